Background: an optimization exercise with open tools, aiming at a short achievable clock period and few clock cycles per item. Do not read the settings as production practice.
In this exercise RTL edits were held to simulation tests only and were not proved equivalent to the original.
The runs stand in the order in which they began. Some may have run side by side, so a run need not build on the results above it, and the first need not be the original design.
The series may have gaps, and a smaller design here may also do less where the tests do not look.
Power and IR drop assume default switching activity.

$ cat design.v
package hssl_pkg;
  typedef logic [32-1:0]      key_t;
  typedef logic [3-1:0]    route_t;
  typedef logic [6-1:0]    shift_t;
  typedef logic [8-1:0] cfg_addr_t;
  typedef logic [8*32-1:0] key_array_t;
  typedef logic [8*3-1:0] route_array_t;
  typedef logic [4*32-1:0] fmsk_array_t;
  typedef logic [4*6-1:0] fsft_array_t;
endpackage
`timescale 1ns/10ps
module config_regs
(
  input  logic         pl_clk0_buf_int,
  input  logic         rst_n,
  input  hssl_pkg::cfg_addr_t    cfg_addr,
  input  hssl_pkg::key_t         cfg_wdata,
  input  logic         cfg_en,
  input  logic         cnt_routed,
  input  logic         cnt_dropped,
  output hssl_pkg::key_t         mp_key,
  output hssl_pkg::fmsk_array_t  mp_fmsk,
  output hssl_pkg::fsft_array_t  mp_fsft,
  output hssl_pkg::key_array_t   rt_key,
  output hssl_pkg::key_array_t   rt_mask,
  output hssl_pkg::route_array_t rt_route,
  output hssl_pkg::key_t         drop_wait,
  output hssl_pkg::key_t         routed_count,
  output hssl_pkg::key_t         dropped_count
);
  always_ff @(posedge pl_clk0_buf_int)
  begin
    if (!rst_n)
    begin
      mp_key    <= '0;
      mp_fmsk   <= '0;
      mp_fsft   <= '0;
      rt_key    <= '0;
      rt_mask   <= '0;
      rt_route  <= '0;
      drop_wait <= '0;
    end
    else if (cfg_en)
    begin
      if (cfg_addr == 8'h00)
        mp_key <= cfg_wdata;
      if (cfg_addr == 8'h50)
        drop_wait <= cfg_wdata;
      for (int i = 0; i < 4; i++)
      begin
        if (cfg_addr == hssl_pkg::cfg_addr_t'(8'h10 + i))
          mp_fmsk[i*32 +: 32] <= cfg_wdata;
        if (cfg_addr == hssl_pkg::cfg_addr_t'(8'h14 + i))
          mp_fsft[i*6 +: 6] <= cfg_wdata[6-1:0];
      end
      for (int i = 0; i < 8; i++)
      begin
        if (cfg_addr == hssl_pkg::cfg_addr_t'(8'h20 + i))
          rt_key[i*32 +: 32] <= cfg_wdata;
        if (cfg_addr == hssl_pkg::cfg_addr_t'(8'h30 + i))
          rt_mask[i*32 +: 32] <= cfg_wdata;
        if (cfg_addr == hssl_pkg::cfg_addr_t'(8'h40 + i))
          rt_route[i*3 +: 3] <= cfg_wdata[3-1:0];
      end
    end
  end
  always_ff @(posedge pl_clk0_buf_int)
  begin
    if (!rst_n)
    begin
      routed_count  <= '0;
      dropped_count <= '0;
    end
    else
    begin
      if (cnt_routed)
        routed_count <= routed_count + hssl_pkg::key_t'(1);
      if (cnt_dropped)
        dropped_count <= dropped_count + hssl_pkg::key_t'(1);
    end
  end
endmodule
`timescale 1ns/10ps
module event_mapper
(
  input  logic        pl_clk0_buf_int,
  input  logic        rst_n,
  input  hssl_pkg::key_t        evt_data,
  input  logic        evt_vld,
  output logic        evt_rdy,
  input  hssl_pkg::key_t        mp_key,
  input  hssl_pkg::fmsk_array_t mp_fmsk,
  input  hssl_pkg::fsft_array_t mp_fsft,
  output hssl_pkg::key_t        map_key,
  output logic        map_vld,
  input  logic        map_rdy
);
  hssl_pkg::key_t map_key_nxt;
  always_comb
  begin
    map_key_nxt = mp_key;
    for (int i = 0; i < 4; i++)
      map_key_nxt = map_key_nxt | ((evt_data & mp_fmsk[i*32 +: 32]) >> mp_fsft[i*6 +: 6]);
  end
  assign evt_rdy = !map_vld || map_rdy;
  always_ff @(posedge pl_clk0_buf_int)
  begin
    if (!rst_n)
      map_vld <= 1'b0;
    else if (evt_vld && evt_rdy)
      map_vld <= 1'b1;
    else if (map_rdy)
      map_vld <= 1'b0;
  end
  always_ff @(posedge pl_clk0_buf_int)
  begin
    if (evt_vld && evt_rdy)
      map_key <= map_key_nxt;
  end
endmodule
`timescale 1ns/10ps
module route_table
(
  input  logic         pl_clk0_buf_int,
  input  logic         rst_n,
  input  hssl_pkg::key_t         map_key,
  input  logic         map_vld,
  output logic         map_rdy,
  input  hssl_pkg::key_array_t   rt_key,
  input  hssl_pkg::key_array_t   rt_mask,
  input  hssl_pkg::route_array_t rt_route,
  output hssl_pkg::key_t         rtd_key,
  output hssl_pkg::route_t       rtd_route,
  output logic         rtd_hit,
  output logic         rtd_vld,
  input  logic         rtd_rdy
);
  logic   hit_nxt;
  hssl_pkg::route_t route_nxt;
  always_comb
  begin
    hit_nxt   = 1'b0;
    route_nxt = '0;
    for (int i = 8 - 1; i >= 0; i--)
    begin
      if ((map_key & rt_mask[i*32 +: 32]) == rt_key[i*32 +: 32])
      begin
        hit_nxt   = 1'b1;
        route_nxt = rt_route[i*3 +: 3];
      end
    end
  end
  assign map_rdy = !rtd_vld || rtd_rdy;
  always_ff @(posedge pl_clk0_buf_int)
  begin
    if (!rst_n)
      rtd_vld <= 1'b0;
    else if (map_vld && map_rdy)
      rtd_vld <= 1'b1;
    else if (rtd_rdy)
      rtd_vld <= 1'b0;
  end
  always_ff @(posedge pl_clk0_buf_int)
  begin
    if (map_vld && map_rdy)
    begin
      rtd_key   <= map_key;
      rtd_route <= route_nxt;
      rtd_hit   <= hit_nxt;
    end
  end
endmodule
`timescale 1ns/10ps
module drop_timer
(
  input  logic pl_clk0_buf_int,
  input  logic rst_n,
  input  hssl_pkg::key_t drop_wait,
  input  logic timer_start,
  input  logic timer_stop,
  output logic timer_expired
);
  hssl_pkg::key_t count;
  logic running;
  assign timer_expired = running && (count == hssl_pkg::key_t'(1));
  always_ff @(posedge pl_clk0_buf_int)
  begin
    if (!rst_n)
      running <= 1'b0;
    else if (timer_stop)
      running <= 1'b0;
    else if (timer_start)
      running <= (drop_wait != '0);
    else if (timer_expired)
      running <= 1'b0;
  end
  always_ff @(posedge pl_clk0_buf_int)
  begin
    if (timer_start)
      count <= drop_wait;
    else if (running)
      count <= count - hssl_pkg::key_t'(1);
  end
endmodule
`timescale 1ns/10ps
module router_ctrl
(
  input  logic                          pl_clk0_buf_int,
  input  logic                          rst_n,
  input  hssl_pkg::key_t                          rtd_key,
  input  hssl_pkg::route_t                        rtd_route,
  input  logic                          rtd_hit,
  input  logic                          rtd_vld,
  output logic                          rtd_rdy,
  output hssl_pkg::key_t                          out_key,
  output logic [8-1:0] out_vld,
  input  logic [8-1:0] out_rdy,
  output logic                          timer_start,
  output logic                          timer_stop,
  input  logic                          timer_expired,
  output logic                          cnt_routed,
  output logic                          cnt_dropped
);
  typedef enum logic {IDLE, OFFER} state_t;
  state_t state;
  logic   take;
  logic   chan_rdy;
  assign rtd_rdy  = (state == IDLE);
  assign take     = rtd_vld && rtd_rdy;
  assign chan_rdy = |(out_vld & out_rdy);
  assign timer_start = take && rtd_hit;
  assign cnt_routed  = (state == OFFER) && chan_rdy;
  assign timer_stop  = cnt_routed;
  assign cnt_dropped = (take && !rtd_hit) ||
                       ((state == OFFER) && !chan_rdy && timer_expired);
  always_ff @(posedge pl_clk0_buf_int)
  begin
    if (!rst_n)
    begin
      state   <= IDLE;
      out_vld <= '0;
    end
    else
    begin
      case (state)
        IDLE:
        begin
          if (take && rtd_hit)
          begin
            state            <= OFFER;
            out_vld          <= '0;
            out_vld[rtd_route] <= 1'b1;
          end
        end
        default:
        begin
          if (chan_rdy || timer_expired)
          begin
            state   <= IDLE;
            out_vld <= '0;
          end
        end
      endcase
    end
  end
  always_ff @(posedge pl_clk0_buf_int)
  begin
    if (take)
      out_key <= rtd_key;
  end
endmodule
`timescale 1ns/10ps
module dvs_hssl_router_top
(
  input  logic                          pl_clk0_buf_int,
  input  logic                          rst_n,
  input  hssl_pkg::cfg_addr_t                     cfg_addr,
  input  hssl_pkg::key_t                          cfg_wdata,
  input  logic                          cfg_en,
  input  hssl_pkg::key_t                          evt_data,
  input  logic                          evt_vld,
  output logic                          evt_rdy,
  output hssl_pkg::key_t                          out_key,
  output logic [8-1:0] out_vld,
  input  logic [8-1:0] out_rdy,
  output hssl_pkg::key_t                          routed_count,
  output hssl_pkg::key_t                          dropped_count
);
  hssl_pkg::key_t         mp_key;
  hssl_pkg::fmsk_array_t  mp_fmsk;
  hssl_pkg::fsft_array_t  mp_fsft;
  hssl_pkg::key_array_t   rt_key;
  hssl_pkg::key_array_t   rt_mask;
  hssl_pkg::route_array_t rt_route;
  hssl_pkg::key_t         drop_wait;
  hssl_pkg::key_t         map_key;
  logic         map_vld;
  logic         map_rdy;
  hssl_pkg::key_t         rtd_key;
  hssl_pkg::route_t       rtd_route;
  logic         rtd_hit;
  logic         rtd_vld;
  logic         rtd_rdy;
  logic         timer_start;
  logic         timer_stop;
  logic         timer_expired;
  logic         cnt_routed;
  logic         cnt_dropped;
  config_regs cr (
      .pl_clk0_buf_int (pl_clk0_buf_int)
    , .rst_n           (rst_n)
    , .cfg_addr        (cfg_addr)
    , .cfg_wdata       (cfg_wdata)
    , .cfg_en          (cfg_en)
    , .cnt_routed      (cnt_routed)
    , .cnt_dropped     (cnt_dropped)
    , .mp_key          (mp_key)
    , .mp_fmsk         (mp_fmsk)
    , .mp_fsft         (mp_fsft)
    , .rt_key          (rt_key)
    , .rt_mask         (rt_mask)
    , .rt_route        (rt_route)
    , .drop_wait       (drop_wait)
    , .routed_count    (routed_count)
    , .dropped_count   (dropped_count)
    );
  event_mapper em (
      .pl_clk0_buf_int (pl_clk0_buf_int)
    , .rst_n           (rst_n)
    , .evt_data        (evt_data)
    , .evt_vld         (evt_vld)
    , .evt_rdy         (evt_rdy)
    , .mp_key          (mp_key)
    , .mp_fmsk         (mp_fmsk)
    , .mp_fsft         (mp_fsft)
    , .map_key         (map_key)
    , .map_vld         (map_vld)
    , .map_rdy         (map_rdy)
    );
  route_table rt (
      .pl_clk0_buf_int (pl_clk0_buf_int)
    , .rst_n           (rst_n)
    , .map_key         (map_key)
    , .map_vld         (map_vld)
    , .map_rdy         (map_rdy)
    , .rt_key          (rt_key)
    , .rt_mask         (rt_mask)
    , .rt_route        (rt_route)
    , .rtd_key         (rtd_key)
    , .rtd_route       (rtd_route)
    , .rtd_hit         (rtd_hit)
    , .rtd_vld         (rtd_vld)
    , .rtd_rdy         (rtd_rdy)
    );
  drop_timer dt (
      .pl_clk0_buf_int (pl_clk0_buf_int)
    , .rst_n           (rst_n)
    , .drop_wait       (drop_wait)
    , .timer_start     (timer_start)
    , .timer_stop      (timer_stop)
    , .timer_expired   (timer_expired)
    );
  router_ctrl rc (
      .pl_clk0_buf_int (pl_clk0_buf_int)
    , .rst_n           (rst_n)
    , .rtd_key         (rtd_key)
    , .rtd_route       (rtd_route)
    , .rtd_hit         (rtd_hit)
    , .rtd_vld         (rtd_vld)
    , .rtd_rdy         (rtd_rdy)
    , .out_key         (out_key)
    , .out_vld         (out_vld)
    , .out_rdy         (out_rdy)
    , .timer_start     (timer_start)
    , .timer_stop      (timer_stop)
    , .timer_expired   (timer_expired)
    , .cnt_routed      (cnt_routed)
    , .cnt_dropped     (cnt_dropped)
    );
endmodule
$ cat run.sh
#!/bin/bash
# synth_recipe.tcl (not shown) runs the flow's synth.tcl, then flattens the netlist and writes it again
# the make line also repeats each setting of config.mk as NAME=value (left out here)
make -C /OpenROAD-flow-scripts/flow DESIGN_CONFIG=/design/flow/config.mk WORK_HOME=/design/flow/orfs CLKGATE_MAP_FILE= SYNTH_SCRIPT=/design/flow/synth_recipe.tcl finish
$ cat config.mk
export PLATFORM = sky130hd
export DESIGN_NAME = dvs_hssl_router_top
export DESIGN_NICKNAME = dvs_hssl_router_top
export VERILOG_FILES = /design/flow/design.v
export SDC_FILE = /design/flow/constraint.sdc
export NUM_CORES = 4
export LEC_CHECK = 0
export CAP_MARGIN = 20
export CORE_MARGIN = 2
export CORE_UTILIZATION = 40
export SLEW_MARGIN = 20
$ cat constraint.sdc
create_clock -name core_clock -period 4.0 [get_ports {pl_clk0_buf_int}]
set_input_delay 0.8000 -clock core_clock [delete_from_list [all_inputs] [get_ports {pl_clk0_buf_int}]]
set_output_delay 0.8000 -clock core_clock [all_outputs]
set_load 0.01 [all_outputs]
==> results_dict.tcl, run 1 <==
set metrics [dict create \
    finalSetupTns_ns 0 \
    slew_violations 0 \
    hold_path_startpoint "rt.rtd_key[20]" \
    root_buffer "clkbuf_16" \
    synth-async-reset-ratio_pct 0 \
    min_path_type "register to register" \
    rsz0062_at_grt "false" \
    cts.path.max_buffers 3 \
    yosysUniqueCellTypes 77 \
    place_congestion 1.01 \
    vias 44200 \
    cap_viol_max_count 0 \
    instances_no_fill 7702 \
    worst_clock_skew_ns 0.0626 \
    syn_area_mm2 0.0486 \
    synthTopCellsByArea "dfxtp_1 34%, nand2_1 14%, a21boi_0 12%" \
    syn2layout_area_growth_pct 15.7 \
    relSlewSlack_pct 20.8 \
    grtUsageMet1_pct 40.4 \
    grt_use_met2_pct 46.8 \
    cts_hold_buf 0 \
    die_height_um 353 \
    synth_edf_count 132 \
    routed_via_density 5.74 \
    cts.repair.resized 0 \
    drt-pass1-iter-count 9 \
    htreeDepth 3 \
    cts_setup_buffers 0 \
    seq_area_frac_synth_pct 42.3 \
    coreArea_mm2 0.120 \
    grt_most_used_layer "met2" \
    ys.flop_type "dfxtp_1" \
    hold_violations 0 \
    r2r_end "rt.rtd_route[0]" \
    clock-sinks 960 \
    grt_pass1_wl_um 276000 \
    reg2reg_depth 9 \
    grt_max_degree 178 \
    synthTopCellsByCount "1757 x nand2_1, 828 x dfxtp_1, 794 x a21boi_0" \
    ys.warnings.count 5 \
    setup_viol 0 \
    min_delay_path_depth 0 \
    timing.fmax_ghz 0.274 \
    clk_pin_slew_ns 0.07 \
    avgRoutedWirePerCell_um 24.5 \
    layout-drive-gt1-share_pct 9.43 \
    status "finished clean" \
    irDropWorstVdd_mv 0.354 \
    synth-seq-cells 960 \
    p_per_area_mw_per_mm2 374 \
    cp_max_fo 12 \
    required_ns 4.43 \
    crit_start "em.map_key[23]" \
    dr.first_iter.drc_count 4780 \
    grt_usage_pct 29.4 \
    antenna_found_initial 14 \
    cts_made_buffers 106 \
    io_buffers 188 \
    syn_inst 5935 \
    reg2reg_slack_ns 0.35 \
    min_delay_worst_endpoint "rc.out_key[20]" \
    period_share_pct 91.4 \
    synth.top_cell.area_share_pct 34.1 \
    io_pins 189 \
    place_area_mm2 0.0526 \
    fin_area_mm2 0.0562 \
    hpwl_um 128000 \
    fp.dieW_um 353 \
    start_util_pct 40.4 \
    worstMarginPinSlew_ns 1.18 \
    path_class "register to register" \
    total_power_uw 21000 \
    yosys.area.top_type "dfxtp_1" \
    grt.met3_usage_pct 4.17 \
    cp-end-kind "register" \
    layout.nets 6085 \
    ant_nets 0 \
    dp.cells 7498 \
    synth_most_common_cell "nand2_1" \
    power.leakage_uw 0.0191 \
    synth_nets 6026 \
    drc 0 \
    worstReg2RegStart "em.map_key[23]" \
    min_period_ns 3.65 \
    clock_latency_ns 0.72 \
    start_kind "register" \
    critical_path_arrival_ns 4.09 \
    dieArea_mm2 0.124 \
    fp-row-count 127 \
    grt-ovfl-total 0 \
    avgSynthCellArea_um2 8.19 \
    tritoncts "done" \
    grt_pass1_vias 40400 \
    routed_wl_um 189000 \
]
kinds of logic (layout without fill, tap and decap cells):
| group | Yosys count | in the layout | synth area share (%) |
|---|---|---|---|
| multiplexers | 212 | 212 | 6.10 |
| other | 0 | 3 | 0 |
| XOR/XNOR | 109 | 109 | 1.96 |
| buffers and inverters | 508 | 660 | 3.98 |
| AO/OA/AOI/OAI | 1482 | 1482 | 21.2 |
| AND/OR/NAND/NOR | 2657 | 2657 | 24.3 |
| adder cells (fa/ha/maj) | 7 | 7 | 0.180 |
| flip-flops | 960 | 960 | 42.3 |
cell type report:
cell class / count / area, um2
fillers: 11700 / 64100
multi-input cells: 4467 / 26200
flip-flops and latches: 960 / 20500
repair buffers: 431 / 3740
clock buffers: 149 / 3060
well taps: 1612 / 2020
clock inverters: 52 / 529
inverters: 28 / 105
diodes: 3 / 7.51
worst max-delay path by stage:
stage,cells past startpoint,to,slack (ns)
finish,9,rt.rtd_route[0],0.35
global route,8,em.map_key[8],0.27
CTS,10,rt.rtd_route[0],0.47
detailed placement,10,em.map_key[8],0.1
global placement,10,em.map_key[8],0.04
floorplan,2,rt.rtd_hit,0.41
worst max-delay path: stages, from the launching register on:
cell	delay [ns]
edfxtp_1	1.06
nand3_1	0.17
a211oi_1	0.39
nand4_1	0.23
nor4_1	0.36
buf_4	0.22
nand2_1	0.05
o21ai_0	0.25
a211oi_1	0.10
o21ai_0	0.51
cell usage in the layout, fill, tap and decap left out, drive strengths merged, types with 149 or more instances in the layout:
master / netlist / routed
a21oi: 168 / 168
a21boi: 797 / 797
nand3: 234 / 234
nor2: 149 / 149
clkbuf: 451 / 149
nand2: 1757 / 1757
o21ai: 196 / 196
clkdlybuf4s50: 0 / 170
dfxtp: 828 / 828
buf: 29 / 261
registers in the layout (all words and copies together) (netlist names), 32 cells and up:
| register | count |
|---|---|
| cr.mp_fmsk | 128 |
| rt.rtd_key | 32 |
| cr.dropped_count | 32 |
| dt.count | 32 |
| cr.routed_count | 32 |
| cr.rt_mask | 256 |
| cr.drop_wait | 32 |
| cr.rt_key | 256 |
| cr.mp_key | 32 |
| rc.out_key | 32 |
| em.map_key | 32 |
stage by stage:
stage                     setup slack, ns  hold slack, ns  util (%)
after floorplan                     0.410           0.400         -
after global placement             0.0352           0.401      43.7
after detailed placement           0.0959           0.405      43.7
after CTS                           0.473           0.412      46.7
after global routing                0.269           0.418      46.7
final                               0.345           0.413      46.7
power breakdown:
| part | switching, uW | total [uW] | internal [uW] |
|---|---|---|---|
| sequential | 101 | 9950 | 9850 |
| clock | 4260 | 10000 | 5750 |
| combinational | 715 | 1030 | 311 |
routing by layer:
metal  up-vias  part of all wire [%]
li1      20700                     -
met1     21400                    43
met2      1846                    45
met3       347                   7.8
met4         2                   4.3
met5         -                0.0069
Testbench counts, summed over its fixed seeds: cycles 7,048, items 3,200.
==> run 2: changes to the inputs <==
==> design.v (replaced) <==
package hssl_pkg;
  typedef logic [32-1:0]      key_t;
  typedef logic [3-1:0]    route_t;
  typedef logic [6-1:0]    shift_t;
  typedef logic [8-1:0] cfg_addr_t;
  typedef logic [8*32-1:0] key_array_t;
  typedef logic [8*3-1:0] route_array_t;
  typedef logic [4*32-1:0] fmsk_array_t;
  typedef logic [4*6-1:0] fsft_array_t;
endpackage
`timescale 1ns/10ps
module config_regs
(
  input  logic         pl_clk0_buf_int,
  input  logic         rst_n,
  input  hssl_pkg::cfg_addr_t    cfg_addr,
  input  hssl_pkg::key_t         cfg_wdata,
  input  logic         cfg_en,
  input  logic         cnt_routed,    
  input  logic         cnt_timeout,   
  input  logic         cnt_miss,      
  output hssl_pkg::key_t         mp_key,
  output hssl_pkg::fmsk_array_t  mp_fmsk,
  output hssl_pkg::fsft_array_t  mp_fsft,
  output hssl_pkg::key_array_t   rt_key,
  output hssl_pkg::key_array_t   rt_mask,
  output hssl_pkg::route_array_t rt_route,
  output hssl_pkg::key_t         drop_wait,
  output logic                   dw_zero,
  output logic                   dw_one,
  output hssl_pkg::key_t         dw_m1,
  output hssl_pkg::key_t         routed_count,
  output hssl_pkg::key_t         dropped_count
);
  always_ff @(posedge pl_clk0_buf_int)
  begin
    if (!rst_n)
    begin
      mp_key    <= '0;
      mp_fmsk   <= '0;
      mp_fsft   <= '0;
      rt_key    <= '0;
      rt_mask   <= '0;
      rt_route  <= '0;
      drop_wait <= '0;
    end
    else if (cfg_en)
    begin
      if (cfg_addr == 8'h00)
        mp_key <= cfg_wdata;
      if (cfg_addr == 8'h50)
        drop_wait <= cfg_wdata;
      for (int i = 0; i < 4; i++)
      begin
        if (cfg_addr == hssl_pkg::cfg_addr_t'(8'h10 + i))
          mp_fmsk[i*32 +: 32] <= cfg_wdata;
        if (cfg_addr == hssl_pkg::cfg_addr_t'(8'h14 + i))
          mp_fsft[i*6 +: 6] <= cfg_wdata[6-1:0];
      end
      for (int i = 0; i < 8; i++)
      begin
        if (cfg_addr == hssl_pkg::cfg_addr_t'(8'h20 + i))
          rt_key[i*32 +: 32] <= cfg_wdata;
        if (cfg_addr == hssl_pkg::cfg_addr_t'(8'h30 + i))
          rt_mask[i*32 +: 32] <= cfg_wdata;
        if (cfg_addr == hssl_pkg::cfg_addr_t'(8'h40 + i))
          rt_route[i*3 +: 3] <= cfg_wdata[3-1:0];
      end
    end
  end
  always_ff @(posedge pl_clk0_buf_int)
  begin
    dw_zero <= (drop_wait == '0);
    dw_one  <= (drop_wait == hssl_pkg::key_t'(1));
    dw_m1   <= drop_wait - hssl_pkg::key_t'(1);
  end
  hssl_pkg::key_t routed_p1;
  hssl_pkg::key_t dropped_p0;
  hssl_pkg::key_t dropped_p1;
  assign routed_p1  = routed_count + hssl_pkg::key_t'(1);
  assign dropped_p0 = dropped_count + hssl_pkg::key_t'(cnt_miss);
  assign dropped_p1 = dropped_count + hssl_pkg::key_t'(cnt_miss) + hssl_pkg::key_t'(1);
  always_ff @(posedge pl_clk0_buf_int)
  begin
    if (!rst_n)
    begin
      routed_count  <= '0;
      dropped_count <= '0;
    end
    else
    begin
      if (cnt_routed)
        routed_count <= routed_p1;
      dropped_count <= cnt_timeout ? dropped_p1 : dropped_p0;
    end
  end
endmodule
`timescale 1ns/10ps
module event_mapper
(
  input  logic        pl_clk0_buf_int,
  input  logic        rst_n,
  input  hssl_pkg::key_t        evt_data,
  input  logic        evt_vld,
  input  logic        evt_rdy,
  input  hssl_pkg::key_t        mp_key,
  input  hssl_pkg::fmsk_array_t mp_fmsk,
  input  hssl_pkg::fsft_array_t mp_fsft,
  output hssl_pkg::key_t        map_key,
  output logic        map_vld
);
  localparam int KB = 32;
  localparam int SB = 6;
  localparam int NM = 4;
  hssl_pkg::key_t s0_data;
  logic           s0_vld;
  logic [NM*KB-1:0] s1_fld;
  logic             s1_vld;
  always_ff @(posedge pl_clk0_buf_int)
  begin
    s0_data <= evt_data;
    if (!rst_n)
    begin
      s0_vld  <= 1'b0;
      s1_vld  <= 1'b0;
      map_vld <= 1'b0;
    end
    else
    begin
      s0_vld  <= evt_vld && evt_rdy;
      s1_vld  <= s0_vld;
      map_vld <= s1_vld;
    end
  end
  always_ff @(posedge pl_clk0_buf_int)
  begin
    for (int i = 0; i < NM; i++)
      s1_fld[i*KB +: KB] <= (s0_data & mp_fmsk[i*KB +: KB]) >> mp_fsft[i*SB +: 3];
  end
  hssl_pkg::key_t key_nxt;
  always_comb
  begin
    key_nxt = mp_key;
    for (int i = 0; i < NM; i++)
      if (!mp_fsft[i*SB + 5])
        key_nxt = key_nxt | (s1_fld[i*KB +: KB] >> {mp_fsft[i*SB + 3 +: 2], 3'b000});
  end
  always_ff @(posedge pl_clk0_buf_int)
  begin
    map_key <= key_nxt;
  end
endmodule
`timescale 1ns/10ps
module route_table
(
  input  logic         pl_clk0_buf_int,
  input  logic         rst_n,
  input  hssl_pkg::key_t         map_key,
  input  logic         map_vld,
  input  hssl_pkg::key_array_t   rt_key,
  input  hssl_pkg::key_array_t   rt_mask,
  input  hssl_pkg::route_array_t rt_route,
  output hssl_pkg::key_t         rtd_key,
  output hssl_pkg::route_t       rtd_route,
  output logic         rtd_hit,
  output logic         rtd_vld
);
  localparam int KB = 32;
  localparam int NR = 8;
  localparam int RB = 3;
  localparam int GB = 8;             
  localparam int NG = KB / GB;
  logic [NR*NG-1:0] s3_grp;
  hssl_pkg::key_t   s3_key;
  logic             s3_vld;
  always_ff @(posedge pl_clk0_buf_int)
  begin
    s3_key <= map_key;
    for (int i = 0; i < NR; i++)
      for (int g = 0; g < NG; g++)
        s3_grp[i*NG + g] <= ~|((map_key[g*GB +: GB] & rt_mask[i*KB + g*GB +: GB]) ^ rt_key[i*KB + g*GB +: GB]);
  end
  logic             hit_nxt;
  hssl_pkg::route_t route_nxt;
  always_comb
  begin
    hit_nxt   = 1'b0;
    route_nxt = '0;
    for (int i = NR - 1; i >= 0; i--)
    begin
      if (&s3_grp[i*NG +: NG])
      begin
        hit_nxt   = 1'b1;
        route_nxt = rt_route[i*RB +: RB];
      end
    end
  end
  always_ff @(posedge pl_clk0_buf_int)
  begin
    rtd_key   <= s3_key;
    rtd_route <= route_nxt;
    rtd_hit   <= hit_nxt;
  end
  always_ff @(posedge pl_clk0_buf_int)
  begin
    if (!rst_n)
    begin
      s3_vld  <= 1'b0;
      rtd_vld <= 1'b0;
    end
    else
    begin
      s3_vld  <= map_vld;
      rtd_vld <= s3_vld;
    end
  end
endmodule
`timescale 1ns/10ps
module drop_timer
(
  input  logic pl_clk0_buf_int,
  input  logic rst_n,
  input  logic dw_zero,           
  input  logic dw_one,            
  input  hssl_pkg::key_t dw_m1,   
  input  logic timer_start,       
  input  logic timer_cont,        
  output logic timer_expired
);
  hssl_pkg::key_t left;
  always_ff @(posedge pl_clk0_buf_int)
  begin
    if (!rst_n)
      timer_expired <= 1'b0;
    else if (timer_start)
      timer_expired <= dw_one;
    else if (timer_cont)
      timer_expired <= !dw_zero && (left == hssl_pkg::key_t'(1));
    else
      timer_expired <= 1'b0;
  end
  always_ff @(posedge pl_clk0_buf_int)
  begin
    if (timer_start)
      left <= dw_m1;
    else
      left <= left - hssl_pkg::key_t'(1);
  end
endmodule
`timescale 1ns/10ps
module router_ctrl
#(
  parameter int DEPTH = 16,         
  parameter int AW    = 4           
)
(
  input  logic                          pl_clk0_buf_int,
  input  logic                          rst_n,
  input  logic                          evt_vld,
  output logic                          evt_rdy,
  input  hssl_pkg::key_t                          rtd_key,
  input  hssl_pkg::route_t                        rtd_route,
  input  logic                          rtd_hit,
  input  logic                          rtd_vld,
  output hssl_pkg::key_t                          out_key,
  output logic [8-1:0] out_vld,
  input  logic [8-1:0] out_rdy,
  output logic                          timer_start,
  output logic                          timer_cont,
  input  logic                          timer_expired,
  output logic                          cnt_routed,
  output logic                          cnt_timeout,
  output logic                          cnt_miss
);
  localparam int KB = 32;
  localparam int RB = 3;
  localparam int NC = 8;
  hssl_pkg::key_t   q_key   [DEPTH];
  hssl_pkg::route_t q_route [DEPTH];
  logic [AW:0]      wr_ptr;
  logic [AW:0]      rd_ptr;
  logic             q_nempty;
  logic             q_push;
  assign q_push   = rtd_vld && rtd_hit;
  assign q_nempty = (wr_ptr != rd_ptr);
  assign cnt_miss = rtd_vld && !rtd_hit;
  always_ff @(posedge pl_clk0_buf_int)
  begin
    if (q_push)
    begin
      q_key[wr_ptr[AW-1:0]]   <= rtd_key;
      q_route[wr_ptr[AW-1:0]] <= rtd_route;
    end
  end
  logic           active;
  logic           chan_rdy;
  logic           offer_end;
  logic           take;
  hssl_pkg::key_t   head_key;
  hssl_pkg::route_t head_route;
  logic [NC-1:0]  head_vld;
  assign head_key   = q_key[rd_ptr[AW-1:0]];
  assign head_route = q_route[rd_ptr[AW-1:0]];
  always_comb
  begin
    head_vld = '0;
    head_vld[head_route] = 1'b1;
  end
  assign chan_rdy  = |(out_vld & out_rdy);
  assign offer_end = chan_rdy || timer_expired;
  assign take      = q_nempty && (!active || offer_end);
  assign timer_start = take;
  assign timer_cont  = active && !offer_end;
  assign cnt_routed  = chan_rdy;
  assign cnt_timeout = timer_expired && !chan_rdy;
  always_ff @(posedge pl_clk0_buf_int)
  begin
    if (!rst_n)
    begin
      wr_ptr  <= '0;
      rd_ptr  <= '0;
      active  <= 1'b0;
      out_vld <= '0;
    end
    else
    begin
      if (q_push)
        wr_ptr <= wr_ptr + 1'b1;
      if (take)
      begin
        rd_ptr  <= rd_ptr + 1'b1;
        active  <= 1'b1;
        out_vld <= head_vld;
      end
      else if (offer_end)
      begin
        active  <= 1'b0;
        out_vld <= '0;
      end
    end
  end
  always_ff @(posedge pl_clk0_buf_int)
  begin
    if (take)
      out_key <= head_key;
  end
  logic [AW:0] credit;
  logic [AW:0] credit_base;
  logic        acc;
  assign acc         = evt_vld && evt_rdy;
  assign credit_base = credit - (AW+1)'(cnt_miss);
  always_ff @(posedge pl_clk0_buf_int)
  begin
    if (!rst_n)
    begin
      credit  <= '0;
      evt_rdy <= 1'b1;
    end
    else
    begin
      case ({acc, take})
        2'b10:   credit <= credit_base + 1'b1;
        2'b01:   credit <= credit_base - 1'b1;
        default: credit <= credit_base;
      endcase
      if (acc)
        evt_rdy <= (credit_base < (AW+1)'(DEPTH - 1));
      else
        evt_rdy <= (credit_base < (AW+1)'(DEPTH));
    end
  end
endmodule
`timescale 1ns/10ps
module dvs_hssl_router_top
(
  input  logic                          pl_clk0_buf_int,
  input  logic                          rst_n,
  input  hssl_pkg::cfg_addr_t                     cfg_addr,
  input  hssl_pkg::key_t                          cfg_wdata,
  input  logic                          cfg_en,
  input  hssl_pkg::key_t                          evt_data,
  input  logic                          evt_vld,
  output logic                          evt_rdy,
  output hssl_pkg::key_t                          out_key,
  output logic [8-1:0] out_vld,
  input  logic [8-1:0] out_rdy,
  output hssl_pkg::key_t                          routed_count,
  output hssl_pkg::key_t                          dropped_count
);
  hssl_pkg::key_t         mp_key;
  hssl_pkg::fmsk_array_t  mp_fmsk;
  hssl_pkg::fsft_array_t  mp_fsft;
  hssl_pkg::key_array_t   rt_key;
  hssl_pkg::key_array_t   rt_mask;
  hssl_pkg::route_array_t rt_route;
  hssl_pkg::key_t         drop_wait;
  logic                   dw_zero;
  logic                   dw_one;
  hssl_pkg::key_t         dw_m1;
  hssl_pkg::key_t         map_key;
  logic                   map_vld;
  hssl_pkg::key_t         rtd_key;
  hssl_pkg::route_t       rtd_route;
  logic                   rtd_hit;
  logic                   rtd_vld;
  logic         timer_start;
  logic         timer_cont;
  logic         timer_expired;
  logic         cnt_routed;
  logic         cnt_timeout;
  logic         cnt_miss;
  config_regs cr (
      .pl_clk0_buf_int (pl_clk0_buf_int)
    , .rst_n           (rst_n)
    , .cfg_addr        (cfg_addr)
    , .cfg_wdata       (cfg_wdata)
    , .cfg_en          (cfg_en)
    , .cnt_routed      (cnt_routed)
    , .cnt_timeout     (cnt_timeout)
    , .cnt_miss        (cnt_miss)
    , .mp_key          (mp_key)
    , .mp_fmsk         (mp_fmsk)
    , .mp_fsft         (mp_fsft)
    , .rt_key          (rt_key)
    , .rt_mask         (rt_mask)
    , .rt_route        (rt_route)
    , .drop_wait       (drop_wait)
    , .dw_zero         (dw_zero)
    , .dw_one          (dw_one)
    , .dw_m1           (dw_m1)
    , .routed_count    (routed_count)
    , .dropped_count   (dropped_count)
    );
  event_mapper em (
      .pl_clk0_buf_int (pl_clk0_buf_int)
    , .rst_n           (rst_n)
    , .evt_data        (evt_data)
    , .evt_vld         (evt_vld)
    , .evt_rdy         (evt_rdy)
    , .mp_key          (mp_key)
    , .mp_fmsk         (mp_fmsk)
    , .mp_fsft         (mp_fsft)
    , .map_key         (map_key)
    , .map_vld         (map_vld)
    );
  route_table rt (
      .pl_clk0_buf_int (pl_clk0_buf_int)
    , .rst_n           (rst_n)
    , .map_key         (map_key)
    , .map_vld         (map_vld)
    , .rt_key          (rt_key)
    , .rt_mask         (rt_mask)
    , .rt_route        (rt_route)
    , .rtd_key         (rtd_key)
    , .rtd_route       (rtd_route)
    , .rtd_hit         (rtd_hit)
    , .rtd_vld         (rtd_vld)
    );
  drop_timer dt (
      .pl_clk0_buf_int (pl_clk0_buf_int)
    , .rst_n           (rst_n)
    , .dw_zero         (dw_zero)
    , .dw_one          (dw_one)
    , .dw_m1           (dw_m1)
    , .timer_start     (timer_start)
    , .timer_cont      (timer_cont)
    , .timer_expired   (timer_expired)
    );
  router_ctrl rc (
      .pl_clk0_buf_int (pl_clk0_buf_int)
    , .rst_n           (rst_n)
    , .evt_vld         (evt_vld)
    , .evt_rdy         (evt_rdy)
    , .rtd_key         (rtd_key)
    , .rtd_route       (rtd_route)
    , .rtd_hit         (rtd_hit)
    , .rtd_vld         (rtd_vld)
    , .out_key         (out_key)
    , .out_vld         (out_vld)
    , .out_rdy         (out_rdy)
    , .timer_start     (timer_start)
    , .timer_cont      (timer_cont)
    , .timer_expired   (timer_expired)
    , .cnt_routed      (cnt_routed)
    , .cnt_timeout     (cnt_timeout)
    , .cnt_miss        (cnt_miss)
    );
endmodule
==> run 2 against run 1 <==
Against the previous run:
- still clean
- first-iteration DRC count is 11% higher
- cell area grew 50%
- total power is 93% higher
- critical path depth rose by 2
- global-route usage is 6.1 points lower
==> results_dict.tcl, run 2 <==
set metrics [dict create \
    status "finished clean" \
    ant_nets 0 \
    cts_hold_buf 0 \
    pwr-share-comb_pct 7.5 \
    die_height_um 431 \
    internal_power_uw 31100 \
    synth_edf_count 592 \
    p_seq_share_pct 48.2 \
    start_kind "register" \
    final_common_cell "nand2_1" \
    reg2reg_slack_ns 0.55 \
    htreeDepth 4 \
    fp.dieW_um 431 \
    crit_start "rt.rtd_vld" \
    worstReg2RegStart "rt.rtd_vld" \
    synth-async-reset-ratio_pct 0 \
    synth_most_common_cell "nand2_1" \
    cts.path.max_buffers 3 \
    cap_viol_max_count 0 \
    clk_pin_slew_ns 0.06 \
    synth.top_cell.area_share_pct 33.2 \
    synthTopCellsByArea "dfxtp_1 33%, edfxtp_1 24%, nand2_1 10%" \
    endpoint "cr.dropped_count[24]" \
    ys.flop_type "dfxtp_1" \
    r2r_end "cr.dropped_count[24]" \
    grt_max_degree 132 \
    critical_path_arrival_ns 4.19 \
    min_path_type "register to register" \
    min_period_ns 3.45 \
    period_share_pct 86.3 \
    grt-ovfl-total 0 \
    switchingPower_uw 9450 \
    required_ns 4.74 \
    avgSynthCellArea_um2 10.1 \
    clock_latency_ns 0.84 \
    power.leakage_uw 0.0264 \
    drc 0 \
    layout_common_cells "2009 x nand2_1, 1194 x dfxtp_1, 814 x a21oi_1" \
    routed_via_density 5.43 \
    antenna_found_initial 18 \
    finalSetupTns_ns 0 \
    relSlewSlack_pct 22.2 \
    switching_share_pct 23.3 \
    routed_wl_um 221000 \
    drt-pass1-iter-count 8 \
    largest_reg_flops 512 \
    grt_pass1_vias 50500 \
    hpwl_um 142000 \
    clock-sinks 1801 \
    cts_made_buffers 184 \
    reg2reg_depth 11 \
    slew_violations 0 \
    place_congestion 0.940 \
    start_util_pct 40.3 \
    dr.first_iter.drc_count 5284 \
    io_pins 189 \
    instances_no_fill 9749 \
    syn_inst 7197 \
    cts_setup_buffers 0 \
    cp-end-kind "register" \
    setup_viol 0 \
    syn_area_mm2 0.0730 \
    yosysUniqueCellTypes 76 \
    p_per_area_mw_per_mm2 483 \
    path_class "register to register" \
    coreArea_mm2 0.181 \
    grt_pass1_wl_um 328000 \
    avgRoutedWirePerCell_um 22.6 \
    cp_max_fo 11 \
    dp.cells 9410 \
    root_buffer "clkbuf_16" \
    ys.warnings.count 5 \
    tritoncts "done" \
    irDropWorstVdd_mv 0.398 \
    fp-row-count 156 \
    worstMarginPinSlew_ns 1.16 \
    syn2layout_area_growth_pct 15.1 \
    vias 52900 \
    holdWs_ns 0.311 \
    grt_usage_pct 23.3 \
    yosys.area.top_type "dfxtp_1" \
    multiInputGateArea_mm2 0.0290 \
    timing.fmax_ghz 0.290 \
    layout-drive-gt1-share_pct 10.6 \
    cts.repair.resized 0 \
    dieArea_mm2 0.186 \
    worst_clock_skew_ns 0.0400 \
    fill_cells 16600 \
    seq_area_frac_synth_pct 57.5 \
    io_buffers 188 \
    synth_nets 7302 \
    synthTopCellsByCount "2009 x nand2_1, 1209 x dfxtp_1, 814 x a21oi_1" \
    seq_area_mm2 0.0420 \
    p_clk_share_pct 44.3 \
    synth-seq-cells 1801 \
    hold_violations 0 \
    rsz0062_at_grt "false" \
    layout.nets 7332 \
]
-- run 2: routing by layer --
layer / wire length [um] / share of wire [%] / track usage [%] / vias to the layer above
met2: 103000 / 47 / 37.6 / 1763
li1: - / - / - / 24800
met5: 57 / 0.026 / 0 / -
met1: 94600 / 43 / 31.7 / 26000
met4: 8050 / 3.6 / 8.47 / 8
met3: 14700 / 6.7 / 3.67 / 394
-- run 2: area by class of cell --
cell class,count,area share (%)
flip-flops and latches,1801,50.0
clock inverters,68,1.20
clock buffers,268,6.41
well taps,2370,3.53
multi-input cells,4828,34.5
diodes,2,0.00596
inverters,40,0.191
repair buffers,372,4.12
-- run 2: worst max-delay path, stage by stage, from the launching register on --
cell	delay, ns
dfxtp_1	0.32
nor2b_1	0.39
ha_1	0.38
and2_1	0.48
nand4_1	0.30
nor2_1	0.26
mux2i_1	0.25
nor4b_2	0.22
buf_4	0.22
a21oi_1	0.09
or3_1	0.32
a21oi_1	0.14
-- run 2: logic make-up (layout without fill, tap and decap cells) --
logic type	after synthesis	count (layout)	share of synthesized area, %
AOI/OAI and AO/OA	1123	1123	8.21
xor gates and xnor gates	403	403	4.84
adders and majority gates	21	21	0.360
buffers and inverters	568	748	2.96
DFF	1801	1801	57.5
muxes	483	483	10.0
other	0	2	0
and+or+nand+nor	2798	2798	16.1
-- run 2: power by group through the flow --
| stage | clock (uW) | combinational, uW | sequential (uW) |
|---|---|---|---|
| final | 18000 | 3050 | 19500 |
| after global routing | 19000 | 3310 | 19600 |
| after CTS | 18200 | 3100 | 19600 |
| after detailed placement | 0 | 3090 | 19900 |
| after global placement | 0 | 3080 | 19900 |
| after floorplan | 0 | 2050 | 19800 |
-- run 2: worst min path at each step --
stage                             start        endpoint  slack (ns)  cells after the start
after detailed placement  rt.s3_key[12]  rt.rtd_key[12]        0.31                      0
after floorplan            rt.s3_key[0]   rt.rtd_key[0]        0.31                      0
after CTS                 rt.s3_key[18]  rt.rtd_key[18]        0.31                      0
after global routing      rt.s3_key[18]  rt.rtd_key[18]        0.33                      0
after global placement    rt.s3_key[26]  rt.rtd_key[26]        0.31                      0
final                     rt.s3_key[18]  rt.rtd_key[18]        0.31                      0
-- run 2: stage by stage --
stage	utilization (%)	power [uW]	setup WS (ns)	instance area [um2]
after global routing	46.4	41900	0.298	84000
after CTS	46.4	40900	0.582	84000
after floorplan	-	21900	0.0619	73000
after global placement	42.9	23000	0.00467	77600
after detailed placement	42.9	23000	0.0786	77600
final	46.4	40600	0.547	84000
Testbench counts for the RTL of run 2, summed over its fixed seeds: cycles 3,913, items 3,200.
==> run 3: changes to the inputs <==
--- a/design.v
+++ b/design.v
@@ -28,7 +28,7 @@
   output hssl_pkg::key_t         drop_wait,
   output logic                   dw_zero,
   output logic                   dw_one,
-  output hssl_pkg::key_t         dw_m1,
+  output logic                   dw_two,
   output hssl_pkg::key_t         routed_count,
   output hssl_pkg::key_t         dropped_count
 );
@@ -72,26 +72,67 @@
   begin
     dw_zero <= (drop_wait == '0);
     dw_one  <= (drop_wait == hssl_pkg::key_t'(1));
-    dw_m1   <= drop_wait - hssl_pkg::key_t'(1);
+    dw_two  <= (drop_wait == hssl_pkg::key_t'(2));
+  end
+  localparam int CB = 4;
+  localparam int NCH = 32 / CB;
+  logic [NCH-1:1] r_ones;       
+  logic [NCH-1:1] d_ones;       
+  logic [NCH-1:1] r_cin;        
+  logic [NCH-1:1] d_cin_n;      
+  logic [NCH-1:1] d_cin_t;      
+  logic [NCH-1:1] r_up;
+  logic [NCH-1:1] d_up;
+  logic [CB:0]    d_lo_n;       
+  logic [CB:0]    d_lo_t;       
+  logic [CB:0]    r_lo;
+  assign r_lo   = {1'b0, routed_count[CB-1:0]} + (CB+1)'(1);
+  assign d_lo_n = {1'b0, dropped_count[CB-1:0]} + (CB+1)'(cnt_miss);
+  assign d_lo_t = {1'b0, dropped_count[CB-1:0]} + (CB+1)'(cnt_miss) + (CB+1)'(1);
+  always_comb
+  begin
+    for (int k = 1; k < NCH; k++)
+    begin
+      r_cin[k]   = r_lo[CB];
+      d_cin_n[k] = d_lo_n[CB];
+      d_cin_t[k] = d_lo_t[CB];
+      for (int j = 1; j < k; j++)
+      begin
+        r_cin[k]   = r_cin[k]   && r_ones[j];
+        d_cin_n[k] = d_cin_n[k] && d_ones[j];
+        d_cin_t[k] = d_cin_t[k] && d_ones[j];
+      end
+      r_up[k] = cnt_routed && r_cin[k];
+      d_up[k] = cnt_timeout ? d_cin_t[k] : d_cin_n[k];
+    end
   end
-  hssl_pkg::key_t routed_p1;
-  hssl_pkg::key_t dropped_p0;
-  hssl_pkg::key_t dropped_p1;
-  assign routed_p1  = routed_count + hssl_pkg::key_t'(1);
-  assign dropped_p0 = dropped_count + hssl_pkg::key_t'(cnt_miss);
-  assign dropped_p1 = dropped_count + hssl_pkg::key_t'(cnt_miss) + hssl_pkg::key_t'(1);
   always_ff @(posedge pl_clk0_buf_int)
   begin
     if (!rst_n)
     begin
       routed_count  <= '0;
       dropped_count <= '0;
+      r_ones        <= '0;
+      d_ones        <= '0;
     end
     else
     begin
       if (cnt_routed)
-        routed_count <= routed_p1;
-      dropped_count <= cnt_timeout ? dropped_p1 : dropped_p0;
+        routed_count[CB-1:0] <= r_lo[CB-1:0];
+      dropped_count[CB-1:0] <= cnt_timeout ? d_lo_t[CB-1:0] : d_lo_n[CB-1:0];
+      for (int k = 1; k < NCH; k++)
+      begin
+        if (r_up[k])
+        begin
+          routed_count[k*CB +: CB] <= routed_count[k*CB +: CB] + CB'(1);
+          r_ones[k]                <= (routed_count[k*CB +: CB] == CB'(2**CB - 2));
+        end
+        if (d_up[k])
+        begin
+          dropped_count[k*CB +: CB] <= dropped_count[k*CB +: CB] + CB'(1);
+          d_ones[k]                 <= (dropped_count[k*CB +: CB] == CB'(2**CB - 2));
+        end
+      end
     end
   end
 endmodule
@@ -162,8 +203,8 @@
   input  hssl_pkg::route_array_t rt_route,
   output hssl_pkg::key_t         rtd_key,
   output hssl_pkg::route_t       rtd_route,
-  output logic         rtd_hit,
-  output logic         rtd_vld
+  output logic         rtd_push,    
+  output logic         rtd_miss     
 );
   localparam int KB = 32;
   localparam int NR = 8;
@@ -199,19 +240,20 @@
   begin
     rtd_key   <= s3_key;
     rtd_route <= route_nxt;
-    rtd_hit   <= hit_nxt;
   end
   always_ff @(posedge pl_clk0_buf_int)
   begin
     if (!rst_n)
     begin
-      s3_vld  <= 1'b0;
-      rtd_vld <= 1'b0;
+      s3_vld   <= 1'b0;
+      rtd_push <= 1'b0;
+      rtd_miss <= 1'b0;
     end
     else
     begin
-      s3_vld  <= map_vld;
-      rtd_vld <= s3_vld;
+      s3_vld   <= map_vld;
+      rtd_push <= s3_vld && hit_nxt;
+      rtd_miss <= s3_vld && !hit_nxt;
     end
   end
 endmodule
@@ -220,31 +262,31 @@
 (
   input  logic pl_clk0_buf_int,
   input  logic rst_n,
-  input  logic dw_zero,           
-  input  logic dw_one,            
-  input  hssl_pkg::key_t dw_m1,   
-  input  logic timer_start,       
-  input  logic timer_cont,        
+  input  logic dw_zero,               
+  input  logic dw_one,                
+  input  logic dw_two,                
+  input  hssl_pkg::key_t drop_wait,   
+  input  logic timer_started,         
   output logic timer_expired
 );
-  hssl_pkg::key_t left;
+  hssl_pkg::key_t next_no;
+  logic           exp_q;
+  assign timer_expired = timer_started ? dw_one : exp_q;
   always_ff @(posedge pl_clk0_buf_int)
   begin
     if (!rst_n)
-      timer_expired <= 1'b0;
-    else if (timer_start)
-      timer_expired <= dw_one;
-    else if (timer_cont)
-      timer_expired <= !dw_zero && (left == hssl_pkg::key_t'(1));
+      exp_q <= 1'b0;
+    else if (timer_started)
+      exp_q <= dw_two;
     else
-      timer_expired <= 1'b0;
+      exp_q <= !dw_zero && (next_no == drop_wait);
   end
   always_ff @(posedge pl_clk0_buf_int)
   begin
-    if (timer_start)
-      left <= dw_m1;
+    if (timer_started)
+      next_no <= hssl_pkg::key_t'(3);
     else
-      left <= left - hssl_pkg::key_t'(1);
+      next_no <= next_no + hssl_pkg::key_t'(1);
   end
 endmodule
 `timescale 1ns/10ps
@@ -260,95 +302,157 @@
   output logic                          evt_rdy,
   input  hssl_pkg::key_t                          rtd_key,
   input  hssl_pkg::route_t                        rtd_route,
-  input  logic                          rtd_hit,
-  input  logic                          rtd_vld,
+  input  logic                          rtd_push,
+  input  logic                          rtd_miss,
   output hssl_pkg::key_t                          out_key,
   output logic [8-1:0] out_vld,
   input  logic [8-1:0] out_rdy,
-  output logic                          timer_start,
-  output logic                          timer_cont,
+  output logic                          timer_started,
   input  logic                          timer_expired,
   output logic                          cnt_routed,
   output logic                          cnt_timeout,
   output logic                          cnt_miss
 );
   localparam int KB = 32;
-  localparam int RB = 3;
   localparam int NC = 8;
-  hssl_pkg::key_t   q_key   [DEPTH];
-  hssl_pkg::route_t q_route [DEPTH];
-  logic [AW:0]      wr_ptr;
-  logic [AW:0]      rd_ptr;
-  logic             q_nempty;
-  logic             q_push;
-  assign q_push   = rtd_vld && rtd_hit;
-  assign q_nempty = (wr_ptr != rd_ptr);
-  assign cnt_miss = rtd_vld && !rtd_hit;
-  always_ff @(posedge pl_clk0_buf_int)
-  begin
-    if (q_push)
-    begin
-      q_key[wr_ptr[AW-1:0]]   <= rtd_key;
-      q_route[wr_ptr[AW-1:0]] <= rtd_route;
-    end
-  end
-  logic           active;
-  logic           chan_rdy;
-  logic           offer_end;
-  logic           take;
+  localparam int BD = DEPTH / 2;    
+  localparam int EB = KB + NC + 3;
+  logic [EB-1:0]    bank0 [BD];
+  logic [EB-1:0]    bank1 [BD];
+  logic [AW-1:0]    wr_ptr;
+  logic [BD-1:0]    rd0;            
+  logic [BD-1:0]    rd1;            
+  logic [BD-1:0]    rd0_now;
+  logic [BD-1:0]    rd1_now;
+  logic [EB-1:0]    head0;          
+  logic [EB-1:0]    head1;
+  logic             hsel;           
+  logic [AW:0]      q_cnt;          
+  logic             q_nempty;       
+  logic             push_d;         
+  logic [NC-1:0]    push_chan;
+  assign cnt_miss = rtd_miss;
+  always_comb
+  begin
+    push_chan = '0;
+    push_chan[rtd_route] = 1'b1;
+  end
+  always_ff @(posedge pl_clk0_buf_int)
+  begin
+    for (int i = 0; i < BD; i++)
+    begin
+      if (rtd_push && (wr_ptr == AW'(2*i)))
+        bank0[i] <= {rtd_route, push_chan, rtd_key};
+      if (rtd_push && (wr_ptr == AW'(2*i + 1)))
+        bank1[i] <= {rtd_route, push_chan, rtd_key};
+    end
+  end
+  assign rd0_now = (timer_started &&  hsel) ? {rd0[BD-2:0], rd0[BD-1]} : rd0;
+  assign rd1_now = (timer_started && !hsel) ? {rd1[BD-2:0], rd1[BD-1]} : rd1;
+  logic [EB-1:0] read0;
+  logic [EB-1:0] read1;
+  always_comb
+  begin
+    read0 = '0;
+    read1 = '0;
+    for (int i = 0; i < BD; i++)
+    begin
+      read0 = read0 | (bank0[i] & {EB{rd0_now[i]}});
+      read1 = read1 | (bank1[i] & {EB{rd1_now[i]}});
+    end
+  end
+  always_ff @(posedge pl_clk0_buf_int)
+  begin
+    head0 <= read0;
+    head1 <= read1;
+  end
   hssl_pkg::key_t   head_key;
+  logic [NC-1:0]    head_vld;
   hssl_pkg::route_t head_route;
-  logic [NC-1:0]  head_vld;
-  assign head_key   = q_key[rd_ptr[AW-1:0]];
-  assign head_route = q_route[rd_ptr[AW-1:0]];
   always_comb
   begin
-    head_vld = '0;
-    head_vld[head_route] = 1'b1;
-  end
-  assign chan_rdy  = |(out_vld & out_rdy);
-  assign offer_end = chan_rdy || timer_expired;
-  assign take      = q_nempty && (!active || offer_end);
-  assign timer_start = take;
-  assign timer_cont  = active && !offer_end;
-  assign cnt_routed  = chan_rdy;
-  assign cnt_timeout = timer_expired && !chan_rdy;
+    {head_route, head_vld, head_key} = hsel ? head1 : head0;
+    if (!q_nempty)
+      head_vld = '0;
+  end
+  logic             active;
+  logic             free;        
+  logic             chan_rdy;    
+  logic             cnt_rdy;     
+  logic             load;        
+  logic             load_key;    
+  logic             take;
+  logic [NC-1:0]    vld_n;
+  hssl_pkg::route_t chan;
+  assign free     = !active || timer_expired;
+  assign chan_rdy = |(~vld_n & out_rdy);
+  assign cnt_rdy  = active && out_rdy[chan];
+  assign load     = cnt_rdy || free;
+  assign load_key = chan_rdy || free;
+  assign take     = load && q_nempty;
+  assign cnt_routed  = cnt_rdy;
+  assign cnt_timeout = active && timer_expired && !cnt_rdy;
   always_ff @(posedge pl_clk0_buf_int)
   begin
     if (!rst_n)
     begin
-      wr_ptr  <= '0;
-      rd_ptr  <= '0;
-      active  <= 1'b0;
-      out_vld <= '0;
+      rd0           <= BD'(1);
+      rd1           <= BD'(1);
+      hsel          <= 1'b0;
+      active        <= 1'b0;
+      timer_started <= 1'b0;
+      out_vld       <= '0;
+      vld_n         <= '1;
+      out_key       <= '0;
+      chan          <= '0;
     end
     else
     begin
-      if (q_push)
-        wr_ptr <= wr_ptr + 1'b1;
+      timer_started <= take;
+      rd0           <= rd0_now;
+      rd1           <= rd1_now;
       if (take)
+        hsel <= !hsel;
+      if (load)
       begin
-        rd_ptr  <= rd_ptr + 1'b1;
-        active  <= 1'b1;
+        active  <= q_nempty;
         out_vld <= head_vld;
+        vld_n   <= ~head_vld;
+        chan    <= head_route;
       end
-      else if (offer_end)
-      begin
-        active  <= 1'b0;
-        out_vld <= '0;
-      end
+      if (load_key)
+        out_key <= head_key;
     end
   end
+  logic [AW:0] q_cur;    
+  logic        q_ge1;    
+  logic        q_ge2;    
+  assign q_cur = q_cnt - (AW+1)'(timer_started);
+  assign q_ge1 = (q_cur != '0) || push_d;
+  assign q_ge2 = (q_cur > (AW+1)'(1)) || ((q_cur != '0) && push_d);
   always_ff @(posedge pl_clk0_buf_int)
   begin
-    if (take)
-      out_key <= head_key;
+    if (!rst_n)
+    begin
+      wr_ptr   <= '0;
+      q_cnt    <= '0;
+      q_nempty <= 1'b0;
+      push_d   <= 1'b0;
+    end
+    else
+    begin
+      if (rtd_push)
+        wr_ptr <= wr_ptr + 1'b1;
+      push_d   <= rtd_push;
+      q_cnt    <= q_cur + (AW+1)'(push_d);
+      q_nempty <= take ? q_ge2 : q_ge1;
+    end
   end
   logic [AW:0] credit;
   logic [AW:0] credit_base;
   logic        acc;
   assign acc         = evt_vld && evt_rdy;
-  assign credit_base = credit - (AW+1)'(cnt_miss);
+  assign credit_base = credit - (AW+1)'(rtd_miss) - (AW+1)'(timer_started);
   always_ff @(posedge pl_clk0_buf_int)
   begin
     if (!rst_n)
@@ -356,17 +460,15 @@
       credit  <= '0;
       evt_rdy <= 1'b1;
     end
+    else if (acc)
+    begin
+      credit  <= credit_base + 1'b1;
+      evt_rdy <= (credit_base < (AW+1)'(DEPTH - 1));
+    end
     else
     begin
-      case ({acc, take})
-        2'b10:   credit <= credit_base + 1'b1;
-        2'b01:   credit <= credit_base - 1'b1;
-        default: credit <= credit_base;
-      endcase
-      if (acc)
-        evt_rdy <= (credit_base < (AW+1)'(DEPTH - 1));
-      else
-        evt_rdy <= (credit_base < (AW+1)'(DEPTH));
+      credit  <= credit_base;
+      evt_rdy <= (credit_base < (AW+1)'(DEPTH));
     end
   end
 endmodule
@@ -396,15 +498,14 @@
   hssl_pkg::key_t         drop_wait;
   logic                   dw_zero;
   logic                   dw_one;
-  hssl_pkg::key_t         dw_m1;
+  logic                   dw_two;
   hssl_pkg::key_t         map_key;
   logic                   map_vld;
   hssl_pkg::key_t         rtd_key;
   hssl_pkg::route_t       rtd_route;
-  logic                   rtd_hit;
-  logic                   rtd_vld;
-  logic         timer_start;
-  logic         timer_cont;
+  logic                   rtd_push;
+  logic                   rtd_miss;
+  logic         timer_started;
   logic         timer_expired;
   logic         cnt_routed;
   logic         cnt_timeout;
@@ -427,7 +528,7 @@
     , .drop_wait       (drop_wait)
     , .dw_zero         (dw_zero)
     , .dw_one          (dw_one)
-    , .dw_m1           (dw_m1)
+    , .dw_two          (dw_two)
     , .routed_count    (routed_count)
     , .dropped_count   (dropped_count)
     );
@@ -453,17 +554,17 @@
     , .rt_route        (rt_route)
     , .rtd_key         (rtd_key)
     , .rtd_route       (rtd_route)
-    , .rtd_hit         (rtd_hit)
-    , .rtd_vld         (rtd_vld)
+    , .rtd_push        (rtd_push)
+    , .rtd_miss        (rtd_miss)
     );
   drop_timer dt (
       .pl_clk0_buf_int (pl_clk0_buf_int)
     , .rst_n           (rst_n)
     , .dw_zero         (dw_zero)
     , .dw_one          (dw_one)
-    , .dw_m1           (dw_m1)
-    , .timer_start     (timer_start)
-    , .timer_cont      (timer_cont)
+    , .dw_two          (dw_two)
+    , .drop_wait       (drop_wait)
+    , .timer_started   (timer_started)
     , .timer_expired   (timer_expired)
     );
   router_ctrl rc (
@@ -473,13 +574,12 @@
     , .evt_rdy         (evt_rdy)
     , .rtd_key         (rtd_key)
     , .rtd_route       (rtd_route)
-    , .rtd_hit         (rtd_hit)
-    , .rtd_vld         (rtd_vld)
+    , .rtd_push        (rtd_push)
+    , .rtd_miss        (rtd_miss)
     , .out_key         (out_key)
     , .out_vld         (out_vld)
     , .out_rdy         (out_rdy)
-    , .timer_start     (timer_start)
-    , .timer_cont      (timer_cont)
+    , .timer_started   (timer_started)
     , .timer_expired   (timer_expired)
     , .cnt_routed      (cnt_routed)
     , .cnt_timeout     (cnt_timeout)
--- a/config.mk
+++ b/config.mk
@@ -5,7 +5,11 @@
 export SDC_FILE = /design/flow/constraint.sdc
 export NUM_CORES = 4
 export LEC_CHECK = 0
+export ABC_CLOCK_PERIOD_IN_PS = 1500
 export CAP_MARGIN = 20
 export CORE_MARGIN = 2
-export CORE_UTILIZATION = 40
+export CORE_UTILIZATION = 60
+export CTS_CLUSTER_DIAMETER = 150
+export CTS_CLUSTER_SIZE = 20
+export SETUP_SLACK_MARGIN = 2.2
 export SLEW_MARGIN = 20
==> run 3 against run 2 <==
Against the previous run:
- hold slack gained 0.020 ns
- critical endpoint is now cr.dropped_count[22]
- die area fell by 28%
- total power down 2.6%
- clock power fell by 33%
- flip-flop and latch count rose by 221
- cell count increased by 0.44%
- cell area grew 11%
==> results_dict.tcl, run 3 <==
set metrics [dict create \
    cap_viol_max_count 0 \
    layout-drive-gt1-share_pct 17.9 \
    cts_hold_buf 0 \
    syn_inst 7718 \
    avgRoutedWirePerCell_um 28.6 \
    die_height_um 365 \
    synth_most_common_cell "nand2_1" \
    place_congestion 1.01 \
    cts.path.max_buffers 3 \
    setup_viol 0 \
    reg2reg_slack_ns 1.51 \
    layout_common_cells "1868 x nand2_1, 1176 x dfxtp_1, 784 x a21oi_1" \
    relSlewSlack_pct 22.0 \
    path_class "register to register" \
    synthTopCellsByArea "dfxtp_1 34%, edfxtp_1 26%, nand2_1 9.1%" \
    hpwl_um 144000 \
    grt_max_degree 131 \
    synth_edf_count 688 \
    drt-pass1-iter-count 9 \
    required_ns 4.70 \
    rsz0062_at_grt "true" \
    dieArea_mm2 0.133 \
    start_kind "register" \
    coreArea_mm2 0.129 \
    final_common_cell "nand2_1" \
    max_stage_delay_ns 0.41 \
    finalSetupTns_ns 0 \
    yosysUniqueCellTypes 69 \
    synth.top_cell.area_share_pct 34.2 \
    ys.warnings.count 7 \
    fp-row-count 132 \
    tritoncts "done" \
    r2r_end "cr.dropped_count[22]" \
    synth-async-reset-ratio_pct 0 \
    drc 0 \
    syn2layout_area_growth_pct 19.2 \
    final_core_util_pct 72.0 \
    grt_usage_pct 36.2 \
    worstReg2RegStart "rc.chan[0]" \
    crit_top_cell "buf_6" \
    grt_pass1_vias 54700 \
    critical_path_arrival_ns 3.19 \
    clk_pin_slew_ns 0.09 \
    synth-seq-cells 2022 \
    clock-sinks 2022 \
    hold_violations 0 \
    slew_violations 0 \
    crit_start "rc.chan[0]" \
    dr.first_iter.drc_count 8417 \
    io_pins 189 \
    routed_via_density 6.29 \
    htreeDepth 3 \
    dp_slack_ns 0.474 \
    cp_max_fo 5 \
    ys.flop_type "dfxtp_1" \
    yosys.area.top_type "dfxtp_1" \
    syn_area_mm2 0.0782 \
    crit_slowest_cell "dfxtp_4" \
    seq_area_frac_synth_pct 60.6 \
    avgSynthCellArea_um2 10.1 \
    vias 61600 \
    setup_slack_ns 1.51 \
    fin_area_mm2 0.0932 \
    status "finished clean" \
    power.leakage_uw 0.0300 \
    reg2reg_depth 9 \
    min_path_type "register to register" \
    clock_latency_ns 0.80 \
    io_buffers 188 \
    synthTopCellsByCount "1895 x nand2_1, 1334 x dfxtp_1, 795 x a21oi_1" \
    worstPathCellList "mux2_4 -> o22a_1 -> a2111oi_4 -> buf_6 -> buf_4 -> buf_6 -> o211ai_4 -> or3_4 -> a21oi_2" \
    p_per_area_mw_per_mm2 424 \
    antenna_found_initial 12 \
    total_power_uw 39500 \
    routed_wl_um 280000 \
    cts_made_buffers 111 \
    irDropWorstVdd_mv 0.441 \
    worstMarginPinSlew_ns 1.17 \
    worst_clock_skew_ns 0.0405 \
    cp-end-kind "register" \
    layout.nets 8122 \
    root_buffer "clkbuf_16" \
    synth_nets 7847 \
    min_period_ns 2.49 \
    period_share_pct 62.2 \
    grt_pass1_wl_um 358000 \
    grt-ovfl-total 0 \
    endpoint "cr.dropped_count[22]" \
    ant_nets 0 \
    start_util_pct 60.4 \
    fp.dieW_um 365 \
    place_area_mm2 0.0819 \
    timing.fmax_ghz 0.402 \
]
-- run 3: through the flow --
stage	cells	hold slack, ns
finish	9792	0.331
global route	9789	0.339
CTS	9634	0.331
detailed placement	9244	0.312
global placement	9244	0.310
floorplan	7718	0.310
-- run 3: worst max-delay path: cells and delay by family (launching register included) --
kind / cells / cell delay [ns]
DFF: 1 / 0.41
AOI/OAI and AO/OA: 4 / 0.90
and+or+nand+nor: 1 / 0.36
buffers and inverters: 3 / 0.41
muxes: 1 / 0.33
-- run 3: cell families after synthesis --
family                   Yosys count  synth area share (%)
adder cells (fa/ha/maj)           45                 0.730
multiplexers                     405                  5.38
AND/OR/NAND/NOR                 2800                  15.2
flip-flops                      2022                  60.6
buffers and inverters            608                  2.94
XOR/XNOR                         365                  4.09
AO/OA/AOI/OAI                   1473                  11.1
-- run 3: worst min-delay path by stage --
stage	start	to	slack, ns	depth (start not counted)
after floorplan	rt.s3_key[0]	rt.rtd_key[0]	0.31	0
after global placement	rt.s3_key[30]	rt.rtd_key[30]	0.31	0
after detailed placement	rt.s3_key[12]	rt.rtd_key[12]	0.31	0
after CTS	rt.s3_key[5]	rt.rtd_key[5]	0.33	0
after global routing	rt.s3_key[7]	rt.rtd_key[7]	0.34	0
final	rt.s3_key[5]	rt.rtd_key[5]	0.33	0
-- run 3: layout make-up --
cell class,count,area (um2)
multi-input cells,5117,31700
repair buffers,688,8430
flip-flops and latches,2022,47700
diodes,3,7.51
well taps,1742,2180
inverters,53,206
fillers,9165,36200
clock inverters,7,146
clock buffers,160,2960
-- run 3: timing repair --
item	in CTS	in global routing
cloned	36	77
gates resized for setup	1030	497
endpoints found under the setup margin	2041	1478
pin swaps	75	182
setup buffers	187	78
endpoints found under the hold margin	0	0
-- run 3: layer usage --
metal | up-vias | part of all wire [%] | global-route usage (%)
met5 | - | 0.024 | 0
li1 | 27300 | - | -
met1 | 29700 | 37 | 49.6
met2 | 3684 | 45 | 58.1
met4 | 6 | 7.6 | 15.4
met3 | 869 | 11 | 4.89
-- run 3: report_power, final --
group,switching (uW),internal [uW]
Sequential,446,21600
Combinational,3100,2310
Clock,6820,5190
Testbench counts for the RTL of run 3, summed over its fixed seeds: cycles 3,922, items 3,200.
==> run 4: changes to the inputs <==
--- a/design.v
+++ b/design.v
@@ -81,29 +81,75 @@
   logic [NCH-1:1] r_cin;        
   logic [NCH-1:1] d_cin_n;      
   logic [NCH-1:1] d_cin_t;      
-  logic [NCH-1:1] r_up;
-  logic [NCH-1:1] d_up;
-  logic [CB:0]    d_lo_n;       
-  logic [CB:0]    d_lo_t;       
-  logic [CB:0]    r_lo;
-  assign r_lo   = {1'b0, routed_count[CB-1:0]} + (CB+1)'(1);
-  assign d_lo_n = {1'b0, dropped_count[CB-1:0]} + (CB+1)'(cnt_miss);
-  assign d_lo_t = {1'b0, dropped_count[CB-1:0]} + (CB+1)'(cnt_miss) + (CB+1)'(1);
+  logic [CB-1:0]  r_t1;         
+  logic [CB-1:0]  d_t1;         
+  logic [CB-1:0]  d_t2;         
+  logic [CB-1:0]  d_t1h;        
+  logic           r_c1;         
+  logic           d_c1;         
+  logic           d_c2;         
+  logic           d_co_n;       
+  logic           d_co_t;       
+  hssl_pkg::key_t r_tog;        
+  hssl_pkg::key_t d_tog_n;      
+  hssl_pkg::key_t d_tog_t;      
+  logic [NCH-1:1] r_ones_t;     
+  logic [NCH-1:1] d_ones_n;     
+  logic [NCH-1:1] d_ones_t;     
+  hssl_pkg::key_t r_t1a;        
+  hssl_pkg::key_t d_t1a;        
   always_comb
   begin
+    for (int k = 0; k < NCH; k++)
+    begin
+      r_t1a[k*CB] = 1'b1;
+      d_t1a[k*CB] = 1'b1;
+      for (int b = 1; b < CB; b++)
+      begin
+        r_t1a[k*CB + b] = r_t1a[k*CB + b - 1] & routed_count[k*CB + b - 1];
+        d_t1a[k*CB + b] = d_t1a[k*CB + b - 1] & dropped_count[k*CB + b - 1];
+      end
+    end
+    d_t1h[0] = 1'b1;
+    for (int b = 1; b < CB; b++)
+      d_t1h[b] = d_t1h[b-1] & ((b < CB - 1) ? dropped_count[b] : 1'b0);
+  end
+  assign r_t1   = r_t1a[CB-1:0];
+  assign d_t1   = d_t1a[CB-1:0];
+  assign d_t2   = {d_t1h[CB-2:0], 1'b0};
+  assign r_c1   = &routed_count[CB-1:0];
+  assign d_c1   = &dropped_count[CB-1:0];
+  assign d_c2   = &dropped_count[CB-1:1];
+  assign d_co_n = cnt_miss && d_c1;
+  assign d_co_t = cnt_miss ? d_c2 : d_c1;
+  always_comb
+  begin
+    r_tog   = '0;
+    d_tog_n = '0;
+    d_tog_t = '0;
+    r_tog[CB-1:0]   = r_t1;
+    d_tog_n[CB-1:0] = cnt_miss ? d_t1 : '0;
+    d_tog_t[CB-1:0] = cnt_miss ? d_t2 : d_t1;
     for (int k = 1; k < NCH; k++)
     begin
-      r_cin[k]   = r_lo[CB];
-      d_cin_n[k] = d_lo_n[CB];
-      d_cin_t[k] = d_lo_t[CB];
+      r_cin[k]   = r_c1;
+      d_cin_n[k] = d_co_n;
+      d_cin_t[k] = d_co_t;
       for (int j = 1; j < k; j++)
       begin
         r_cin[k]   = r_cin[k]   && r_ones[j];
         d_cin_n[k] = d_cin_n[k] && d_ones[j];
         d_cin_t[k] = d_cin_t[k] && d_ones[j];
       end
-      r_up[k] = cnt_routed && r_cin[k];
-      d_up[k] = cnt_timeout ? d_cin_t[k] : d_cin_n[k];
+      if (r_cin[k])
+        r_tog[k*CB +: CB] = r_t1a[k*CB +: CB];
+      if (d_cin_n[k])
+        d_tog_n[k*CB +: CB] = d_t1a[k*CB +: CB];
+      if (d_cin_t[k])
+        d_tog_t[k*CB +: CB] = d_t1a[k*CB +: CB];
+      r_ones_t[k] = r_cin[k]   ? (routed_count[k*CB +: CB]  == {{(CB-1){1'b1}}, 1'b0}) : r_ones[k];
+      d_ones_n[k] = d_cin_n[k] ? (dropped_count[k*CB +: CB] == {{(CB-1){1'b1}}, 1'b0}) : d_ones[k];
+      d_ones_t[k] = d_cin_t[k] ? (dropped_count[k*CB +: CB] == {{(CB-1){1'b1}}, 1'b0}) : d_ones[k];
     end
   end
   always_ff @(posedge pl_clk0_buf_int)
@@ -117,22 +163,10 @@
     end
     else
     begin
-      if (cnt_routed)
-        routed_count[CB-1:0] <= r_lo[CB-1:0];
-      dropped_count[CB-1:0] <= cnt_timeout ? d_lo_t[CB-1:0] : d_lo_n[CB-1:0];
-      for (int k = 1; k < NCH; k++)
-      begin
-        if (r_up[k])
-        begin
-          routed_count[k*CB +: CB] <= routed_count[k*CB +: CB] + CB'(1);
-          r_ones[k]                <= (routed_count[k*CB +: CB] == CB'(2**CB - 2));
-        end
-        if (d_up[k])
-        begin
-          dropped_count[k*CB +: CB] <= dropped_count[k*CB +: CB] + CB'(1);
-          d_ones[k]                 <= (dropped_count[k*CB +: CB] == CB'(2**CB - 2));
-        end
-      end
+      routed_count  <= routed_count ^ (cnt_routed ? r_tog : '0);
+      dropped_count <= dropped_count ^ (cnt_timeout ? d_tog_t : d_tog_n);
+      r_ones        <= cnt_routed  ? r_ones_t : r_ones;
+      d_ones        <= cnt_timeout ? d_ones_t : d_ones_n;
     end
   end
 endmodule
==> run 4 against run 3 <==
Against the previous run:
- largest cell class unchanged
- utilization rose by 0.23 points
- critical endpoint is now rc.head1[21]
- sequential power barely moved
- global-route usage rose by 2.8 points
- clock-buffer cell count fell by 2
- highest routed layer unchanged
- sequential share of layout area fell by 0.050 points
- clock skew rose by 0.016 ns
- combinational power fell by 2%
- cell count rose by 0.56%
- worst setup slack improved by 0.29 ns
- routed wire length fell by 2.4%
==> results_dict.tcl, run 4 <==
set metrics [dict create \
    tritoncts "done" \
    met1_length_um 102000 \
    root_buffer "clkbuf_16" \
    layout_common_cells "1894 x nand2_1, 1169 x dfxtp_1, 802 x a21oi_1" \
    grt_usage_pct 39.0 \
    period_share_pct 54.9 \
    max_stage_delay_ns 0.40 \
    synthTopCellsByCount "1925 x nand2_1, 1334 x dfxtp_1, 816 x a21oi_1" \
    grt_pass1_vias 56200 \
    reg2reg_slack_ns 1.80 \
    cts_made_buffers 111 \
    ys.warnings.count 7 \
    wl_met2_um 123000 \
    top_layer "met5" \
    clk_pin_slew_ns 0.09 \
    place_congestion 0.959 \
    internal_power_uw 29200 \
    layout-drive-gt1-share_pct 18.5 \
    hold_violations 0 \
    fp-row-count 132 \
    worstPathCellList "buf_6 -> buf_8 -> nand2b_4 -> buf_12 -> mux2_4 -> buf_12 -> buf_12 -> buf_16 -> a22oi_2 -> nand4_1" \
    p_seq_share_pct 56.0 \
    die_height_um 365 \
    antenna_found_initial 13 \
    clock-sinks 2022 \
    worst_clock_skew_ns 0.0560 \
    cap_viol_max_count 0 \
    routed_wl_um 273000 \
    timing.fmax_ghz 0.455 \
    switchingPower_uw 10200 \
    synthTopCellsByArea "dfxtp_1 34%, edfxtp_1 26%, nand2_1 9.2%" \
    r2r_end "rc.head1[21]" \
    p_clk_share_pct 30.6 \
    irDropWorstVdd_mv 0.425 \
    power.leakage_uw 0.0303 \
    syn_inst 7760 \
    clock_latency_ns 0.82 \
    routed_via_density 6.25 \
    synth_edf_count 688 \
    cts.path.max_buffers 3 \
    relSlewSlack_pct 18.7 \
    required_ns 4.68 \
    instances_no_fill 9847 \
    min_delay_worst_endpoint "rt.rtd_key[12]" \
    route.met3.wl_um 27400 \
    ys.flop_type "dfxtp_1" \
    grt_pass1_wl_um 381000 \
    crit_slowest_cell "mux2_4" \
    final_common_cell "nand2_1" \
    drc 0 \
    fp.dieW_um 365 \
    slew_violations 0 \
    drt-pass1-iter-count 6 \
    min_period_ns 2.20 \
    start_kind "register" \
    coreArea_mm2 0.129 \
    cp_max_fo 6 \
    synth_most_common_cell "nand2_1" \
    setup_viol 0 \
    htreeDepth 3 \
    io_buffers 188 \
    yosysUniqueCellTypes 66 \
    status "finished clean" \
    critical_path_arrival_ns 2.87 \
    yosys.area.top_type "dfxtp_1" \
    vias 61500 \
    layout.nets 8151 \
    seq_area_frac_synth_pct 60.6 \
    switching_share_pct 26.0 \
    setup_slack_ns 1.80 \
    syn_area_mm2 0.0782 \
    synth-async-reset-ratio_pct 0 \
    cts_hold_buf 0 \
    syn2layout_area_growth_pct 19.5 \
    path_class "register to register" \
    worstMarginPinSlew_ns 1.22 \
    synth-seq-cells 2022 \
    start_util_pct 60.4 \
    dr.first_iter.drc_count 7208 \
    dp.cells 9264 \
    worstReg2RegStart "rc.timer_started" \
    rsz0062_at_grt "true" \
    synth.top_cell.area_share_pct 34.2 \
    grt_max_degree 114 \
    pwr-share-comb_pct 13.4 \
    dieArea_mm2 0.133 \
    dp_slack_ns 0.675 \
    avgRoutedWirePerCell_um 27.7 \
    crit_top_cell "buf_12" \
    min_path_type "register to register" \
    synth_nets 7860 \
    reg2reg_depth 10 \
    p_per_area_mw_per_mm2 421 \
    min_delay_path_depth 0 \
    grt-ovfl-total 0 \
    cp-end-kind "register" \
    hpwl_um 145000 \
    avgSynthCellArea_um2 10.1 \
    finalSetupTns_ns 0 \
    ant_nets 0 \
    hold_path_startpoint "rt.s3_key[12]" \
    io_pins 189 \
]
run 4: cell count changes after synthesis, sizes merged, moves of 19 or more:
| cell | before | now |
|---|---|---|
| buf | 50 | 87 |
| xor2 | 294 | 327 |
| nand2 | 1895 | 1926 |
| ha | 44 | 15 |
| nand3 | 223 | 195 |
| nor2 | 278 | 302 |
| a21oi | 795 | 816 |
| clkbuf | 505 | 486 |
| inv | 53 | 34 |
run 4: critical path, delay by kind of cell (launching register included):
family                 cells  cell delay, ns
AOI/OAI and AO/OA          1            0.22
buffers and inverters      6            0.82
DFF                        1            0.37
muxes                      1            0.40
and+or+nand+nor            2            0.26
run 4: timing repair:
item	in CTS	in global routing
gates cloned	76	10
pin swaps	190	159
gates resized for setup	1209	301
setup endpoints to repair	1978	1369
setup buffers	240	89
run 4: cells by family (layout without fill, tap and decap cells):
family,count (synthesis),after routing,synth area share (%)
buffers and inverters,608,922,3.02
and+or+nand+nor,2864,2883,15.6
adders and majority gates,16,16,0.266
xor gates and xnor gates,383,383,4.29
muxes,381,392,4.97
AOI/OAI and AO/OA,1486,1486,11.2
DFF,2022,2022,60.6
other,0,1,0
run 4: worst max path at each step:
stage | from | endpoint | slack, ns | depth (start not counted)
after CTS | rc.chan[0] | cr.dropped_count[13] | 1.82 | 10
final | rc.timer_started | rc.head1[21] | 1.80 | 10
after floorplan | out_rdy[6] | cr.d_ones[1] | 1.63 | 7
after detailed placement | cfg_addr[0] | cr.rt_mask[20] | 0.67 | 7
after global placement | cfg_addr[0] | cr.rt_mask[17] | 0.70 | 7
after global routing | rc.timer_started | rc.head1[21] | 1.75 | 10
run 4: routing by layer:
metal  track usage [%]  up-vias
li1                  -    27400
met1              51.4    29800
met2              61.4     3407
met3              6.75      849
met4              21.3       12
met5                 0        -
run 4: area by class of cell:
| cell class | count | area (um2) |
|---|---|---|
| sequential | 2022 | 47700 |
| clock inverter | 8 | 195 |
| inverter | 35 | 163 |
| fill | 9262 | 35900 |
| tap | 1742 | 2180 |
| timing repair buffer | 721 | 8720 |
| antenna | 1 | 2.50 |
| multi-input combinational | 5160 | 31500 |
| clock buffer | 158 | 2950 |
run 4: power groups by stage:
stage	logic (uW)	clock network [uW]	registers, uW
3_5_place_dp	3090	0	22500
2_1_floorplan	1870	0	22400
6_report	5280	12000	22100
3_3_place_gp	3060	0	22500
5_1_grt	5450	12800	22100
4_1_cts	4440	12000	22000
run 4: through the flow:
| stage | utilization, % | hold slack (ns) | power, uW | area (um2) |
|---|---|---|---|---|
| 2_1_floorplan | - | 0.310 | 24200 | 79900 |
| 3_3_place_gp | 63.4 | 0.310 | 25500 | 82000 |
| 3_5_place_dp | 63.4 | 0.312 | 25600 | 82000 |
| 4_1_cts | 70.6 | 0.327 | 38400 | 91300 |
| 5_1_grt | 72.2 | 0.324 | 40400 | 93400 |
| 6_report | 72.2 | 0.314 | 39400 | 93400 |
Testbench counts for the RTL of run 4, summed over its fixed seeds: cycles 3,922, items 3,200.
==> run 5: changes to the inputs <==
--- a/design.v
+++ b/design.v
@@ -381,8 +381,8 @@
         bank1[i] <= {rtd_route, push_chan, rtd_key};
     end
   end
-  assign rd0_now = (timer_started &&  hsel) ? {rd0[BD-2:0], rd0[BD-1]} : rd0;
-  assign rd1_now = (timer_started && !hsel) ? {rd1[BD-2:0], rd1[BD-1]} : rd1;
+  assign rd0_now = rd0;
+  assign rd1_now = rd1;
   logic [EB-1:0] read0;
   logic [EB-1:0] read1;
   always_comb
@@ -413,19 +413,22 @@
   logic             free;        
   logic             chan_rdy;    
   logic             cnt_rdy;     
+  logic             to_rdy;      
   logic             load;        
   logic             load_key;    
   logic             take;
   logic [NC-1:0]    vld_n;
   hssl_pkg::route_t chan;
+  logic [NC-1:0]    vld_t;
   assign free     = !active || timer_expired;
   assign chan_rdy = |(~vld_n & out_rdy);
   assign cnt_rdy  = active && out_rdy[chan];
+  assign to_rdy   = |(vld_t & out_rdy);
   assign load     = cnt_rdy || free;
   assign load_key = chan_rdy || free;
   assign take     = load && q_nempty;
   assign cnt_routed  = cnt_rdy;
-  assign cnt_timeout = active && timer_expired && !cnt_rdy;
+  assign cnt_timeout = active && timer_expired && !to_rdy;
   always_ff @(posedge pl_clk0_buf_int)
   begin
     if (!rst_n)
@@ -437,21 +440,27 @@
       timer_started <= 1'b0;
       out_vld       <= '0;
       vld_n         <= '1;
+      vld_t         <= '1;
       out_key       <= '0;
       chan          <= '0;
     end
     else
     begin
       timer_started <= take;
-      rd0           <= rd0_now;
-      rd1           <= rd1_now;
       if (take)
+      begin
         hsel <= !hsel;
+        if (hsel)
+          rd1 <= {rd1[BD-2:0], rd1[BD-1]};
+        else
+          rd0 <= {rd0[BD-2:0], rd0[BD-1]};
+      end
       if (load)
       begin
         active  <= q_nempty;
         out_vld <= head_vld;
         vld_n   <= ~head_vld;
+        vld_t   <= head_vld;
         chan    <= head_route;
       end
       if (load_key)
==> run 5 against run 4 <==
Against the previous run:
- still clean on timing, DRC and antenna
- synthesized cell count increased by 1.4%
- clock skew decreased by 0.024 ns
- critical path depth grew 3
- combinational power down 31%
- maximum frequency down 2.9%
- hold slack gained 0.0031 ns
- non-clock buffer count is 79 lower
- first-iteration DRC count down 4.9%
- total power fell by 4.4%
- critical endpoint is now cr.dropped_count[19]
==> results_dict.tcl, run 5 <==
set metrics [dict create \
    status "finished clean" \
    io_pins 189 \
    multiInputGateArea_mm2 0.0311 \
    syn2layout_area_growth_pct 15.8 \
    power.leakage_uw 0.0298 \
    vias 60700 \
    critical_path_arrival_ns 2.95 \
    start_util_pct 60.6 \
    routed_wl_um 251000 \
    layout-drive-gt1-share_pct 16.2 \
    setup_viol 0 \
    cap_viol_max_count 0 \
    place_congestion 0.978 \
    clock_latency_ns 0.78 \
    worst_clock_skew_ns 0.0317 \
    htreeDepth 3 \
    dp.cells 9358 \
    die_height_um 366 \
    grt_pass1_wl_um 364000 \
    clk_pin_slew_ns 0.09 \
    start_kind "register" \
    grt_max_degree 110 \
    layout.nets 8154 \
    dr.first_iter.drc_count 6854 \
    hpwl_um 147000 \
    grt_pass1_vias 57000 \
    drt-pass1-iter-count 5 \
    synth.top_cell.area_share_pct 34.1 \
    yosys.area.top_type "dfxtp_1" \
    required_ns 4.69 \
    final_common_cell "nand2_1" \
    drc 0 \
    yosysUniqueCellTypes 61 \
    instances_no_fill 9853 \
    syn_area_mm2 0.0788 \
    fp.dieW_um 366 \
    root_buffer "clkbuf_16" \
    syn_inst 7872 \
    synthTopCellsByCount "1994 x nand2_1, 1342 x dfxtp_1, 852 x a21oi_1" \
    grt_usage_pct 35.7 \
    min_path_type "register to register" \
    ys.warnings.count 7 \
    avgRoutedWirePerCell_um 25.4 \
    coreArea_mm2 0.130 \
    fin_area_mm2 0.0912 \
    synthTopCellsByArea "dfxtp_1 34%, edfxtp_1 26%, nand2_1 9.5%" \
    path_delay_family "compound AO/OA/AOI/OAI gates" \
    synth-seq-cells 2030 \
    avgSynthCellArea_um2 10.0 \
    worstMarginPinSlew_ns 1.17 \
    min_period_ns 2.26 \
    hold_violations 0 \
    cp-end-kind "register" \
    dp_slack_ns 0.532 \
    irDropWorstVdd_mv 0.435 \
    io_buffers 188 \
    max_stage_delay_ns 0.41 \
    cts_made_buffers 111 \
    grt-ovfl-total 0 \
    finalSetupTns_ns 0 \
    antenna_found_initial 12 \
    path_class "register to register" \
    rsz0062_at_grt "true" \
    ys.flop_type "dfxtp_1" \
    period_share_pct 56.6 \
    place_area_mm2 0.0825 \
    cts_hold_buf 0 \
    cp_max_fo 2 \
    seq_area_frac_synth_pct 60.3 \
    clock-sinks 2030 \
    total_power_uw 37600 \
    setup_slack_ns 1.74 \
    slew_violations 0 \
    routed_via_density 6.16 \
    synth_edf_count 688 \
    crit_top_cell "buf_6" \
    cts.path.max_buffers 3 \
    path_buf_inv 8 \
    synth_nets 7972 \
    worstPathCellList "a222oi_1 -> buf_4 -> buf_6 -> buf_6 -> buf_6 -> buf_6 -> buf_6 -> buf_6 -> buf_6 -> nand3_2 -> a211oi_2 -> o2111ai_1 -> a21oi_1" \
    p_per_area_mw_per_mm2 413 \
    dieArea_mm2 0.134 \
    tritoncts "done" \
    fill_cells 9656 \
    synth-async-reset-ratio_pct 0 \
    layout_common_cells "1934 x nand2_1, 1163 x dfxtp_1, 817 x a21oi_1" \
    relSlewSlack_pct 22.2 \
    seq_area_mm2 0.0479 \
    ant_nets 0 \
    synth_most_common_cell "nand2_1" \
    timing.fmax_ghz 0.442 \
    crit_slowest_cell "a222oi_1" \
    fp-row-count 132 \
]
[run 5: final timing paths]
path / from / to / slack [ns] / cells past startpoint
max reg2reg: rc.vld_t[2] / cr.dropped_count[19] / 1.74 / 13
min reg2reg: rt.s3_key[31] / rt.rtd_key[31] / 0.32 / 0
max: rc.vld_t[2] / cr.dropped_count[19] / 1.74 / 13
min: rt.s3_key[31] / rt.rtd_key[31] / 0.32 / 0
[run 5: area by class of cell]
class,count,share of cell area [%]
antenna,3,0.00823
clock inverter,7,0.158
sequential,2030,52.5
multi-input combinational,5218,34.1
tap,1742,2.39
clock buffer,160,3.25
inverter,51,0.240
timing repair buffer,642,7.32
[run 5: what timing repair did]
item                       in CTS  in global routing
gates resized for setup      1062                207
setup endpoints to repair    1956               1015
gates cloned                   35                  9
setup buffers                 193                 88
pin swaps                     118                 74
[run 5: stage by stage]
step                utilization, %  hold WS, ns
floorplan                        -        0.310
global placement              63.5        0.310
detailed placement            63.5        0.312
CTS                           68.9        0.324
global route                  70.1        0.339
finish                        70.1        0.317
[run 5: worst register-to-register path: stages (launching register included)]
cell and delay (ns):
dfxtp_2 0.34, a222oi_1 0.41, buf_4 0.19, buf_6 0.08, buf_6 0.08, buf_6 0.08, buf_6 0.08, buf_6 0.08
buf_6 0.08, buf_6 0.09, nand3_2 0.05, a211oi_2 0.32, o2111ai_1 0.16, a21oi_1 0.15
[run 5: metal layers]
layer	up-vias	global-route usage [%]	wire (um)
met5	-	0	91
met4	8	14.6	11800
met3	552	5.03	20100
met2	2659	59.4	120000
met1	29800	47.0	98300
li1	27700	-	-
[run 5: report_power, final]
part	internal, uW	switching (uW)	leakage (uW)
Clock	5170	6670	0.00149
Sequential	21500	584	0.0169
Combinational	1660	2000	0.0115
Total	28400	9250	0.0298
[run 5: logic make-up after synthesis]
| group | share of synthesized area (%) |
|---|---|
| AOI/OAI and AO/OA | 11.2 |
| adders and majority gates | 0.276 |
| and+or+nand+nor | 15.8 |
| xor gates and xnor gates | 3.80 |
| buffers and inverters | 3.14 |
| DFF | 60.3 |
| muxes | 5.44 |
Testbench counts for the RTL of run 5, summed over its fixed seeds: cycles 3,922, items 3,200.
==> run 6: changes to the inputs <==
--- a/design.v
+++ b/design.v
@@ -300,20 +300,21 @@
   input  logic dw_one,                
   input  logic dw_two,                
   input  hssl_pkg::key_t drop_wait,   
+  input  logic timer_start,           
   input  logic timer_started,         
   output logic timer_expired
 );
   hssl_pkg::key_t next_no;
-  logic           exp_q;
-  assign timer_expired = timer_started ? dw_one : exp_q;
   always_ff @(posedge pl_clk0_buf_int)
   begin
     if (!rst_n)
-      exp_q <= 1'b0;
+      timer_expired <= 1'b0;
+    else if (timer_start)
+      timer_expired <= dw_one;
     else if (timer_started)
-      exp_q <= dw_two;
+      timer_expired <= dw_two;
     else
-      exp_q <= !dw_zero && (next_no == drop_wait);
+      timer_expired <= !dw_zero && (next_no == drop_wait);
   end
   always_ff @(posedge pl_clk0_buf_int)
   begin
@@ -341,6 +342,7 @@
   output hssl_pkg::key_t                          out_key,
   output logic [8-1:0] out_vld,
   input  logic [8-1:0] out_rdy,
+  output logic                          timer_start,
   output logic                          timer_started,
   input  logic                          timer_expired,
   output logic                          cnt_routed,
@@ -427,6 +429,7 @@
   assign load     = cnt_rdy || free;
   assign load_key = chan_rdy || free;
   assign take     = load && q_nempty;
+  assign timer_start = take;
   assign cnt_routed  = cnt_rdy;
   assign cnt_timeout = active && timer_expired && !to_rdy;
   always_ff @(posedge pl_clk0_buf_int)
@@ -548,6 +551,7 @@
   hssl_pkg::route_t       rtd_route;
   logic                   rtd_push;
   logic                   rtd_miss;
+  logic         timer_start;
   logic         timer_started;
   logic         timer_expired;
   logic         cnt_routed;
@@ -607,6 +611,7 @@
     , .dw_one          (dw_one)
     , .dw_two          (dw_two)
     , .drop_wait       (drop_wait)
+    , .timer_start     (timer_start)
     , .timer_started   (timer_started)
     , .timer_expired   (timer_expired)
     );
@@ -622,6 +627,7 @@
     , .out_key         (out_key)
     , .out_vld         (out_vld)
     , .out_rdy         (out_rdy)
+    , .timer_start     (timer_start)
     , .timer_started   (timer_started)
     , .timer_expired   (timer_expired)
     , .cnt_routed      (cnt_routed)
==> run 6 against run 5 <==
Against the previous run:
- utilization down 0.41 points
- global-route usage up 0.28 points
- cell area down 0.71%
- routed wire length up 1.4%
- maximum frequency up 5.0%
- synthesized cell count down 0.50%
- clock-buffer cell count unchanged
- clock skew down 0.0035 ns
- register-to-register slack better by 0.11 ns
- combinational power up 25%
- clock power about the same
- largest cell class unchanged
- highest routed layer unchanged
==> results_dict.tcl, run 6 <==
set metrics [dict create \
    status "finished clean" \
    layout_common_cells "1909 x nand2_1, 1162 x dfxtp_1, 798 x a21oi_1" \
    routed_wl_um 254000 \
    total_power_uw 39100 \
    finalSetupTns_ns 0 \
    synth_nets 7933 \
    seq_area_frac_synth_pct 60.5 \
    synthTopCellsByCount "1977 x nand2_1, 1342 x dfxtp_1, 838 x a21oi_1" \
    worstReg2RegStart "rc.chan[0]" \
    p_per_area_mw_per_mm2 432 \
    min_path_type "register to register" \
    required_ns 4.70 \
    cts_made_buffers 111 \
    hpwl_um 148000 \
    grt_max_degree 111 \
    synth-seq-cells 2030 \
    synth-async-reset-ratio_pct 0 \
    slew_violations 0 \
    yosysUniqueCellTypes 67 \
    irDropWorstVdd_mv 0.386 \
    cts.path.max_buffers 3 \
    wl_met2_um 119000 \
    r2r_end "rc.out_vld[1]" \
    ys.warnings.count 7 \
    drc 0 \
    min_delay_worst_endpoint "rt.rtd_key[31]" \
    relSlewSlack_pct 23.6 \
    routed_via_density 6.24 \
    root_buffer "clkbuf_16" \
    fp.dieW_um 366 \
    hold_violations 0 \
    io_buffers 188 \
    layout.nets 8050 \
    die_height_um 366 \
    power.leakage_uw 0.0291 \
    ant_nets 0 \
    grt-ovfl-total 0 \
    final_common_cell "nand2_1" \
    critical_path_arrival_ns 2.85 \
    synth_most_common_cell "nand2_1" \
    cts_hold_buf 0 \
    worst_clock_skew_ns 0.0281 \
    clk_pin_slew_ns 0.09 \
    clock-sinks 2030 \
    rsz0062_at_grt "true" \
    holdWs_ns 0.326 \
    syn2layout_area_growth_pct 15.2 \
    hold_path_startpoint "rt.s3_key[31]" \
    tritoncts "done" \
    clock_latency_ns 0.79 \
    drt-pass1-iter-count 6 \
    syn_area_mm2 0.0786 \
    avgRoutedWirePerCell_um 26.1 \
    reg2reg_slack_ns 1.84 \
    synth.top_cell.area_share_pct 34.2 \
    fill_cells 9716 \
    synth_edf_count 688 \
    top_layer "met5" \
    route.met3.wl_um 22900 \
    start_kind "register" \
    reg2reg_depth 8 \
    synthTopCellsByArea "dfxtp_1 34%, edfxtp_1 26%, nand2_1 9.4%" \
    place_congestion 0.991 \
    grt_usage_pct 35.9 \
    path_class "register to register" \
    start_util_pct 60.5 \
    vias 60800 \
    dp.cells 9313 \
    io_pins 189 \
    cp-end-kind "register" \
    min_delay_path_depth 0 \
    antenna_found_initial 15 \
    htreeDepth 3 \
    period_share_pct 53.9 \
    worstMarginPinSlew_ns 1.15 \
    coreArea_mm2 0.130 \
    layout-drive-gt1-share_pct 15.9 \
    met1_length_um 101000 \
    min_period_ns 2.16 \
    fp-row-count 132 \
    syn_inst 7833 \
    cap_viol_max_count 0 \
    dr.first_iter.drc_count 7324 \
    yosys.area.top_type "dfxtp_1" \
    cp_max_fo 5 \
    setup_viol 0 \
    grt_pass1_wl_um 364000 \
    timing.fmax_ghz 0.464 \
    grt_pass1_vias 55800 \
    instances_no_fill 9750 \
    place_area_mm2 0.0822 \
    dieArea_mm2 0.134 \
    avgSynthCellArea_um2 10.0 \
    fin_area_mm2 0.0905 \
    ys.flop_type "dfxtp_1" \
]
[run 6: changes by cell type in the layout (fill, tap and decap cells not counted), sizes merged, moves of 12 or more]
cell	change
a211oi	+34
a21oi	-14
buf	-61
inv	-14
mux2	-37
nand2	-18
nand3	+16
nor2	-12
nor2b	+16
nor3	-12
nor4	-13
xor2	+14
[run 6: what timing repair did]
action / 4_1_cts / 5_1_grt
endpoints found under the hold margin: 0 / 0
cloned: 32 / 15
pin swaps: 89 / 107
gates resized for setup: 972 / 364
setup buffers: 152 / 67
endpoints found under the setup margin: 1978 / 902
[run 6: logic make-up after synthesis]
family / synth area share (%)
XOR/XNOR: 3.84
AO/OA/AOI/OAI: 11.5
flip-flops: 60.5
multiplexers: 4.98
adder cells (fa/ha/maj): 0.277
buffers and inverters: 3.09
AND/OR/NAND/NOR: 15.9
[run 6: area by class of cell]
| cell class | instances | area, um2 | share of cell area (%) |
|---|---|---|---|
| multi-input combinational | 5192 | 31000 | 34.3 |
| timing repair buffer | 577 | 6130 | 6.77 |
| tap | 1742 | 2180 | 2.41 |
| sequential | 2030 | 47900 | 52.9 |
| clock inverter | 7 | 181 | 0.200 |
| clock buffer | 160 | 2980 | 3.29 |
| inverter | 38 | 155 | 0.171 |
| antenna | 4 | 10.0 | 0.0111 |
[run 6: how the worst max path moves through the flow]
stage | from | endpoint | slack (ns) | cells past startpoint
final | rc.chan[0] | rc.out_vld[1] | 1.84 | 8
after floorplan | out_rdy[3] | cr.routed_count[0] | 1.60 | 7
after detailed placement | cfg_addr[4] | cr.mp_fmsk[52] | 0.63 | 6
after global placement | cfg_addr[4] | cr.mp_fmsk[47] | 0.66 | 6
after CTS | rc.out_key[27] | out_key[27] | 1.84 | 1
after global routing | rc.vld_t[2] | cr.dropped_count[25] | 1.76 | 6
[run 6: worst max-delay path, cell delays in order (launching register included)]
cell and delay, ns:
dfxtp_4 0.38, mux4_2 0.53, buf_6 0.14, mux2_4 0.32, nor2_4 0.21, buf_6 0.15
buf_6 0.13, nand2_2 0.07, a21oi_2 0.14
[run 6: per-stage QoR]
| stage | worst slack [ns] | utilization, % |
|---|---|---|
| floorplan | 1.60 | - |
| global placement | 0.660 | 63.4 |
| detailed placement | 0.632 | 63.4 |
| CTS | 1.84 | 68.1 |
| global route | 1.76 | 69.7 |
| finish | 1.84 | 69.7 |
[run 6: layer usage]
layer | up-vias | global-route usage [%]
li1 | 27500 | -
met1 | 29800 | 49.6
met2 | 2991 | 57.8
met3 | 547 | 5.45
met4 | 6 | 13.0
met5 | - | 0
[run 6: power by group]
part | leakage [uW] | switching (uW) | internal (uW)
Clock | 0.00151 | 6740 | 5220
Sequential | 0.0167 | 776 | 21800
Combinational | 0.0109 | 2500 | 2060
Testbench counts for the RTL of run 6, summed over its fixed seeds: cycles 3,922, items 3,200.
==> run 7: changes to the inputs <==
--- a/design.v
+++ b/design.v
@@ -187,30 +187,25 @@
   localparam int KB = 32;
   localparam int SB = 6;
   localparam int NM = 4;
-  hssl_pkg::key_t s0_data;
-  logic           s0_vld;
   logic [NM*KB-1:0] s1_fld;
   logic             s1_vld;
   always_ff @(posedge pl_clk0_buf_int)
   begin
-    s0_data <= evt_data;
     if (!rst_n)
     begin
-      s0_vld  <= 1'b0;
       s1_vld  <= 1'b0;
       map_vld <= 1'b0;
     end
     else
     begin
-      s0_vld  <= evt_vld && evt_rdy;
-      s1_vld  <= s0_vld;
+      s1_vld  <= evt_vld && evt_rdy;
       map_vld <= s1_vld;
     end
   end
   always_ff @(posedge pl_clk0_buf_int)
   begin
     for (int i = 0; i < NM; i++)
-      s1_fld[i*KB +: KB] <= (s0_data & mp_fmsk[i*KB +: KB]) >> mp_fsft[i*SB +: 3];
+      s1_fld[i*KB +: KB] <= (evt_data & mp_fmsk[i*KB +: KB]) >> mp_fsft[i*SB +: 3];
   end
   hssl_pkg::key_t key_nxt;
   always_comb
==> run 7 against run 6 <==
Against the previous run:
- still clean on timing, DRC and antenna
- clock skew rose by 0.023 ns
- register-to-register slack got worse by 0.05 ns
- cell area barely moved
- clock power barely moved
- sequential power fell by 2%
- area after synthesis fell by 0.35%
- total power fell by 2.6%
- non-clock buffer count rose by 35
- synthesized cell count rose by 0.54%
- routed wire length fell by 0.79%
- sequential share of layout area fell by 0.67 points
- die area fell by 0.35%
- critical path type unchanged
- largest cell class unchanged
- largest power group unchanged
==> results_dict.tcl, run 7 <==
set metrics [dict create \
    place_congestion 0.946 \
    required_ns 4.66 \
    power.leakage_uw 0.0296 \
    routed_via_density 6.19 \
    top_layer "met5" \
    cts.path.max_buffers 3 \
    fp.dieW_um 365 \
    grt-ovfl-total 0 \
    synth.top_cell.area_share_pct 33.5 \
    drc 0 \
    cp_max_fo 6 \
    clk_pin_slew_ns 0.09 \
    vias 60800 \
    synth_nets 7975 \
    synthTopCellsByCount "2000 x nand2_1, 1309 x dfxtp_1, 837 x a21oi_1" \
    drt-pass1-iter-count 8 \
    switching_share_pct 25.2 \
    layout_common_cells "1967 x nand2_1, 1118 x dfxtp_1, 803 x a21oi_1" \
    io_pins 189 \
    io_buffers 188 \
    synthTopCellsByArea "dfxtp_1 33%, edfxtp_1 26%, nand2_1 9.6%" \
    worst_clock_skew_ns 0.0510 \
    grt_usage_pct 36.1 \
    die_height_um 365 \
    final_common_cell "nand2_1" \
    min_path_type "register to register" \
    dr.first_iter.drc_count 7220 \
    switchingPower_uw 9620 \
    period_share_pct 55.2 \
    tritoncts "done" \
    start_util_pct 60.5 \
    antenna_found_initial 21 \
    timing.fmax_ghz 0.453 \
    clock_latency_ns 0.79 \
    syn2layout_area_growth_pct 15.6 \
    setup_viol 0 \
    clock-sinks 1997 \
    p_seq_share_pct 58.2 \
    syn_inst 7875 \
    met1_length_um 99400 \
    hold_violations 0 \
    synth_most_common_cell "nand2_1" \
    pwr-share-comb_pct 11.1 \
    critical_path_arrival_ns 2.87 \
    internal_power_uw 28500 \
    yosys.area.top_type "dfxtp_1" \
    seq_area_frac_synth_pct 59.8 \
    avgSynthCellArea_um2 9.95 \
    coreArea_mm2 0.129 \
    htreeDepth 3 \
    grt_max_degree 139 \
    place_area_mm2 0.0819 \
    layout-drive-gt1-share_pct 15.3 \
    slew_violations 0 \
    syn_area_mm2 0.0783 \
    layout.nets 8115 \
    path_class "register to register" \
    ys.warnings.count 7 \
    cts_made_buffers 109 \
    rsz0062_at_grt "true" \
    root_buffer "clkbuf_16" \
    start_kind "register" \
    cp-end-kind "register" \
    cap_viol_max_count 0 \
    wl_met2_um 118000 \
    finalSetupTns_ns 0 \
    routed_wl_um 252000 \
    p_per_area_mw_per_mm2 421 \
    relSlewSlack_pct 21.8 \
    fp-row-count 132 \
    yosysUniqueCellTypes 66 \
    ant_nets 0 \
    synth_edf_count 688 \
    min_period_ns 2.21 \
    synth-seq-cells 1997 \
    ys.flop_type "dfxtp_1" \
    hpwl_um 149000 \
    dieArea_mm2 0.133 \
    grt_pass1_vias 55200 \
    synth-async-reset-ratio_pct 0 \
    grt_pass1_wl_um 359000 \
    status "finished clean" \
    fin_area_mm2 0.0905 \
    irDropWorstVdd_mv 0.372 \
    avgRoutedWirePerCell_um 25.7 \
    route.met3.wl_um 21200 \
    final_core_util_pct 69.9 \
    worstMarginPinSlew_ns 1.17 \
    p_clk_share_pct 30.7 \
]
run 7: power by group through the flow:
stage	logic, uW	clock network, uW	registers (uW)
3_3_place_gp	3250	0	22600
3_5_place_dp	3300	0	22600
4_1_cts	3980	11800	22200
2_1_floorplan	2150	0	22200
5_1_grt	4470	12500	22300
6_report	4230	11700	22200
run 7: stage by stage:
step                      worst slack [ns]  power [uW]  hold WS [ns]  cells
after floorplan                       1.51       24400         0.310   7875
final                                 1.79       38100         0.316   9816
after global placement               0.587       25800         0.311   9346
after CTS                             1.89       38000         0.316   9726
after detailed placement             0.541       25900         0.312   9346
after global routing                  1.72       39200         0.321   9812
run 7: final timing paths:
kind | from | end | slack [ns] | depth (start not counted)
min reg2reg | rt.s3_key[14] | rt.rtd_key[14] | 0.32 | 0
min | rt.s3_key[14] | rt.rtd_key[14] | 0.32 | 0
max | rc.vld_t[0] | cr.dropped_count[2] | 1.79 | 7
max reg2reg | rc.vld_t[0] | cr.dropped_count[2] | 1.79 | 7
run 7: worst max-delay path, stage by stage, from the launching register on:
cell and delay [ns]:
dfxtp_2 0.34, a22o_1 0.23, a2111oi_4 0.30, buf_6 0.20
buf_4 0.13, a31oi_2 0.21, or4_1 0.51, a21oi_1 0.20
run 7: logic make-up (layout without fill, tap and decap cells):
kind of cell	count (synthesis)	count (layout)	share of synthesized area, %
flip-flops	1997	1997	59.8
buffers and inverters	660	829	3.20
XOR/XNOR	343	343	3.84
AO/OA/AOI/OAI	1547	1550	11.6
multiplexers	383	383	5.19
AND/OR/NAND/NOR	2929	2951	16.1
adder cells (fa/ha/maj)	16	16	0.265
other	0	5	0
run 7: layout make-up:
type | instances | area, um2
Antenna cell | 5 | 12.5
Clock buffer | 158 | 2930
Clock inverter | 7 | 148
Fill cell | 9602 | 39000
Inverter | 52 | 210
Multi-Input combinational cell | 5243 | 31200
Sequential cell | 1997 | 47300
Tap cell | 1742 | 2180
Timing Repair Buffer | 612 | 6520
run 7: timing repair:
item / CTS / global route
pin swaps: 82 / 73
gates cloned: 31 / 9
hold buffers: 0 / 0
gates resized for setup: 1057 / 249
setup endpoints to repair: 1945 / 1492
setup buffers: 184 / 76
run 7: per-layer routing:
layer | GRT usage [%] | up-vias
li1 | - | 27700
met1 | 48.8 | 29600
met2 | 58.3 | 2931
met3 | 4.27 | 601
met4 | 17.0 | 4
met5 | 0 | -
Testbench counts for the RTL of run 7, summed over its fixed seeds: cycles 3,913, items 3,200.
==> run 8: changes to the inputs <==
--- a/design.v
+++ b/design.v
@@ -18,6 +18,7 @@
   input  logic         cfg_en,
   input  logic         cnt_routed,    
   input  logic         cnt_timeout,   
+  input  logic         cnt_timeout_h, 
   input  logic         cnt_miss,      
   output hssl_pkg::key_t         mp_key,
   output hssl_pkg::fmsk_array_t  mp_fmsk,
@@ -164,9 +165,13 @@
     else
     begin
       routed_count  <= routed_count ^ (cnt_routed ? r_tog : '0);
-      dropped_count <= dropped_count ^ (cnt_timeout ? d_tog_t : d_tog_n);
+      dropped_count[32/2-1:0] <= dropped_count[32/2-1:0]
+                                          ^ (cnt_timeout ? d_tog_t[32/2-1:0] : d_tog_n[32/2-1:0]);
+      dropped_count[32-1:32/2] <= dropped_count[32-1:32/2]
+                                          ^ (cnt_timeout_h ? d_tog_t[32-1:32/2] : d_tog_n[32-1:32/2]);
       r_ones        <= cnt_routed  ? r_ones_t : r_ones;
-      d_ones        <= cnt_timeout ? d_ones_t : d_ones_n;
+      d_ones[NCH/2-1:1]   <= cnt_timeout   ? d_ones_t[NCH/2-1:1]   : d_ones_n[NCH/2-1:1];
+      d_ones[NCH-1:NCH/2] <= cnt_timeout_h ? d_ones_t[NCH-1:NCH/2] : d_ones_n[NCH-1:NCH/2];
     end
   end
 endmodule
@@ -342,6 +347,7 @@
   input  logic                          timer_expired,
   output logic                          cnt_routed,
   output logic                          cnt_timeout,
+  output logic                          cnt_timeout_h,
   output logic                          cnt_miss
 );
   localparam int KB = 32;
@@ -411,22 +417,26 @@
   logic             chan_rdy;    
   logic             cnt_rdy;     
   logic             to_rdy;      
+  logic             to_rdy_h;    
   logic             load;        
   logic             load_key;    
   logic             take;
   logic [NC-1:0]    vld_n;
   hssl_pkg::route_t chan;
   logic [NC-1:0]    vld_t;
+  logic [NC-1:0]    vld_u;
   assign free     = !active || timer_expired;
   assign chan_rdy = |(~vld_n & out_rdy);
   assign cnt_rdy  = active && out_rdy[chan];
   assign to_rdy   = |(vld_t & out_rdy);
+  assign to_rdy_h = |(vld_u & out_rdy);
   assign load     = cnt_rdy || free;
   assign load_key = chan_rdy || free;
   assign take     = load && q_nempty;
   assign timer_start = take;
   assign cnt_routed  = cnt_rdy;
   assign cnt_timeout = active && timer_expired && !to_rdy;
+  assign cnt_timeout_h = active && timer_expired && !to_rdy_h;
   always_ff @(posedge pl_clk0_buf_int)
   begin
     if (!rst_n)
@@ -439,6 +449,7 @@
       out_vld       <= '0;
       vld_n         <= '1;
       vld_t         <= '1;
+      vld_u         <= {(NC/2){2'b01}};
       out_key       <= '0;
       chan          <= '0;
     end
@@ -459,6 +470,7 @@
         out_vld <= head_vld;
         vld_n   <= ~head_vld;
         vld_t   <= head_vld;
+        vld_u   <= head_vld;
         chan    <= head_route;
       end
       if (load_key)
@@ -551,6 +563,7 @@
   logic         timer_expired;
   logic         cnt_routed;
   logic         cnt_timeout;
+  logic         cnt_timeout_h;
   logic         cnt_miss;
   config_regs cr (
       .pl_clk0_buf_int (pl_clk0_buf_int)
@@ -560,6 +573,7 @@
     , .cfg_en          (cfg_en)
     , .cnt_routed      (cnt_routed)
     , .cnt_timeout     (cnt_timeout)
+    , .cnt_timeout_h   (cnt_timeout_h)
     , .cnt_miss        (cnt_miss)
     , .mp_key          (mp_key)
     , .mp_fmsk         (mp_fmsk)
@@ -627,6 +641,7 @@
     , .timer_expired   (timer_expired)
     , .cnt_routed      (cnt_routed)
     , .cnt_timeout     (cnt_timeout)
+    , .cnt_timeout_h   (cnt_timeout_h)
     , .cnt_miss        (cnt_miss)
     );
 endmodule
==> run 8 against run 7 <==
Against the previous run:
- cell area is 1.1% lower
- highest routed layer unchanged
- still clean on timing, DRC and antenna
- area after synthesis is 0.77% lower
- utilization is 0.51 points lower
- critical path type unchanged
- largest power group unchanged
- largest cell class unchanged
- critical endpoint is now cr.dropped_count[23]
- routed wire length is 3.6% lower
==> results_dict.tcl, run 8 <==
set metrics [dict create \
    layout-drive-gt1-share_pct 15.3 \
    start_util_pct 60.3 \
    cts_made_buffers 109 \
    path_delay_family "simple AND/OR/NAND/NOR gates" \
    synth_most_common_cell "nand2_1" \
    layout_common_cells "1898 x nand2_1, 1134 x dfxtp_1, 760 x a21oi_1" \
    ys.warnings.count 7 \
    cp_max_fo 5 \
    cp.depth 7 \
    antenna_found_initial 13 \
    setup_viol 0 \
    vias 59200 \
    min_path_type "register to register" \
    cts_hold_buf 0 \
    multiInputGateArea_mm2 0.0307 \
    fp-row-count 132 \
    rsz0062_at_grt "true" \
    routed_via_density 6.09 \
    final_common_cell "nand2_1" \
    timing.fmax_ghz 0.453 \
    cap_viol_max_count 0 \
    post_synth_and_or_nand_nor_area_fraction_pct 15.9 \
    synth-async-reset-ratio_pct 0 \
    start_kind "register" \
    synthAdderAreaFrac_pct 0.293 \
    place_area_mm2 0.0815 \
    fin_area_mm2 0.0895 \
    avgRoutedWirePerCell_um 25.0 \
    io_pins 189 \
    synth_edf_count 688 \
    routed_wl_um 243000 \
    seq_area_mm2 0.0472 \
    dieArea_mm2 0.132 \
    path_buf_inv 1 \
    yosysUniqueCellTypes 70 \
    dp_slack_ns 0.531 \
    tritoncts "done" \
    worstMarginPinSlew_ns 1.22 \
    layout.nets 8017 \
    min_period_ns 2.21 \
    grt_max_degree 107 \
    htreeDepth 3 \
    slew_violations 0 \
    status "finished clean" \
    hpwl_um 144000 \
    syn_inst 7790 \
    cp-end-kind "register" \
    setup_slack_ns 1.79 \
    io_buffers 188 \
    worst_clock_skew_ns 0.0489 \
    avgSynthCellArea_um2 9.98 \
    fill_cells 9826 \
    clock-sinks 1997 \
    synth.top_cell.area_share_pct 33.7 \
    seq_area_frac_synth_pct 60.3 \
    dr.first_iter.drc_count 6864 \
    synthTopCellsByCount "1967 x nand2_1, 1309 x dfxtp_1, 811 x a21oi_1" \
    clock_latency_ns 0.78 \
    syn_area_mm2 0.0777 \
    grt_pass1_wl_um 351000 \
    fp.dieW_um 364 \
    drt-pass1-iter-count 6 \
    critical_path_arrival_ns 2.89 \
    synth-seq-cells 1997 \
    relSlewSlack_pct 18.4 \
    die_height_um 364 \
    worstPathCellList "a222oi_1 -> and4_2 -> a32o_2 -> buf_12 -> nand4_1 -> or3_1 -> a21oi_2" \
    root_buffer "clkbuf_16" \
    synthTopCellsByArea "dfxtp_1 34%, edfxtp_1 27%, nand2_1 9.5%" \
    synth_nets 7890 \
    drc 0 \
    power.leakage_uw 0.0292 \
    cts.path.max_buffers 3 \
    synth_comb_area_leader "simple AND/OR/NAND/NOR gates" \
    path_class "register to register" \
    ant_nets 0 \
    coreArea_mm2 0.129 \
    holdWs_ns 0.315 \
    min_delay_path_depth 0 \
    grt_pass1_vias 54900 \
    synthMuxAreaShare_pct 5.11 \
    finalSetupTns_ns 0 \
    yosys.area.top_type "dfxtp_1" \
    hold_violations 0 \
    clk_pin_slew_ns 0.09 \
    grt_usage_pct 35.3 \
    reg2reg_depth 7 \
    total_power_uw 38000 \
    synth_compound_area_share_pct 11.1 \
    p_per_area_mw_per_mm2 424 \
    max_stage_delay_ns 0.45 \
    crit_slowest_cell "or3_1" \
    place_congestion 0.952 \
    ys.flop_type "dfxtp_1" \
    period_share_pct 55.2 \
    syn2layout_area_growth_pct 15.2 \
    irDropWorstVdd_mv 0.339 \
    grt-ovfl-total 0 \
    required_ns 4.68 \
    synth_xor_area_share_pct 4.25 \
]
## run 8: cell count changes after synthesis, sizes merged, moves of 16 or more
cell	change
a21oi	-26
nand2	-33
nor2	+77
nand3	-16
xor2	+26
## run 8: final cells by class
type                       instances  area share, %
sequential                      1997           52.7
multi-input combinational       5191           34.2
timing repair buffer             580           6.93
clock buffer                     158           3.28
tap                             1742           2.44
clock inverter                     7          0.207
inverter                          38          0.168
antenna                            3        0.00839
## run 8: cell families after synthesis
group,count (synthesis)
DFF,1997
buffers and inverters,626
adders and majority gates,18
xor gates and xnor gates,377
and+or+nand+nor,2905
AOI/OAI and AO/OA,1482
muxes,385
## run 8: final timing paths
check,from,to,slack (ns)
worst max-delay path,rc.vld_u[4],cr.dropped_count[23],1.79
worst min-delay path,rt.s3_key[23],rt.rtd_key[23],0.31
worst max register to register,rc.vld_u[4],cr.dropped_count[23],1.79
worst min register to register,rt.s3_key[23],rt.rtd_key[23],0.31
## run 8: power by group
group / internal (uW) / switching (uW) / total (uW)
registers: 21500 / 673 / 22200
clock network: 5130 / 6630 / 11800
logic: 1770 / 2260 / 4030
## run 8: worst reg2reg max path, stage by stage, from the launching register on
cell and delay, ns:
dfxtp_1 0.34, a222oi_1 0.37, and4_2 0.29, a32o_2 0.23, buf_12 0.12, nand4_1 0.20, or3_1 0.45, a21oi_2 0.13
## run 8: what timing repair did
action | 4_1_cts | 5_1_grt
endpoints found under the setup margin | 1906 | 1311
pin swaps | 151 | 79
gates resized for setup | 1036 | 218
setup buffers | 172 | 52
cloned | 27 | 12
## run 8: metrics by stage
step / util (%) / cells
after global placement: 63.2 / 9285
after detailed placement: 63.2 / 9285
after CTS: 68.3 / 9649
after global routing: 69.4 / 9713
after floorplan: - / 7790
final: 69.4 / 9716
## run 8: per-layer routing
metal | wire (um) | up-vias | global-route usage [%]
li1 | - | 27200 | -
met4 | 9500 | 2 | 12.4
met5 | 13 | - | 0
met3 | 21300 | 475 | 5.03
met2 | 113000 | 2693 | 57.3
met1 | 99100 | 28900 | 48.6
Testbench counts for the RTL of run 8, summed over its fixed seeds: cycles 3,913, items 3,200.

==> static timing again, ports no longer ideal <==
Ports are ideal in the flow. The routed layouts listed here were re-timed in OpenROAD. Step 1 (the two cells are an assumption about what drives the block):
set clk [get_ports {pl_clk0_buf_int}]
set_driving_cell -lib_cell sky130_fd_sc_hd__clkbuf_16 $clk
set_driving_cell -lib_cell sky130_fd_sc_hd__buf_2 [delete_from_list [all_inputs] $clk]
Step 2, shift: input delay + t, output delay - t, t = (earliest + latest rising clock arrival at the registers) / 2. This alone moves slack from input paths to output paths. Slacks: no drivers / after step 1 / after step 2; pairs: no drivers / after step 1.
run | t (ns) | slack for setup (ns) | clock arrival spread, ns | worst register clock-pin slew, ns | pins driven straight from the clock port
run 1 | 0.762 | 0.345 / 0.345 / -0.008 | 0.063 / 0.063 | 0.07 / 0.07 | 1
run 2 | 0.905 | 0.547 / 0.547 / 0.139 | 0.042 / 0.041 | 0.07 / 0.07 | 1
run 3 | 0.857 | 1.513 / 1.513 / 0.714 | 0.052 / 0.052 | 0.10 / 0.10 | 1
run 4 | 0.868 | 1.802 / 1.792 / 0.988 | 0.068 / 0.068 | 0.10 / 0.10 | 1
run 5 | 0.837 | 1.736 / 1.736 / 1.009 | 0.037 / 0.038 | 0.10 / 0.10 | 1
run 6 | 0.865 | 1.844 / 1.824 / 1.071 | 0.035 / 0.034 | 0.09 / 0.09 | 1
run 7 | 0.855 | 1.790 / 1.790 / 0.987 | 0.055 / 0.055 | 0.09 / 0.09 | 1
run 8 | 0.849 | 1.791 / 1.791 / 1.017 | 0.051 / 0.051 | 0.10 / 0.10 | 1
Met with ideal ports but missed after step 2: setup timing in run 1. The setup slack of run 4, which loses most, moves by -0.010 ns with the drivers and by -0.814 ns with both steps.
